Background: an optimization exercise with open tools, aiming at small area, a short achievable clock period and few clock cycles per item. Do not read the settings as production practice. Only simulation tests tie the RTL to the original design; equivalence was not proved. Runs are listed by start time; runs that overlapped did not see each other's results, and the first one shown may already differ from the original design. The series may have gaps, and a smaller design here may also do less where the tests do not look.

==> flow/design.v <==
package tad_pkg;
    localparam int unsigned SAMPLE_BITS_DEF  = 10;
    localparam int unsigned CORDIC_STEPS_DEF = 16;
    localparam int unsigned ITER_W     = 5;
    localparam int unsigned ANGLE_W    = 16;
    localparam int unsigned MAG_W      = 15;
    localparam int unsigned RAD_DEG_W  = 22;
    localparam int unsigned PROD_W     = MAG_W + RAD_DEG_W;
    localparam int unsigned DEG_SHIFT  = 30;
    localparam int unsigned LIMIT_W    = 7;
    localparam int unsigned DEG_W      = 8;
    localparam int unsigned CFG_ADDR_W = 2;
    localparam int unsigned OUT_W      = 24;
    localparam logic [RAD_DEG_W-1:0] RAD_TO_DEG_Q16 = 22'd3754936;
    localparam logic [LIMIT_W-1:0]   DEG_MAX        = 7'd90;
    localparam logic [LIMIT_W-1:0]   LIMIT_RESET    = 7'd30;
    localparam int unsigned X_OFF_RESET = 502;
    localparam int unsigned Y_OFF_RESET = 497;
    localparam int unsigned Z_OFF_RESET = 512;
    localparam logic [CFG_ADDR_W-1:0] REG_X_OFF = 2'd0;
    localparam logic [CFG_ADDR_W-1:0] REG_Y_OFF = 2'd1;
    localparam logic [CFG_ADDR_W-1:0] REG_Z_OFF = 2'd2;
    localparam logic [CFG_ADDR_W-1:0] REG_LIMIT = 2'd3;
    typedef struct packed {
        logic              load;
        logic              square;
        logic              sqrt_load;
        logic              sqrt_step;
        logic              cordic_load;
        logic              cordic_step;
        logic [ITER_W-1:0] iter;
        logic              deg_load;
        logic              out_load;
    } t_dp_cmd;
    function automatic logic [ANGLE_W-1:0] atan_q14(input logic [ITER_W-1:0] idx);
        logic [ANGLE_W-1:0] v;
        case (idx)
            5'd0:    v = 16'd12868;
            5'd1:    v = 16'd7596;
            5'd2:    v = 16'd4014;
            5'd3:    v = 16'd2037;
            5'd4:    v = 16'd1023;
            5'd5:    v = 16'd512;
            5'd6:    v = 16'd256;
            5'd7:    v = 16'd128;
            5'd8:    v = 16'd64;
            5'd9:    v = 16'd32;
            5'd10:   v = 16'd16;
            5'd11:   v = 16'd8;
            5'd12:   v = 16'd4;
            5'd13:   v = 16'd2;
            5'd14:   v = 16'd1;
            default: v = 16'd0;
        endcase
        atan_q14 = v;
    endfunction
endpackage
import tad_pkg::*;
module tad_lane
#(
    parameter int unsigned SAMPLE_BITS = SAMPLE_BITS_DEF
) (
    input  logic                      i_clk,
    input  tad_pkg::t_dp_cmd                   i_cmd,
    input  logic [2*SAMPLE_BITS:0]    i_sq_sum,
    input  logic signed [SAMPLE_BITS:0] i_num,
    input  logic [LIMIT_W-1:0]        i_limit,
    output logic signed [DEG_W-1:0]   o_deg,
    output logic                      o_over
);
    localparam int unsigned ROOT_W = SAMPLE_BITS + 9;
    localparam int unsigned RAD_W  = 2 * ROOT_W;
    localparam int unsigned CW     = SAMPLE_BITS + 12;
    logic [RAD_W-1:0]  r_rad, n_rad;
    logic [ROOT_W:0]   r_rem, n_rem;
    logic [ROOT_W-1:0] r_root, n_root;
    logic [ROOT_W+2:0] w_rem_t, w_trial, w_diff;
    logic              w_ge;
    logic signed [CW-1:0]      r_x, r_y, n_x, n_y;
    logic signed [ANGLE_W-1:0] r_z, n_z;
    logic signed [CW-1:0]      w_xs, w_ys;
    logic                      w_y_pos, w_y_neg;
    logic [ANGLE_W-1:0]        w_atan;
    logic [ANGLE_W-1:0]  w_z_abs;
    logic [MAG_W-1:0]    w_mag;
    logic [PROD_W-1:0]   w_prod, r_m;
    logic                r_neg;
    logic [LIMIT_W-1:0]  w_deg_u, w_deg_c;
    logic signed [DEG_W-1:0] w_deg_pos;
    assign w_rem_t = {r_rem, r_rad[RAD_W-1 -: 2]};
    assign w_trial = {1'b0, r_root, 2'b01};
    assign w_ge    = (w_rem_t >= w_trial);
    assign w_diff  = w_rem_t - w_trial;
    assign n_rem   = w_ge ? w_diff[ROOT_W:0] : w_rem_t[ROOT_W:0];
    assign n_root  = {r_root[ROOT_W-2:0], w_ge};
    assign n_rad   = {r_rad[RAD_W-3:0], 2'b00};
    always_ff @(posedge i_clk) begin
        if (i_cmd.sqrt_load) begin
            r_rad  <= {1'b0, i_sq_sum, 16'd0};
            r_rem  <= '0;
            r_root <= '0;
        end else if (i_cmd.sqrt_step) begin
            r_rad  <= n_rad;
            r_rem  <= n_rem;
            r_root <= n_root;
        end
    end
    assign w_xs    = r_x >>> i_cmd.iter;
    assign w_ys    = r_y >>> i_cmd.iter;
    assign w_y_neg = r_y[CW-1];
    assign w_y_pos = !r_y[CW-1] && (r_y != '0);
    assign w_atan  = tad_pkg::atan_q14(i_cmd.iter);
    always_comb begin
        n_x = r_x;
        n_y = r_y;
        n_z = r_z;
        if (w_y_pos) begin
            n_x = r_x + w_ys;
            n_y = r_y - w_xs;
            n_z = r_z + $signed(w_atan);
        end else if (w_y_neg) begin
            n_x = r_x - w_ys;
            n_y = r_y + w_xs;
            n_z = r_z - $signed(w_atan);
        end
    end
    always_ff @(posedge i_clk) begin
        if (i_cmd.cordic_load) begin
            r_x <= $signed({3'b000, r_root});
            r_y <= $signed({{3{i_num[SAMPLE_BITS]}}, i_num, 8'd0});
            r_z <= '0;
        end else if (i_cmd.cordic_step) begin
            r_x <= n_x;
            r_y <= n_y;
            r_z <= n_z;
        end
    end
    assign w_z_abs = r_z[ANGLE_W-1] ? 16'(-r_z) : 16'(r_z);
    assign w_mag   = w_z_abs[MAG_W-1:0];
    assign w_prod  = w_mag * RAD_TO_DEG_Q16;
    always_ff @(posedge i_clk) begin
        if (i_cmd.deg_load) begin
            r_m   <= w_prod;
            r_neg <= r_z[ANGLE_W-1];
        end
    end
    assign w_deg_u   = r_m[PROD_W-1:DEG_SHIFT];
    assign w_deg_c   = (w_deg_u > DEG_MAX) ? DEG_MAX : w_deg_u;
    assign w_deg_pos = $signed({1'b0, w_deg_c});
    assign o_deg     = r_neg ? -w_deg_pos : w_deg_pos;
    assign o_over    = (r_m > {i_limit, {DEG_SHIFT{1'b0}}});
endmodule
import tad_pkg::*;
module tad_dp
#(
    parameter int unsigned SAMPLE_BITS = SAMPLE_BITS_DEF
) (
    input  logic                    i_clk,
    input  logic                    i_rst_n,
    input  tad_pkg::t_dp_cmd                 i_cmd,
    input  logic                    i_cfg_we,
    input  logic [CFG_ADDR_W-1:0]   i_cfg_addr,
    input  logic [SAMPLE_BITS-1:0]  i_cfg_wdata,
    input  logic [SAMPLE_BITS-1:0]  i_x,
    input  logic [SAMPLE_BITS-1:0]  i_y,
    input  logic [SAMPLE_BITS-1:0]  i_z,
    output logic signed [DEG_W-1:0] o_pitch,
    output logic signed [DEG_W-1:0] o_roll,
    output logic                    o_level
);
    localparam int unsigned SB   = SAMPLE_BITS;
    localparam int unsigned SQ_W = 2 * SB + 1;
    logic [SB-1:0]      r_x_off, r_y_off, r_z_off;
    logic [LIMIT_W-1:0] r_limit;
    logic               r_prior;
    logic signed [SB:0]     r_dx, r_dy, r_dz, n_dx, n_dy, n_dz;
    logic signed [2*SB+1:0] w_x2, w_y2, w_z2;
    logic [2*SB-1:0]        r_x2, r_y2, r_z2;
    logic [SQ_W-1:0]        w_sum_p, w_sum_r;
    logic signed [DEG_W-1:0] w_pitch, w_roll, r_pitch, r_roll;
    logic                    w_over_p, w_over_r, w_tilt;
    logic                    r_level;
    always_ff @(posedge i_clk) begin
        if (!i_rst_n) begin
            r_x_off <= SB'(X_OFF_RESET);
            r_y_off <= SB'(Y_OFF_RESET);
            r_z_off <= SB'(Z_OFF_RESET);
            r_limit <= LIMIT_RESET;
        end else if (i_cfg_we) begin
            unique case (i_cfg_addr)
                REG_X_OFF: r_x_off <= i_cfg_wdata;
                REG_Y_OFF: r_y_off <= i_cfg_wdata;
                REG_Z_OFF: r_z_off <= i_cfg_wdata;
                REG_LIMIT: r_limit <= i_cfg_wdata[LIMIT_W-1:0];
            endcase
        end
    end
    assign n_dx = $signed({1'b0, i_x}) - $signed({1'b0, r_x_off});
    assign n_dy = $signed({1'b0, i_y}) - $signed({1'b0, r_y_off});
    assign n_dz = $signed({1'b0, i_z}) - $signed({1'b0, r_z_off});
    assign w_x2 = r_dx * r_dx;
    assign w_y2 = r_dy * r_dy;
    assign w_z2 = r_dz * r_dz;
    always_ff @(posedge i_clk) begin
        if (i_cmd.load) begin
            r_dx <= n_dx;
            r_dy <= n_dy;
            r_dz <= n_dz;
        end
        if (i_cmd.square) begin
            r_x2 <= w_x2[2*SB-1:0];
            r_y2 <= w_y2[2*SB-1:0];
            r_z2 <= w_z2[2*SB-1:0];
        end
    end
    assign w_sum_p = {1'b0, r_y2} + {1'b0, r_z2};
    assign w_sum_r = {1'b0, r_x2} + {1'b0, r_z2};
    tad_lane #(
        .SAMPLE_BITS(SAMPLE_BITS)
    ) u_pitch (
        .i_clk    (i_clk),
        .i_cmd    (i_cmd),
        .i_sq_sum (w_sum_p),
        .i_num    (r_dx),
        .i_limit  (r_limit),
        .o_deg    (w_pitch),
        .o_over   (w_over_p)
    );
    tad_lane #(
        .SAMPLE_BITS(SAMPLE_BITS)
    ) u_roll (
        .i_clk    (i_clk),
        .i_cmd    (i_cmd),
        .i_sq_sum (w_sum_r),
        .i_num    (r_dy),
        .i_limit  (r_limit),
        .o_deg    (w_roll),
        .o_over   (w_over_r)
    );
    assign w_tilt = w_over_p || w_over_r;
    always_ff @(posedge i_clk) begin
        if (!i_rst_n) begin
            r_prior <= 1'b0;
        end else if (i_cmd.out_load) begin
            r_prior <= w_tilt;
        end
    end
    always_ff @(posedge i_clk) begin
        if (i_cmd.out_load) begin
            r_pitch <= w_pitch;
            r_roll  <= w_roll;
            r_level <= !(w_tilt && r_prior);
        end
    end
    assign o_pitch = r_pitch;
    assign o_roll  = r_roll;
    assign o_level = r_level;
endmodule
import tad_pkg::*;
module tad_ctrl
#(
    parameter int unsigned SAMPLE_BITS  = SAMPLE_BITS_DEF,
    parameter int unsigned CORDIC_STEPS = CORDIC_STEPS_DEF
) (
    input  logic    i_clk,
    input  logic    i_rst_n,
    input  logic    i_s_valid,
    output logic    o_s_ready,
    output logic    o_m_valid,
    input  logic    i_m_ready,
    output tad_pkg::t_dp_cmd o_cmd
);
    localparam int unsigned SQRT_STEPS = SAMPLE_BITS + 9;
    localparam logic [2:0] ST_IDLE    = 3'd0;
    localparam logic [2:0] ST_SQUARE  = 3'd1;
    localparam logic [2:0] ST_SQRT_LD = 3'd2;
    localparam logic [2:0] ST_SQRT    = 3'd3;
    localparam logic [2:0] ST_CORD_LD = 3'd4;
    localparam logic [2:0] ST_CORDIC  = 3'd5;
    localparam logic [2:0] ST_DEG     = 3'd6;
    localparam logic [2:0] ST_FINISH  = 3'd7;
    logic [2:0]        r_state, n_state;
    logic [ITER_W-1:0] r_cnt, n_cnt;
    logic              r_m_valid, n_m_valid;
    always_comb begin
        n_state = r_state;
        n_cnt   = r_cnt;
        o_cmd   = '0;
        o_cmd.iter = r_cnt;
        unique case (r_state)
            ST_IDLE: begin
                if (i_s_valid) begin
                    o_cmd.load = 1'b1;
                    n_state    = ST_SQUARE;
                end
            end
            ST_SQUARE: begin
                o_cmd.square = 1'b1;
                n_state      = ST_SQRT_LD;
            end
            ST_SQRT_LD: begin
                o_cmd.sqrt_load = 1'b1;
                n_cnt           = '0;
                n_state         = ST_SQRT;
            end
            ST_SQRT: begin
                o_cmd.sqrt_step = 1'b1;
                if (r_cnt == ITER_W'(SQRT_STEPS - 1)) begin
                    n_cnt   = '0;
                    n_state = ST_CORD_LD;
                end else begin
                    n_cnt = r_cnt + 1'b1;
                end
            end
            ST_CORD_LD: begin
                o_cmd.cordic_load = 1'b1;
                n_cnt             = '0;
                n_state           = ST_CORDIC;
            end
            ST_CORDIC: begin
                o_cmd.cordic_step = 1'b1;
                if (r_cnt == ITER_W'(CORDIC_STEPS - 1)) begin
                    n_cnt   = '0;
                    n_state = ST_DEG;
                end else begin
                    n_cnt = r_cnt + 1'b1;
                end
            end
            ST_DEG: begin
                o_cmd.deg_load = 1'b1;
                n_state        = ST_FINISH;
            end
            ST_FINISH: begin
                if (!r_m_valid || i_m_ready) begin
                    o_cmd.out_load = 1'b1;
                    n_state        = ST_IDLE;
                end
            end
            default: n_state = ST_IDLE;
        endcase
    end
    always_comb begin
        if (o_cmd.out_load) begin
            n_m_valid = 1'b1;
        end else if (i_m_ready) begin
            n_m_valid = 1'b0;
        end else begin
            n_m_valid = r_m_valid;
        end
    end
    always_ff @(posedge i_clk) begin
        if (!i_rst_n) begin
            r_state   <= ST_IDLE;
            r_cnt     <= '0;
            r_m_valid <= 1'b0;
        end else begin
            r_state   <= n_state;
            r_cnt     <= n_cnt;
            r_m_valid <= n_m_valid;
        end
    end
    assign o_s_ready = (r_state == ST_IDLE);
    assign o_m_valid = r_m_valid;
endmodule
import tad_pkg::*;
module accel_tilt_angle_detector
#(
    parameter int unsigned SAMPLE_BITS  = SAMPLE_BITS_DEF,
    parameter int unsigned CORDIC_STEPS = CORDIC_STEPS_DEF
) (
    input  logic                   i_clk,
    input  logic                   i_rst_n,
    input  logic                   i_s_axis_tvalid,
    output logic                   o_s_axis_tready,
    input  logic [((3*SAMPLE_BITS+7)/8)*8-1:0] i_s_axis_tdata,
    output logic                   o_m_axis_tvalid,
    input  logic                   i_m_axis_tready,
    output logic [OUT_W-1:0]       o_m_axis_tdata,
    input  logic                   i_cfg_we,
    input  logic [CFG_ADDR_W-1:0]  i_cfg_addr,
    input  logic [SAMPLE_BITS-1:0] i_cfg_wdata
);
    localparam int unsigned SB = SAMPLE_BITS;
    tad_pkg::t_dp_cmd                 w_cmd;
    logic signed [DEG_W-1:0] w_pitch, w_roll;
    logic                    w_level;
    tad_ctrl #(
        .SAMPLE_BITS  (SAMPLE_BITS),
        .CORDIC_STEPS (CORDIC_STEPS)
    ) u_ctrl (
        .i_clk     (i_clk),
        .i_rst_n   (i_rst_n),
        .i_s_valid (i_s_axis_tvalid),
        .o_s_ready (o_s_axis_tready),
        .o_m_valid (o_m_axis_tvalid),
        .i_m_ready (i_m_axis_tready),
        .o_cmd     (w_cmd)
    );
    tad_dp #(
        .SAMPLE_BITS(SAMPLE_BITS)
    ) u_dp (
        .i_clk       (i_clk),
        .i_rst_n     (i_rst_n),
        .i_cmd       (w_cmd),
        .i_cfg_we    (i_cfg_we),
        .i_cfg_addr  (i_cfg_addr),
        .i_cfg_wdata (i_cfg_wdata),
        .i_x         (i_s_axis_tdata[SB-1:0]),
        .i_y         (i_s_axis_tdata[2*SB-1:SB]),
        .i_z         (i_s_axis_tdata[3*SB-1:2*SB]),
        .o_pitch     (w_pitch),
        .o_roll      (w_roll),
        .o_level     (w_level)
    );
    assign o_m_axis_tdata = {{(OUT_W-2*DEG_W-1){1'b0}}, w_level, w_roll, w_pitch};
endmodule
==> flow/run.sh <==
#!/bin/bash
# synth_recipe.tcl (not shown) runs the flow's synth.tcl, then flattens the netlist and writes it again
# the make line also repeats each setting of config.mk as NAME=value (left out here)
make -C /OpenROAD-flow-scripts/flow DESIGN_CONFIG=/design/flow/config.mk WORK_HOME=/design/flow/orfs CLKGATE_MAP_FILE= SYNTH_SCRIPT=/design/flow/synth_recipe.tcl finish
==> flow/config.mk <==
export PLATFORM = sky130hd
export DESIGN_NAME = accel_tilt_angle_detector
export DESIGN_NICKNAME = accel_tilt_angle_detector
export VERILOG_FILES = /design/flow/design.v
export SDC_FILE = /design/flow/constraint.sdc
export NUM_CORES = 4
export LEC_CHECK = 0
export CAP_MARGIN = 20
export CORE_MARGIN = 2
export CORE_UTILIZATION = 40
export SLEW_MARGIN = 20
==> flow/constraint.sdc <==
create_clock -name core_clock -period 10.0 [get_ports {i_clk}]
set_input_delay 2.0000 -clock core_clock [delete_from_list [all_inputs] [get_ports {i_clk}]]
set_output_delay 2.0000 -clock core_clock [all_outputs]
set_load 0.01 [all_outputs]
==> run notes, run 1 <==
Synth top cells by count inv_1, ha_1, nand2_1; Routed Wire Length 154000 µm; # DRC 0; Die Span Y 386 µm; final setup margin 1.62 ns; Initial Util 0.402; Worst-path clk slew 0.06 ns; dpl ws 1.54 ns; crit-path max FO 9; die footprint 149000 µm²; Post-synth ARST share 0; largest net degree at the start of global routing 78; H-Tree Depth 3; gr usage total 0.209; main area contributors after synthesis fa_1, edfxtp_1, ha_1; HPWL Detailed 122000 µm; count leader, synth inv_1; Layout Skew 0.0538 ns; CTS buffer count 66; GP Congestion 0.953; synth unique cells 95; Synth top area share 0.176; CTS root buf clkbuf_16; # clock sinks 480; Max stage delay cell, worst path xor2_1; CP peak stage delay 0.56 ns; Hold Path Class register to register; R2R depth 28; Post-synth EDFFs 285; Nets 7673; setup TNS 0 ns; Layout area overhead 7.98%; Core ar. 145000 µm²; endpoints failing hold 0; 1st-iter DRT viols 3230; Slew @ Worst Pin 1.03 ns; Worst slew margin 0.310; FF-to-FF setup slack 1.62 ns; Clock Path Buffers 3; synthesized area 58400 µm²; hold path cells 2; Post-DP Area 60800 µm²; RSZ-0062 raised after global routing false; synth warn 3; crit path DAT 8.81 ns; part of the cycle the worst path needs 0.838; Critical Path Source Type register; clk latency of the worst-skew pair 0.69 ns; Final ANT Viol Nets 0; cell area after layout 63000 µm²; max-cap violation count 0; sequential-to-total area share from yosys stat 0.214; fmax 0.119 GHz; vias per inst 5.37; Final Critical Period 8.38 ns; worst hold start u_dp.r_limit[6]$_SDFFE_PN0P_; Post-CTS Setup Inserts 0; CTS-repair resized insts 0; port buffer count 65; Syn Inst Count 6500; reg-to-reg startpoint u_dp.u_pitch.r_z[0]$_SDFFE_PP0P_; Main synth FF type edfxtp_1; CP Data Required Time 10.42 ns; # hold bufs at CTS 0; max-slew violations 0; status finished clean; CTS tree done; DR vias 45100; first-pass GRT wire length 248000 µm; final setup violation count 0; Crit. End Element register; area leader, netlist fa_1; routed len/inst 18.4 µm; #FFs+latches synth 480; GRT overflow 0; Chip Width 386 µm; vias in the first global route 44700; Cell Rows 140; # IOs 75; capture point of the worst reg-to-reg path u_dp.u_pitch.r_m[36]$_DFFE_PN_; kind of critical path register to register; fraction of layout cells with a size suffix above 1 0.0453; initial antenna violation count 2; Mean Syn Cell Area 8.98 µm²; Worst Hold End u_dp.r_limit[6]$_SDFFE_PN0P_; drt pass-1 iters 8
layer usage:
layer	GRT usage	part of all wire	vias to the layer above
li1	-	-	22100
met1	0.284	0.45	21900
met2	0.352	0.48	970
met3	0.0219	0.046	183
met4	0.0601	0.026	0
met5	0	0	-
registers in the layout, indices dropped and copies added, names as in the netlist, 22 cells and up, named ones only:
name	flops
u_dp.u_roll.r_x	22
u_dp.u_pitch.r_m	34
u_dp.u_pitch.r_x	22
u_dp.u_roll.r_y	22
u_dp.u_pitch.r_y	22
u_dp.u_roll.r_rad	22
u_dp.u_roll.r_m	34
u_dp.u_pitch.r_rad	22
layout make-up:
cell class / count / area (µm²)
Fill cell: 14200 / 82200
Inverter: 963 / 3620
Tap cell: 1917 / 2400
Multi-Input combinational cell: 4812 / 41400
Clock inverter: 33 / 354
Antenna cell: 1 / 2.50
Sequential cell: 480 / 12500
Clock buffer: 86 / 1810
Timing Repair Buffer: 112 / 1000
layout by cell type, fill, tap and decap left out, drive strengths merged, types with 21 or more instances in the layout:
master	instances
a21o	101
fa	512
a21oi	381
a211oi	44
nor2	360
xor2	118
nand2b	84
or2	21
nor3	74
clkbuf	86
and2	147
buf	47
o211ai	49
dfxtp	195
o31ai	41
nand3	154
and3	37
nand4	24
o21bai	37
a31oi	46
o21ai	422
nand2	534
edfxtp	285
nor4	34
mux4	42
mux2i	105
or3	24
o21a	60
mux2	42
clkinv	26
inv	967
xnor2	261
clkdlybuf4s50	65
nor2b	75
ha	677
logic make-up after synthesis:
| kind of cell | synth area share |
|---|---|
| simple gates | 0.132 |
| compound gates | 0.155 |
| buf+inv | 0.0795 |
| fa+ha+maj | 0.321 |
| flops | 0.214 |
| xor+xnor | 0.0569 |
| mux | 0.0428 |
| other cells | 0.0000643 |
worst max-delay path by stage:
stage | startpoint | to | slack [ns] | cells past startpoint
2_1_floorplan | u_dp.u_roll.r_z[3]$_SDFFE_PP0P_ | u_dp.u_roll.r_m[33]$_DFFE_PN_ | 2.61 | 25
3_3_place_gp | u_dp.u_pitch.r_z[0]$_SDFFE_PP0P_ | u_dp.u_pitch.r_m[36]$_DFFE_PN_ | 1.62 | 28
3_5_place_dp | u_dp.u_pitch.r_z[0]$_SDFFE_PP0P_ | u_dp.u_pitch.r_m[36]$_DFFE_PN_ | 1.54 | 28
4_1_cts | u_dp.u_pitch.r_z[0]$_SDFFE_PP0P_ | u_dp.u_pitch.r_m[36]$_DFFE_PN_ | 1.51 | 28
5_1_grt | u_dp.u_pitch.r_z[0]$_SDFFE_PP0P_ | u_dp.u_pitch.r_m[36]$_DFFE_PN_ | 1.07 | 28
6_report | u_dp.u_pitch.r_z[0]$_SDFFE_PP0P_ | u_dp.u_pitch.r_m[36]$_DFFE_PN_ | 1.62 | 28
through the flow:
step / utilization / cells / hold WS, ns
2_1_floorplan: - / 6506 / 0.406
3_3_place_gp: 0.419 / 8284 / 0.445
3_5_place_dp: 0.419 / 8284 / 0.450
4_1_cts: 0.434 / 8403 / 0.458
5_1_grt: 0.434 / 8403 / 0.472
6_report: 0.434 / 8404 / 0.456
worst max-delay path: cells and delay by family, from the launching register on:
family,cells,cell delay (ns)
xor gates and xnor gates,2,0.64
and+or+nand+nor,5,1.12
AOI/OAI and AO/OA,8,2.00
adders and majority gates,8,3.27
DFF,1,0.50
buffers and inverters,5,0.59
Testbench counts, summed over its fixed seeds: cycles 131,208, items 3,200.
Power of run 1 is left out: the tool's default activity adds up to more than one toggle a clock period on the data nets, which glitch-free logic cannot reach.
--- run 2: outline of the changes from run 1 ---
flow/design.v: 416 -> 2111 lines; modules unchanged: 0
  accel_tilt_angle_detector: edited, 51 -> 2109 lines, shown in part
  removed: tad_lane, tad_dp, tad_ctrl
  code outside the modules changed too, not shown
==> module accel_tilt_angle_detector, changes in run 2, first 48 of 2159 lines <==
@@ -1,51 +1,2109 @@
-module accel_tilt_angle_detector
-#(
-    parameter int unsigned SAMPLE_BITS  = SAMPLE_BITS_DEF,
-    parameter int unsigned CORDIC_STEPS = CORDIC_STEPS_DEF
-) (
-    input  logic                   i_clk,
-    input  logic                   i_rst_n,
-    input  logic                   i_s_axis_tvalid,
-    output logic                   o_s_axis_tready,
-    input  logic [((3*SAMPLE_BITS+7)/8)*8-1:0] i_s_axis_tdata,
-    output logic                   o_m_axis_tvalid,
-    input  logic                   i_m_axis_tready,
-    output logic [OUT_W-1:0]       o_m_axis_tdata,
-    input  logic                   i_cfg_we,
-    input  logic [CFG_ADDR_W-1:0]  i_cfg_addr,
-    input  logic [SAMPLE_BITS-1:0] i_cfg_wdata
+module accel_tilt_angle_detector (
+    input  logic        i_clk,
+    input  logic        i_rst_n,
+    input  logic        i_s_axis_tvalid,
+    output logic        o_s_axis_tready,
+    input  logic [31:0] i_s_axis_tdata,
+    output logic        o_m_axis_tvalid,
+    input  logic        i_m_axis_tready,
+    output logic [23:0] o_m_axis_tdata,
+    input  logic        i_cfg_we,
+    input  logic [1:0]  i_cfg_addr,
+    input  logic [9:0]  i_cfg_wdata
 );
-    localparam int unsigned SB = SAMPLE_BITS;
-    tad_pkg::t_dp_cmd                 w_cmd;
-    logic signed [DEG_W-1:0] w_pitch, w_roll;
-    logic                    w_level;
-    tad_ctrl #(
-        .SAMPLE_BITS  (SAMPLE_BITS),
-        .CORDIC_STEPS (CORDIC_STEPS)
-    ) u_ctrl (
-        .i_clk     (i_clk),
-        .i_rst_n   (i_rst_n),
-        .i_s_valid (i_s_axis_tvalid),
-        .o_s_ready (o_s_axis_tready),
-        .o_m_valid (o_m_axis_tvalid),
-        .i_m_ready (i_m_axis_tready),
-        .o_cmd     (w_cmd)
-    );
-    tad_dp #(
-        .SAMPLE_BITS(SAMPLE_BITS)
==> run 2 against run 1 <==
Compared with the run above:
- still clean on timing, DRC and antenna
- die area grew to 3.1 times the previous value
- sequential share of layout area is 19 points higher
- final area grew to 3.2 times the previous value
- clock-buffer cell count is 439 higher
- critical path type unchanged
- critical endpoint is now r_mem[11][16]$_DFFE_PP_
==> run notes, run 2 <==
Layout area overhead 11.8%; Synth top cells by count dfxtp_1, ha_1, xnor2_1; Worst slew margin 0.321; Buf/Inv on CP 2; Worst-path clk slew 0.06 ns; count leader, synth dfxtp_1; simple-gate portion of the synthesized area 0.108; crit-path cells ha_1 -> a31o_2 -> a31oi_1 -> o221ai_1 -> a211oi_2 -> buf_4 -> nor2_1 -> xnor2_1 -> ha_1 -> nor2b_1 -> o21a_1 -> o21a_1 -> o21a_1 -> o21a_1 -> o21a_1 -> o32ai_1 -> a21boi_0 -> inv_1; max reg flops 629; Synth top area share 0.331; first-pass GRT wire length 601000 µm; final setup margin 4.84 ns; fraction of layout cells with a size suffix above 1 0.0666; 1st-iter DRT viols 5789; Routed Wire Length 367000 µm; Final Critical Period 5.16 ns; Cells after DPL 23100; CP peak stage delay 0.76 ns; Chip Width 674 µm; #FFs+latches synth 3615; Post-synth ARST share 0; # clock sinks 3615; # IOs 75; Post-synth EDFFs 646; # hold bufs at CTS 0; max-slew violations 0; commonest non-fill, non-tap cell in the layout dfxtp_1; Syn Inst Count 17300; R2R depth 18; hold path cells 0; CTS root buf clkbuf_16; Top delay family on crit path compound AO/OA/AOI/OAI gates; Critical Path Stages 18; dpl ws 4.85 ns; Final ANT Viol Nets 0; Max stage delay cell, worst path inv_1; vias in the first global route 118000; Hold Path Class register to register; fmax 0.194 GHz; Slew @ Worst Pin 1.01 ns; sequential-to-total area share from yosys stat 0.438; HPWL Detailed 271000 µm; Mean Syn Cell Area 10.4 µm²; DR vias 119000; # DRC 0; XOR/XNOR share of the synthesized area 0.106; RSZ-0062 raised after global routing false; synth warn 1; max-cap violation count 0; part of the cycle the worst path needs 0.516; main area contributors after synthesis dfxtp_1, ha_1, edfxtp_1; drt pass-1 iters 7; CTS tree done; Clock Path Buffers 4; gr usage total 0.159; area leader, netlist dfxtp_1; Adder-Cell Fraction of Synth Area 0.159; status finished clean; port buffer count 65; Main synth FF type dfxtp_1; Layout Skew 0.113 ns; largest net degree at the start of global routing 104; mux share of post-synthesis cell area 0.0348; non-filler cells, final 23800; synthesized area 180000 µm²; Nets 19700; synth unique cells 95; Initial Util 0.401; die footprint 455000 µm²; crit-path max FO 37; clk latency of the worst-skew pair 0.99 ns; Most Frequent Cell on Critical Path o21a_1; H-Tree Depth 5; CP Data Required Time 10.59 ns; Critical Path Source Type register; setup TNS 0 ns; Die Span Y 674 µm; CTS-repair resized insts 0; Crit. End Element register; endpoints failing hold 0; main combinational cell family by area after synthesis adder cells; final setup violation count 0; Top Registers r_mem: 629 flops, r_v: 36 flops, r1_in: 30 flops; GRT overflow 0; most frequent cells in the layout dfxtp_1, ha_1, xnor2_1; largest reg by FF count r_mem; CTS buffer count 390; Cell Rows 246; Post-CTS Setup Inserts 0; Compound-Gate Fraction of Synth Area 0.120; Core ar. 448000 µm²; kind of critical path register to register; crit path DAT 5.74 ns; GP Congestion 0.849; routed len/inst 15.4 µm; initial antenna violation count 7; vias per inst 4.98
[run 2: logic make-up after synthesis]
family	after synthesis
AO/OA/AOI/OAI	3378
XOR/XNOR	2183
adder cells (fa/ha/maj)	2088
buffers and inverters	1574
flip-flops	3615
multiplexers	379
other	1
AND/OR/NAND/NOR	4070
[run 2: through the flow]
| stage | util | hold WS [ns] | area [µm²] |
|---|---|---|---|
| global route | 0.449 | 0.268 | 201000 |
| CTS | 0.449 | 0.262 | 201000 |
| detailed placement | 0.419 | 0.312 | 188000 |
| floorplan | - | 0.310 | 180000 |
| global placement | 0.419 | 0.310 | 188000 |
| finish | 0.449 | 0.262 | 201000 |
[run 2: worst register-to-register path: cells and delay by family (launching register included)]
family	cells	cell delay, ns
AO/OA/AOI/OAI	11	2.23
AND/OR/NAND/NOR	2	0.23
XOR/XNOR	1	0.44
buffers and inverters	2	1.02
flip-flops	1	0.30
adder cells (fa/ha/maj)	2	0.62
[run 2: cell type report]
cell class | instances | area, µm²
fillers | 42200 | 247000
multi-input cells | 12100 | 95200
flip-flops and latches | 3615 | 78800
clock buffers | 525 | 11000
well taps | 5952 | 7450
inverters | 1237 | 4640
clock inverters | 198 | 2470
repair buffers | 174 | 1480
diodes | 4 | 10.0
[run 2: worst paths after layout]
check / startpoint / endpoint / slack, ns
max: r36_pap[1]$_DFF_P_ / r_mem[11][16]$_DFFE_PP_ / 4.84
min: r11_nump[2]$_DFF_P_ / r12_nump[2]$_DFF_P_ / 0.26
max reg2reg: r36_pap[1]$_DFF_P_ / r_mem[11][16]$_DFFE_PP_ / 4.84
min reg2reg: r11_nump[2]$_DFF_P_ / r12_nump[2]$_DFF_P_ / 0.26
[run 2: routing by layer]
metal  wire length [µm]  vias to the layer above  GRT usage  share of wire
met3              13000                      550     0.0188          0.035
li1                   -                    61000          -              -
met1             168000                    55400      0.205           0.46
met2             177000                     1605      0.283           0.48
met5                 13                        -          0       0.000035
met4               9070                        2     0.0417          0.025
Testbench counts for the RTL of run 2, summed over its fixed seeds: cycles 3,496, items 3,200.
Power of run 2 is left out for the same reason.
==> run 3: changes to the inputs <==
--- a/flow/config.mk
+++ b/flow/config.mk
@@ -7,2 +7,3 @@
 export LEC_CHECK = 0
+export ABC_AREA = 1
 export CAP_MARGIN = 20
==> run 3 against run 2 <==
Compared with the run above:
- highest routed layer is now met4
- worst setup slack better by 0.64 ns
- hold slack better by 0.047 ns
- flip-flop and latch count stayed put
- final area is 2.7% higher
- cell count is 15% higher
- via count is 13% higher
- largest cell class unchanged
- clock skew is 0.032 ns lower
- global-route usage is 1.3 points higher
- non-clock buffer count is 10 lower
- sequential share of layout area is 1.0 points lower
- clock-buffer cell count is 9 lower
==> run notes, run 3 <==
CP Data Required Time 10.87 ns; Worst-path clk slew 0.07 ns; fraction of layout cells with a size suffix above 1 0.0421; CTS tree done; dpl ws 5.29 ns; synth warn 1; commonest non-fill, non-tap cell in the layout nand2_1; synth unique cells 77; 1st-iter DRT viols 7721; CTS buffer count 386; Post-synth ARST share 0; vias in the first global route 133000; final setup violation count 0; Nets 23100; part of the cycle the worst path needs 0.452; max reg flops 629; port buffer count 65; Top Registers r_mem: 629 flops, r_v: 36 flops, r1_in: 30 flops; die footprint 469000 µm²; # hold bufs at CTS 0; R2R depth 14; max-slew violations 0; Post-synth EDFFs 646; Layout Skew 0.0811 ns; most frequent cells in the layout nand2_1, dfxtp_1, inv_1; setup TNS 0 ns; Hold Path Class register to register; CTS-repair resized insts 0; sequential-to-total area share from yosys stat 0.425; Main synth FF type dfxtp_1; HPWL Detailed 307000 µm; routed len/inst 15.0 µm; Routed Wire Length 413000 µm; # DRC 0; GRT overflow 0; status finished clean; Mean Syn Cell Area 8.92 µm²; Slew @ Worst Pin 1.02 ns; H-Tree Depth 5; # IOs 75; final setup margin 5.48 ns; CTS root buf clkbuf_16; Layout area overhead 11.4%; GP Congestion 0.873; first-pass GRT wire length 676000 µm; initial antenna violation count 9; endpoints failing hold 0; Chip Width 685 µm; Core ar. 463000 µm²; Synth top area share 0.321; Layout fillers 44600; Worst slew margin 0.314; Critical Path Source Type register; area leader, netlist dfxtp_1; drt pass-1 iters 6; Final ANT Viol Nets 0; hold path cells 0; #FFs+latches synth 3615; Syn Inst Count 20800; synthesized area 185000 µm²; largest net degree at the start of global routing 121; max-cap violation count 0; DR vias 134000; main area contributors after synthesis dfxtp_1, ha_1, edfxtp_1; RSZ-0062 raised after global routing false; largest reg by FF count r_mem; vias per inst 4.89; crit path DAT 5.39 ns; kind of critical path register to register; Initial Util 0.401; Final Critical Period 4.52 ns; Clock Path Buffers 4; gr usage total 0.172; Cell Rows 250; Die Span Y 685 µm; fmax 0.221 GHz; count leader, synth nand2_1; Post-CTS Setup Inserts 0; # clock sinks 3615; crit-path max FO 12; clk latency of the worst-skew pair 1.01 ns; Crit. End Element register; Synth top cells by count nand2_1, dfxtp_1, inv_1
run 3: per-layer routing:
metal,track usage,share of wire,up-vias
li1,-,-,69500
met1,0.227,0.47,61700
met2,0.294,0.46,2310
met3,0.0226,0.044,661
met4,0.0513,0.028,0
met5,0,0,-
run 3: final timing paths:
path | from | to | slack, ns
min reg2reg | r10_nump[0]$_DFF_P_ | r11_nump[0]$_DFF_P_ | 0.31
max reg2reg | r2_az[1]$_DFF_P_ | r3_rpa[11]$_DFF_P_ | 5.48
max | r2_az[1]$_DFF_P_ | r3_rpa[11]$_DFF_P_ | 5.48
min | r10_nump[0]$_DFF_P_ | r11_nump[0]$_DFF_P_ | 0.31
run 3: worst max-delay path, cell delays in order (launching register included):
cell     delay (ns)
dfxtp_1        0.62
inv_1          0.08
nor2_1         0.18
ha_1           0.18
a21oi_1        0.06
fa_1           0.43
fa_1           0.40
fa_1           0.41
fa_1           0.39
fa_1           0.40
fa_1           0.38
inv_1          0.08
fa_1           0.18
fa_1           0.20
fa_1           0.41
run 3: area by class of cell:
| class | instances | area [µm²] | area share |
|---|---|---|---|
| Sequential cell | 3615 | 78800 | 0.382 |
| Tap cell | 6174 | 7720 | 0.0374 |
| Inverter | 2279 | 8570 | 0.0415 |
| Clock buffer | 516 | 10900 | 0.0526 |
| Multi-Input combinational cell | 14500 | 96500 | 0.467 |
| Timing Repair Buffer | 164 | 1480 | 0.00715 |
| Antenna cell | 5 | 12.5 | 0.0000606 |
| Clock inverter | 191 | 2530 | 0.0123 |
run 3: metrics by stage:
stage,std cells,instance area (µm²),hold slack [ns],utilization
after floorplan,20800,185000,0.310,-
after global placement,26700,193000,0.310,0.417
after detailed placement,26700,193000,0.312,0.417
after CTS,27400,206000,0.287,0.446
after global routing,27400,206000,0.308,0.446
final,27400,207000,0.309,0.446
run 3: logic make-up after synthesis:
| kind of cell | after synthesis | share of synthesized area |
|---|---|---|
| xor gates and xnor gates | 2275 | 0.108 |
| DFF | 3615 | 0.425 |
| other | 1 | 0.0000202 |
| and+or+nand+nor | 6233 | 0.139 |
| buffers and inverters | 2682 | 0.0558 |
| AOI/OAI and AO/OA | 3887 | 0.117 |
| muxes | 5 | 0.000270 |
| adders and majority gates | 2088 | 0.155 |
Power of run 3 is left out for the same reason.
## Run 4: large edit since run 3, in outline
flow/design.v: 2111 -> 2102 lines; modules unchanged: 0
  accel_tilt_angle_detector: edited, 2109 -> 2100 lines, shown in part
==> module accel_tilt_angle_detector, changes in run 4, first 37 of 2129 lines <==
@@ -580,36 +580,36 @@
     assign qr_181 = ~rmr_180[1];
-    logic [10:0] r4_nump;
-    always_ff @(posedge i_clk) r4_nump <= r3_nump;
-    logic [10:0] r4_numr;
-    always_ff @(posedge i_clk) r4_numr <= r3_numr;
-    logic [0:0] r4_qp;
-    always_ff @(posedge i_clk) r4_qp <= qp_179;
-    logic [0:0] r4_qr;
-    always_ff @(posedge i_clk) r4_qr <= qr_181;
-    logic [19:0] r4_radp;
-    always_ff @(posedge i_clk) r4_radp <= radp_176[19:0];
-    logic [19:0] r4_radr;
-    always_ff @(posedge i_clk) r4_radr <= radr_177[19:0];
-    logic [1:0] r4_rmp;
-    always_ff @(posedge i_clk) r4_rmp <= rmp_178;
-    logic [1:0] r4_rmr;
-    always_ff @(posedge i_clk) r4_rmr <= rmr_180;
     logic [3:0] rmp_182;
-    assign rmp_182 = 4'({r4_rmp, r4_radp[19:18]}) + 4'({~r4_rmp[1], r4_qp ^ {1{~r4_rmp[1]}}, 1'b1, r4_rmp[1]}) + {3'd0, ~r4_rmp[1]};
+    assign rmp_182 = 4'({rmp_178, radp_176[19:0][19:18]}) + 4'({~rmp_178[1], qp_179 ^ {1{~rmp_178[1]}}, 1'b1, rmp_178[1]}) + {3'd0, ~rmp_178[1]};
     logic [1:0] qp_183;
-    assign qp_183 = {r4_qp, ~rmp_182[3]};
+    assign qp_183 = {qp_179, ~rmp_182[3]};
     logic [3:0] rmr_184;
-    assign rmr_184 = 4'({r4_rmr, r4_radr[19:18]}) + 4'({~r4_rmr[1], r4_qr ^ {1{~r4_rmr[1]}}, 1'b1, r4_rmr[1]}) + {3'd0, ~r4_rmr[1]};
+    assign rmr_184 = 4'({rmr_180, radr_177[19:0][19:18]}) + 4'({~rmr_180[1], qr_181 ^ {1{~rmr_180[1]}}, 1'b1, rmr_180[1]}) + {3'd0, ~rmr_180[1]};
     logic [1:0] qr_185;
-    assign qr_185 = {r4_qr, ~rmr_184[3]};
+    assign qr_185 = {qr_181, ~rmr_184[3]};
+    logic [10:0] r4_nump;
+    always_ff @(posedge i_clk) r4_nump <= r3_nump;
+    logic [10:0] r4_numr;
+    always_ff @(posedge i_clk) r4_numr <= r3_numr;
+    logic [1:0] r4_qp;
+    always_ff @(posedge i_clk) r4_qp <= qp_183;
+    logic [1:0] r4_qr;
--- a/flow/config.mk
+++ b/flow/config.mk
@@ -7,3 +7,2 @@
 export LEC_CHECK = 0
-export ABC_AREA = 1
 export CAP_MARGIN = 20
==> run 4 against run 3 <==
Compared with the run above:
- synthesized area is 3.5% lower
- final area is 3.3% lower
- routed wire length is 13% lower
==> run notes, run 4 <==
synth warn 1; non-filler cells, final 23600; Worst Setup SP r2_az[5]$_DFF_P_; met1 Resource Use GR 0.205; CTS buffer count 379; Clock Path Buffers 4; reg-to-reg startpoint r2_az[5]$_DFF_P_; sequential-to-total area share from yosys stat 0.437; Nets 19500; fmax 0.216 GHz; status finished clean; Critical Path Source Type register; GRT overflow 0; CP Data Required Time 10.81 ns; Synth top area share 0.326; Critical Path Sink r3_rra[11]$_DFF_P_; area leader, netlist dfxtp_1; commonest non-fill, non-tap cell in the layout dfxtp_1; initial antenna violation count 9; CTS-repair resized insts 0; max-slew violations 0; Chip Width 673 µm; crit path DAT 5.43 ns; most frequent cells in the layout dfxtp_1, ha_1, xnor2_1; drt pass-1 iters 7; # DRC 0; synth unique cells 103; die footprint 453000 µm²; port buffer count 65; capture point of the worst reg-to-reg path r3_rra[11]$_DFF_P_; FF-to-FF setup slack 5.38 ns; Post-synth ARST share 0; Initial Util 0.402; max-cap violation count 0; R2R depth 12; CP peak stage delay 0.61 ns; Mean Syn Cell Area 10.5 µm²; final setup violation count 0; Final ANT Viol Nets 0; Most Frequent Cell on Critical Path fa_1; part of the cycle the worst path needs 0.462; CTS tree done; most used routing layer met2; Slew @ Worst Pin 1.09 ns; Final Critical Period 4.62 ns; met3 usage 0.0188; cell area after layout 200000 µm²; Post-DP Area 187000 µm²; #FFs+latches synth 3576; # hold bufs at CTS 0; Die Span Y 673 µm; Main synth FF type dfxtp_1; vias per inst 4.96; Post-synth EDFFs 663; largest net degree at the start of global routing 107; Worst slew margin 0.270; fraction of layout cells with a size suffix above 1 0.0657; GP Congestion 0.836; Worst-path clk slew 0.06 ns; Top Registers r_mem: 646 flops, r_v: 36 flops, r1_in: 30 flops; count leader, synth dfxtp_1; main area contributors after synthesis dfxtp_1, ha_1, edfxtp_1; Cell Rows 245; gr usage total 0.156; endpoints failing hold 0; Fin Hold WS 0.308 ns; crit-path cells and2_1 -> fa_1 -> fa_1 -> inv_1 -> fa_1 -> fa_1 -> fa_1 -> fa_1 -> inv_1 -> fa_1 -> fa_1 -> fa_1; H-Tree Depth 5; # IOs 75; clk latency of the worst-skew pair 0.98 ns; routed len/inst 15.3 µm; # clock sinks 3576; first-pass GRT wire length 590000 µm; Hold Path Class register to register; crit-path max FO 11; largest reg by FF count r_mem; CTS root buf clkbuf_16; Cells after DPL 22900; kind of critical path register to register; Synth top cells by count dfxtp_1, ha_1, xnor2_1; 1st-iter DRT viols 5944; max reg flops 646; Post-CTS Setup Inserts 0; HPWL Detailed 267000 µm; DR vias 117000; Layout Skew 0.0614 ns; setup TNS 0 ns; Max stage delay cell, worst path dfxtp_1; Core ar. 445000 µm²; Layout area overhead 11.6%; RSZ-0062 raised after global routing false; synthesized area 179000 µm²; Routed Wire Length 360000 µm; vias in the first global route 115000; Crit. End Element register; Syn Inst Count 17100; grt met2 use 0.271
==> run 4: layer usage <==
layer / share of wire / wire length (µm)
met5: 0.000036 / 13
met4: 0.024 / 8730
met3: 0.035 / 12600
met2: 0.47 / 170000
met1: 0.47 / 168000
==> run 4: area by class of cell <==
class / instances / area (µm²)
fillers: 41400 / 246000
multi-input cells: 12000 / 95000
flip-flops and latches: 3576 / 78200
clock buffers: 510 / 10600
well taps: 5928 / 7420
inverters: 1190 / 4470
clock inverters: 189 / 2270
repair buffers: 188 / 1580
diodes: 3 / 7.51
==> run 4: how the worst min path moves through the flow <==
stage,start,to,slack [ns],depth (start not counted)
finish,r17_nump[3]$_DFF_P_,r18_nump[3]$_DFF_P_,0.31,0
global route,r9_numr[3]$_DFF_P_,r10_numr[3]$_DFF_P_,0.32,0
CTS,r17_nump[3]$_DFF_P_,r18_nump[3]$_DFF_P_,0.31,0
detailed placement,r9_radr[0]$_DFF_P_,r10_radr[0]$_DFF_P_,0.31,0
global placement,r17_numr[8]$_DFF_P_,r18_numr[8]$_DFF_P_,0.31,0
floorplan,r9_nump[0]$_DFF_P_,r10_nump[0]$_DFF_P_,0.31,0
==> run 4: worst max-delay path, delay by kind of cell (launching register included) <==
kind | cells | cell delay, ns
adders and majority gates | 9 | 3.42
buffers and inverters | 2 | 0.13
DFF | 1 | 0.61
and+or+nand+nor | 1 | 0.28
==> run 4: cells by family (layout without fill, tap and decap cells) <==
family                     count (synthesis)  count (layout)  share of synthesized area
other                                      1              10                  0.0000210
muxes                                    380             380                     0.0350
DFF                                     3576            3576                      0.437
and+or+nand+nor                         3984            3984                      0.108
xor gates and xnor gates                2206            2206                      0.108
adders and majority gates               2083            2083                      0.160
AOI/OAI and AO/OA                       3352            3352                      0.120
buffers and inverters                   1517            2077                     0.0324
==> run 4: per-stage QoR <==
stage | setup WS (ns) | utilization
floorplan | 5.75 | -
global placement | 5.48 | 0.419
detailed placement | 5.46 | 0.419
CTS | 5.38 | 0.448
global route | 5.19 | 0.448
finish | 5.38 | 0.448
Testbench counts for the RTL of run 4, summed over its fixed seeds: cycles 3,496, items 3,200.
Power of run 4 is left out for the same reason.
==> run 5: too many edits to list; what changed since run 4 <==
flow/design.v: 2102 -> 2130 lines; modules unchanged: 0
  accel_tilt_angle_detector: edited, 2100 -> 2128 lines, shown in part
==> module accel_tilt_angle_detector as of run 5, first 51 of 2128 lines <==
module accel_tilt_angle_detector (
    input  logic        i_clk,
    input  logic        i_rst_n,
    input  logic        i_s_axis_tvalid,
    output logic        o_s_axis_tready,
    input  logic [31:0] i_s_axis_tdata,
    output logic        o_m_axis_tvalid,
    input  logic        i_m_axis_tready,
    output logic [23:0] o_m_axis_tdata,
    input  logic        i_cfg_we,
    input  logic [1:0]  i_cfg_addr,
    input  logic [9:0]  i_cfg_wdata
);
    logic [9:0] r_xoff, r_yoff, r_zoff;
    logic [6:0] r_limit;
    always_ff @(posedge i_clk) begin
        if (!i_rst_n) begin
            r_xoff  <= 10'd502;
            r_yoff  <= 10'd497;
            r_zoff  <= 10'd512;
            r_limit <= 7'd30;
        end else if (i_cfg_we) begin
            case (i_cfg_addr)
                2'd0: r_xoff  <= i_cfg_wdata;
                2'd1: r_yoff  <= i_cfg_wdata;
                2'd2: r_zoff  <= i_cfg_wdata;
                default: r_limit <= i_cfg_wdata[6:0];
            endcase
        end
    end
    logic w_acc;
    assign w_acc = i_s_axis_tvalid && o_s_axis_tready;
    logic [29:0] r1_in;
    always_ff @(posedge i_clk) r1_in <= i_s_axis_tdata[29:0];
    logic [10:0] dfx_1;
    assign dfx_1 = {1'b0, r1_in[9:0]} - {1'b0, r_xoff};
    logic [9:0] dnx_2;
    assign dnx_2 = r_xoff - r1_in[9:0];
    logic [9:0] ax_3;
    assign ax_3 = dfx_1[10] ? dnx_2 : dfx_1[9:0];
    logic [10:0] dfy_4;
    assign dfy_4 = {1'b0, r1_in[19:10]} - {1'b0, r_yoff};
    logic [9:0] dny_5;
    assign dny_5 = r_yoff - r1_in[19:10];
    logic [9:0] ay_6;
    assign ay_6 = dfy_4[10] ? dny_5 : dfy_4[9:0];
    logic [10:0] dfz_7;
    assign dfz_7 = {1'b0, r1_in[29:20]} - {1'b0, r_zoff};
    logic [9:0] dnz_8;
    assign dnz_8 = r_zoff - r1_in[29:20];
    logic [9:0] az_9;
--- a/flow/config.mk
+++ b/flow/config.mk
@@ -7,2 +7,3 @@
 export LEC_CHECK = 0
+export ABC_AREA = 1
 export CAP_MARGIN = 20
@@ -10,2 +11,4 @@
 export CORE_UTILIZATION = 40
+export CTS_CLUSTER_DIAMETER = 100
+export CTS_CLUSTER_SIZE = 25
 export SLEW_MARGIN = 20
==> run 5 against run 4 <==
Compared with the run above:
- non-clock buffer count fell by 16
- flip-flop and latch count is 110 higher
- final area increased by 0.16%
- via count rose by 14%
- still clean
- synthesized cell count grew 22%
- critical path depth decreased by 3
- cell count rose by 15%
- utilization decreased by 1.7 points
- sequential share of layout area is 1.1 points higher
- hold slack worse by 0.014 ns
==> run notes, run 5 <==
fraction of layout cells with a size suffix above 1 0.0245; routed len/inst 15.2 µm; Post-CTS Setup Inserts 0; Post-synth ARST share 0; RSZ-0062 raised after global routing false; # hold bufs at CTS 0; CTS-repair resized insts 0; Syn Inst Count 20900; # clock sinks 3686; dpl ws 5.82 ns; Core ar. 464000 µm²; kind of critical path register to register; Final ANT Viol Nets 0; final setup margin 5.68 ns; FF-to-FF setup slack 5.68 ns; drt pass-1 iters 6; Initial Util 0.402; crit path DAT 5.16 ns; Critical Path Source Type register; setup TNS 0 ns; Slew @ Worst Pin 1.11 ns; DR vias 134000; synth warn 1; HPWL Detailed 312000 µm; Worst slew margin 0.263; largest net degree at the start of global routing 206; # DRC 0; H-Tree Depth 4; CTS tree done; gr usage total 0.170; vias in the first global route 131000; CTS buffer count 181; clk latency of the worst-skew pair 0.98 ns; Top Registers r_mem: 663 flops, r_v: 37 flops, r1_in: 30 flops; main area contributors after synthesis dfxtp_1, ha_1, edfxtp_1; Synth top cells by count nand2_1, dfxtp_1, inv_1; Mean Syn Cell Area 8.95 µm²; CP Data Required Time 10.84 ns; Layout Skew 0.113 ns; synth unique cells 69; Main synth FF type dfxtp_1; die footprint 473000 µm²; initial antenna violation count 10; max-cap violation count 0; status finished clean; Layout area overhead 7.04%; synthesized area 187000 µm²; #FFs+latches synth 3686; # IOs 75; sequential-to-total area share from yosys stat 0.431; final setup violation count 0; Post-synth EDFFs 680; port buffer count 65; commonest non-fill, non-tap cell in the layout nand2_1; vias per inst 4.94; Synth top area share 0.322; Clock Path Buffers 4; Chip Width 687 µm; Cell Rows 250; part of the cycle the worst path needs 0.432; 1st-iter DRT viols 7592; Final Critical Period 4.32 ns; fmax 0.232 GHz; first-pass GRT wire length 670000 µm; most frequent cells in the layout nand2_1, dfxtp_1, inv_1; area leader, netlist dfxtp_1; Hold Path Class register to register; Worst-path clk slew 0.09 ns; Nets 23000; Die Span Y 687 µm; endpoints failing hold 0; Crit. End Element register; Routed Wire Length 412000 µm; GRT overflow 0; max-slew violations 0; largest reg by FF count r_mem; CTS root buf clkbuf_16; crit-path max FO 26; GP Congestion 0.884; max reg flops 663; count leader, synth nand2_1
-- run 5: cell count changes in the layout (fill, tap and decap cells not counted), moves of 254 or more --
cell	before	now
nand2_1	867	3207
inv_1	1185	2245
o21ai_0	715	1424
xor2_1	692	1359
a21oi_1	1007	1671
xnor2_1	1501	893
nand3_1	177	744
nor2_1	1199	1496
nor3_1	497	243
-- run 5: layout make-up --
class,count,area (µm²)
fillers,45500,264000
multi-input cells,14500,96200
flip-flops and latches,3686,80600
inverters,2271,8530
well taps,6174,7720
clock buffers,219,4730
repair buffers,172,1490
clock inverters,44,644
diodes,9,22.5
-- run 5: kinds of logic after synthesis --
group,after synthesis,synth area share
fa+ha+maj,2085,0.152
simple gates,6124,0.136
buf+inv,2673,0.0551
flops,3686,0.431
compound gates,4033,0.119
xor+xnor,2265,0.106
other cells,1,0.0000201
-- run 5: final timing paths --
path                              from                   end  depth (start not counted)
setup / recovery    r31_yr[10]$_DFF_P_    r32_xr[16]$_DFF_P_                          9
hold / removal    r17_numr[10]$_DFF_P_  r18_numr[10]$_DFF_P_                          0
setup reg to reg    r31_yr[10]$_DFF_P_    r32_xr[16]$_DFF_P_                          9
hold reg to reg   r17_numr[10]$_DFF_P_  r18_numr[10]$_DFF_P_                          0
-- run 5: through the flow --
| stage | instance area, µm² | std cells | hold WS (ns) | util |
|---|---|---|---|---|
| after floorplan | 187000 | 20900 | 0.310 | - |
| after global placement | 194000 | 26800 | 0.310 | 0.419 |
| after detailed placement | 195000 | 26800 | 0.312 | 0.419 |
| after CTS | 200000 | 27100 | 0.280 | 0.431 |
| after global routing | 200000 | 27100 | 0.302 | 0.431 |
| final | 200000 | 27100 | 0.294 | 0.431 |
-- run 5: critical path, cell delays in order (launching register included) --
cell and delay, ns:
dfxtp_1 1.02, clkinv_1 1.01, ha_1 0.68, nand2_1 0.08
o21ai_0 0.33, a21oi_1 0.15, o21ai_0 0.40, a21oi_1 0.17
o21ai_0 0.22, xor2_1 0.16
-- run 5: layer usage --
layer  part of all wire  GRT usage  up-vias
met2               0.46      0.292     2272
li1                   -          -    69200
met1               0.46      0.226    61800
met3              0.045     0.0202      557
met4              0.027     0.0464        2
met5           0.000029          0        -
Testbench counts for the RTL of run 5, summed over its fixed seeds: cycles 3,504, items 3,200.
Power of run 5 is left out for the same reason.
## Run 6: large edit since run 5, in outline
flow/design.v: 2130 -> 2390 lines; modules unchanged: 0
  accel_tilt_angle_detector: edited, 2128 -> 2388 lines, shown in part
==> module accel_tilt_angle_detector, changes in run 6, first 47 of 3893 lines <==
@@ -32,8 +32,6 @@
     assign w_acc = i_s_axis_tvalid && o_s_axis_tready;
-    logic [29:0] r1_in;
-    always_ff @(posedge i_clk) r1_in <= i_s_axis_tdata[29:0];
     logic [10:0] dfx_1;
-    assign dfx_1 = {1'b0, r1_in[9:0]} - {1'b0, r_xoff};
+    assign dfx_1 = {1'b0, i_s_axis_tdata[9:0]} - {1'b0, r_xoff};
     logic [9:0] dnx_2;
-    assign dnx_2 = r_xoff - r1_in[9:0];
+    assign dnx_2 = r_xoff - i_s_axis_tdata[9:0];
     logic [9:0] ax_3;
@@ -41,5 +39,5 @@
     logic [10:0] dfy_4;
-    assign dfy_4 = {1'b0, r1_in[19:10]} - {1'b0, r_yoff};
+    assign dfy_4 = {1'b0, i_s_axis_tdata[19:10]} - {1'b0, r_yoff};
     logic [9:0] dny_5;
-    assign dny_5 = r_yoff - r1_in[19:10];
+    assign dny_5 = r_yoff - i_s_axis_tdata[19:10];
     logic [9:0] ay_6;
@@ -47,62 +45,62 @@
     logic [10:0] dfz_7;
-    assign dfz_7 = {1'b0, r1_in[29:20]} - {1'b0, r_zoff};
+    assign dfz_7 = {1'b0, i_s_axis_tdata[29:20]} - {1'b0, r_zoff};
     logic [9:0] dnz_8;
-    assign dnz_8 = r_zoff - r1_in[29:20];
+    assign dnz_8 = r_zoff - i_s_axis_tdata[29:20];
     logic [9:0] az_9;
     assign az_9 = dfz_7[10] ? dnz_8 : dfz_7[9:0];
-    logic [9:0] r2_ax;
-    always_ff @(posedge i_clk) r2_ax <= ax_3;
-    logic [9:0] r2_ay;
-    always_ff @(posedge i_clk) r2_ay <= ay_6;
-    logic [9:0] r2_az;
-    always_ff @(posedge i_clk) r2_az <= az_9;
-    logic [10:0] r2_dx;
-    always_ff @(posedge i_clk) r2_dx <= dfx_1;
-    logic [10:0] r2_dy;
-    always_ff @(posedge i_clk) r2_dy <= dfy_4;
+    logic [9:0] r1_ax;
+    always_ff @(posedge i_clk) r1_ax <= ax_3;
+    logic [9:0] r1_ay;
+    always_ff @(posedge i_clk) r1_ay <= ay_6;
+    logic [9:0] r1_az;
+    always_ff @(posedge i_clk) r1_az <= az_9;
+    logic [10:0] r1_dx;
+    always_ff @(posedge i_clk) r1_dx <= dfx_1;
+    logic [10:0] r1_dy;
==> run 6 against run 5 <==
Compared with the run above:
- largest cell class unchanged
- critical path type unchanged
- synthesized area fell by 7.6%
- still clean
- maximum frequency grew 0.38%
- routed wire length fell by 10%
- clock skew decreased by 0.044 ns
- final area down 7.3%
- utilization is essentially flat
- clock-buffer cell count rose by 2
- worst setup slack better by 0.016 ns
- cell count fell by 12%
==> run notes, run 6 <==
port buffer count 65; vias per inst 4.84; FF-to-FF setup slack 5.70 ns; Post-CTS Setup Inserts 0; # DRC 0; Core Util, Final 0.431; synthesized area 173000 µm²; Worst slew margin 0.231; max reg flops 646; CTS tree done; GP Congestion 0.910; vias in the first global route 113000; Core ar. 430000 µm²; Routed Wire Length 371000 µm; Post-synth EDFFs 663; commonest non-fill, non-tap cell in the layout dfxtp_1; #FFs+latches synth 3698; # clock sinks 3698; synth warn 1; Mean Syn Cell Area 9.58 µm²; drt pass-1 iters 6; Slew @ Worst Pin 1.15 ns; crit path DAT 5.09 ns; count leader, synth dfxtp_1; CTS-repair resized insts 0; Cell Rows 241; Main synth FF type dfxtp_1; routed len/inst 15.5 µm; Hold Path Class register to register; CTS buffer count 179; # IOs 75; synth unique cells 80; Syn Inst Count 18000; initial antenna violation count 13; kind of critical path register to register; largest reg by FF count r_mem; DR vias 115000; RSZ-0062 raised after global routing false; final setup violation count 0; most frequent cells in the layout dfxtp_1, nand2_1, inv_1; H-Tree Depth 4; GRT overflow 0; largest net degree at the start of global routing 84; max-slew violations 0; Synth top area share 0.352; status finished clean; HPWL Detailed 281000 µm; 1st-iter DRT viols 6947; crit-path cells inv_1 -> ha_1 -> nor3b_1 -> nand4_1 -> nand2_1 -> nor2_1 -> ha_1 -> a21oi_1 -> nand2_1 -> a21oi_1 -> o21ai_0 -> a21oi_1 -> o21ai_0 -> xor2_1; Layout area overhead 7.39%; main area contributors after synthesis dfxtp_1, edfxtp_1, ha_1; endpoints failing hold 0; Most Frequent Cell on Critical Path a21oi_1; Crit. End Element register; Max stage delay cell, worst path dfxtp_2; first-pass GRT wire length 594000 µm; gr usage total 0.166; CTS root buf clkbuf_16; part of the cycle the worst path needs 0.430; Nets 19900; CP peak stage delay 0.94 ns; CP Data Required Time 10.79 ns; fraction of layout cells with a size suffix above 1 0.0263; Final Critical Period 4.30 ns; setup TNS 0 ns; # hold bufs at CTS 0; die footprint 437000 µm²; sequential-to-total area share from yosys stat 0.468; Critical Path Source Type register; Initial Util 0.401; Chip Width 661 µm; Post-synth ARST share 0; Fin Hold WS 0.314 ns; max-cap violation count 0; Synth top cells by count dfxtp_1, nand2_1, inv_1; Final ANT Viol Nets 0; Worst-path clk slew 0.09 ns; Layout Skew 0.0697 ns; clk latency of the worst-skew pair 0.94 ns; crit-path max FO 34; area leader, netlist dfxtp_1; Top Registers r_mem: 646 flops, r_rph: 38 flops, r_v: 36 flops; fmax 0.232 GHz; Die Span Y 661 µm; Clock Path Buffers 4
## run 6: cell count changes after synthesis, moves of 235 or more
cell / previous run / this run
a21oi_1: 1671 / 1393
ha_1: 1780 / 1535
inv_1: 2247 / 1830
nand2_1: 3207 / 2853
nand3_1: 744 / 509
nor2_1: 1509 / 900
o21ai_0: 1426 / 703
xnor2_1: 897 / 1177
## run 6: final timing paths
path,to,start,cells after the start
setup / recovery,r24_zr[11]$_DFF_P_,r23_yr[17]$_DFF_P_,14
hold / removal,r26_zp[7]$_DFF_P_,r25_zp[7]$_DFF_P_,0
setup reg to reg,r24_zr[11]$_DFF_P_,r23_yr[17]$_DFF_P_,14
hold reg to reg,r26_zp[7]$_DFF_P_,r25_zp[7]$_DFF_P_,0
## run 6: metal layers
metal | share of wire | vias to the layer above | GRT usage
met5 | 0.000032 | - | 0
li1 | - | 59600 | -
met4 | 0.026 | 2 | 0.0418
met2 | 0.46 | 1761 | 0.283
met3 | 0.037 | 490 | 0.0164
met1 | 0.48 | 53500 | 0.227
## run 6: cell families (layout without fill, tap and decap cells)
| group | count (synthesis) | in the layout | synth area share |
|---|---|---|---|
| AND/OR/NAND/NOR | 4938 | 4938 | 0.121 |
| AO/OA/AOI/OAI | 2896 | 2896 | 0.0954 |
| other | 1 | 11 | 0.0000217 |
| buffers and inverters | 2161 | 2279 | 0.0483 |
| XOR/XNOR | 2530 | 2530 | 0.129 |
| adder cells (fa/ha/maj) | 1776 | 1776 | 0.139 |
| flip-flops | 3698 | 3698 | 0.468 |
## run 6: per-stage QoR
step                      setup slack (ns)  cell area (µm²)  std cells
after global routing                  5.31           185000      23800
after global placement                5.12           180000      23600
after floorplan                       6.30           173000      18000
after CTS                             5.67           185000      23800
after detailed placement              5.06           180000      23600
final                                 5.70           185000      23800
## run 6: worst max-delay path, delay by kind of cell (launching register included)
family	cells	cell delay, ns
flip-flops	1	0.94
AND/OR/NAND/NOR	5	1.08
buffers and inverters	1	0.30
AO/OA/AOI/OAI	5	1.03
adder cells (fa/ha/maj)	2	0.68
XOR/XNOR	1	0.16
## run 6: final cells by class
class,count,area [µm²]
clock buffer,221,4750
clock inverter,37,529
fill,41400,245000
antenna,4,10.0
inverter,1846,6930
multi-input combinational,12100,83800
tap,5710,7140
sequential,3698,80700
timing repair buffer,175,1470
Testbench counts for the RTL of run 6, summed over its fixed seeds: cycles 3,496, items 3,200.
Power of run 6 is left out for the same reason.
==> run 7: changes to the inputs <==
--- a/flow/config.mk
+++ b/flow/config.mk
@@ -13,2 +13,2 @@
 export CTS_CLUSTER_SIZE = 25
-export SLEW_MARGIN = 20
+export SLEW_MARGIN = 70
==> run 7 against run 6 <==
Compared with the run above:
- still clean on timing, DRC and antenna
- non-clock buffer count is 35 higher
- final area is 0.79% higher
- clock-buffer cell count is 14 higher
- synthesized area stayed put
- largest cell class unchanged
==> run notes, run 7 <==
commonest non-fill, non-tap cell in the layout dfxtp_1; capture point of the worst reg-to-reg path r21_zr[15]$_DFF_P_; gr usage total 0.167; status finished clean; Hold Path Class register to register; Layout fillers 41300; Critical Path Source Type register; kind of critical path register to primary output; largest net degree at the start of global routing 46; synthesized area 173000 µm²; most frequent cells in the layout dfxtp_1, nand2_1, inv_1; Mean Syn Cell Area 9.58 µm²; CTS root buf clkbuf_16; main area contributors after synthesis dfxtp_1, edfxtp_1, ha_1; Buf/Inv on CP 1; reg-to-reg startpoint r20_yr[19]$_DFF_P_; worst hold start r9_numr[9]$_DFF_P_; max-cap violation count 0; Routed Wire Length 371000 µm; die footprint 437000 µm²; Core Util, Final 0.434; first-pass GRT wire length 596000 µm; Syn Inst Count 18000; Worst-path clk slew 0.10 ns; Layout area overhead 8.24%; Top delay family on crit path buffers and inverters; HPWL Detailed 281000 µm; crit-path max FO 1; CP peak stage delay 0.58 ns; CTS buffer count 179; max-slew violations 0; hold path cells 0; Worst Hold End r10_numr[9]$_DFF_P_; largest reg by FF count r_mem; Final Critical Period 3.96 ns; Max stage delay cell, worst path clkdlybuf4s50_1; Initial Util 0.401; area leader, netlist dfxtp_1; Synth top cells by count dfxtp_1, nand2_1, inv_1; Cell Rows 241; Die Span Y 661 µm; part of the cycle the worst path needs 0.396; Post-synth EDFFs 663; Clock Path Buffers 4; crit path DAT 1.96 ns; # IOs 75; Chip Width 661 µm; sequential-to-total area share from yosys stat 0.468; CTS-repair resized insts 0; Post-DP Area 181000 µm²; Cells after DPL 23600; area of the multi-input gates 84500 µm²; # clock sinks 3698; routed len/inst 15.5 µm; # DRC 0; setup TNS 0 ns; max reg flops 646; fraction of layout cells with a size suffix above 1 0.0389; endpoints failing hold 0; Synth top area share 0.352; drt pass-1 iters 8; Final ANT Viol Nets 0; GRT overflow 0; Post-synth ARST share 0; synth warn 1; RSZ-0062 raised after global routing false; Main synth FF type dfxtp_1; 1st-iter DRT viols 6691; DR vias 116000; initial antenna violation count 13; final setup violation count 0; vias in the first global route 113000; H-Tree Depth 4; clk latency of the worst-skew pair 0.93 ns; Layout Skew 0.0594 ns; #FFs+latches synth 3698; Core ar. 430000 µm²; Post-CTS Setup Inserts 0; Nets 19900; fmax 0.253 GHz; non-filler cells, final 23900; CTS tree done; Crit. End Element primary output; R2R depth 16; synth unique cells 80; crit-path cells clkdlybuf4s50_1; sequential cell area 80900 µm²; # hold bufs at CTS 0; vias per inst 4.84; port buffer count 65; cell area after layout 187000 µm²; count leader, synth dfxtp_1; GP Congestion 0.910; CP Data Required Time 8.00 ns; FF-to-FF setup slack 6.40 ns; Top Registers r_mem: 646 flops, r_rph: 38 flops, r_v: 36 flops
[run 7: through the flow]
step                      setup slack, ns  hold slack [ns]
after global routing                 5.95            0.323
after detailed placement             5.44            0.312
after global placement               5.12            0.310
final                                6.04            0.306
after floorplan                      6.30            0.310
after CTS                            5.96            0.296
[run 7: cells by family after synthesis]
kind of cell             after synthesis  share of synthesized area
AO/OA/AOI/OAI                       2896                     0.0954
XOR/XNOR                            2530                      0.129
adder cells (fa/ha/maj)             1776                      0.139
buffers and inverters               2161                     0.0483
flip-flops                          3698                      0.468
other                                  1                  0.0000217
AND/OR/NAND/NOR                     4938                      0.121
[run 7: layout make-up]
cell class | instances | area share
antenna | 6 | 0.0000804
clock buffer | 235 | 0.0260
clock inverter | 33 | 0.00225
inverter | 1846 | 0.0372
multi-input combinational | 12100 | 0.453
sequential | 3698 | 0.433
tap | 5710 | 0.0383
timing repair buffer | 210 | 0.0107
[run 7: worst max-delay path by stage]
stage | start | depth (start not counted) | slack [ns] | end
6_report | r_od[3]$_DFFE_PN_ | 1 | 6.04 | o_m_axis_tdata[3]
5_1_grt | r_od[3]$_DFFE_PN_ | 1 | 5.95 | o_m_axis_tdata[3]
4_1_cts | r_od[3]$_DFFE_PN_ | 1 | 5.96 | o_m_axis_tdata[3]
3_5_place_dp | i_s_axis_tdata[20] | 13 | 5.44 | r1_az[1]$_DFF_P_
3_3_place_gp | i_m_axis_tready | 8 | 5.12 | r_rp[1]$_SDFFE_PN0P_
2_1_floorplan | i_s_axis_tdata[0] | 11 | 6.30 | r1_ax[3]$_DFF_P_
[run 7: layer usage]
metal / wire, µm / track usage / vias up / part of all wire
met3: 14400 / 0.0187 / 496 / 0.039
met2: 170000 / 0.282 / 1798 / 0.46
met5: 336 / 0 / - / 0.00091
met1: 176000 / 0.227 / 53500 / 0.48
met4: 9690 / 0.0425 / 4 / 0.026
li1: - / - / 59800 / -
Power of run 7 is left out for the same reason.
==> run 8: changes to the inputs <==
--- a/flow/config.mk
+++ b/flow/config.mk
@@ -10,5 +10,6 @@
 export CORE_MARGIN = 2
-export CORE_UTILIZATION = 40
+export CORE_UTILIZATION = 55
 export CTS_CLUSTER_DIAMETER = 100
 export CTS_CLUSTER_SIZE = 25
-export SLEW_MARGIN = 70
+export PLACE_DENSITY = 0.68
+export SLEW_MARGIN = 20
==> run 8 against run 7 <==
Compared with the run above:
- non-clock buffer count shrank 39
- synthesized area stayed put
- hold slack worse by 0.014 ns
- global-route usage is 5.6 points higher
- worst setup slack got worse by 0.27 ns
- register-to-register slack got worse by 0.63 ns
- clock-buffer cell count fell by 16
- sequential share of layout area increased by 0.80 points
- clock skew fell by 0.00070 ns
- first-iteration DRC count decreased by 0.22%
- final area decreased by 2.0%
- flip-flop and latch count is the same
==> run notes, run 8 <==
initial antenna violation count 8; max-cap violation count 0; GRT overflow 0; H-Tree Depth 4; Worst-path clk slew 0.10 ns; gr usage total 0.223; Routed Wire Length 360000 µm; #FFs+latches synth 3698; final setup violation count 0; Core Util, Final 0.586; CTS buffer count 175; Clock Path Buffers 4; first-pass GRT wire length 579000 µm; Slew @ Worst Pin 1.16 ns; 1st-iter DRT viols 6676; die footprint 318000 µm²; capture point of the worst reg-to-reg path r24_zp[12]$_DFF_P_; Crit. End Element register; Cell Rows 205; most frequent cells in the layout dfxtp_1, nand2_1, inv_1; synth unique cells 80; Syn Inst Count 18000; # DRC 0; main area contributors after synthesis dfxtp_1, edfxtp_1, ha_1; CTS-repair resized insts 0; status finished clean; Post-CTS Setup Inserts 0; Critical Path Sink r24_zp[12]$_DFF_P_; port buffer count 65; Chip Width 564 µm; # hold bufs at CTS 0; kind of critical path register to register; RSZ-0062 raised after global routing false; largest net degree at the start of global routing 72; clk latency of the worst-skew pair 0.91 ns; crit path DAT 5.04 ns; drt pass-1 iters 8; Worst slew margin 0.229; part of the cycle the worst path needs 0.423; Hold Path Class register to register; max-slew violations 0; reg-to-reg startpoint r23_yp[17]$_DFF_P_; commonest non-fill, non-tap cell in the layout dfxtp_1; Mean Syn Cell Area 9.58 µm²; Post-synth ARST share 0; crit-path max FO 34; Nets 19900; count leader, synth dfxtp_1; HPWL Detailed 271000 µm; synth warn 1; Initial Util 0.553; CTS root buf clkbuf_16; Main synth FF type dfxtp_1; FF-to-FF setup slack 5.77 ns; Final Critical Period 4.23 ns; Post-synth EDFFs 663; Cells after DPL 22000; vias per inst 5.21; Worst Setup SP r23_yp[17]$_DFF_P_; Layout Skew 0.0587 ns; CP Data Required Time 10.81 ns; endpoints failing hold 0; max reg flops 646; DR vias 116000; fmax 0.237 GHz; fraction of layout cells with a size suffix above 1 0.0247; setup TNS 0 ns; largest reg by FF count r_mem; area leader, netlist dfxtp_1; Layout area overhead 6.02%; synthesized area 173000 µm²; Core ar. 312000 µm²; Synth top cells by count dfxtp_1, nand2_1, inv_1; routed len/inst 16.2 µm; R2R depth 14; Final ANT Viol Nets 0; GP Congestion 0.907; Critical Path Source Type register; Die Span Y 564 µm; # IOs 75; Top Registers r_mem: 646 flops, r_rph: 38 flops, r_v: 36 flops; Synth top area share 0.352; vias in the first global route 112000; non-filler cells, final 22200; # clock sinks 3698; sequential-to-total area share from yosys stat 0.468; CTS tree done
[run 8: final cells by class]
cell class | count | area, µm²
inverters | 1846 | 6930
clock buffers | 219 | 4670
multi-input cells | 12100 | 83700
clock inverters | 21 | 268
diodes | 1 | 2.50
flip-flops and latches | 3698 | 80700
fillers | 27300 | 129000
well taps | 4140 | 5180
repair buffers | 171 | 1440
[run 8: logic make-up after synthesis]
family,after synthesis,share of synthesized area
other,1,0.0000217
buffers and inverters,2161,0.0483
adder cells (fa/ha/maj),1776,0.139
AND/OR/NAND/NOR,4938,0.121
flip-flops,3698,0.468
XOR/XNOR,2530,0.129
AO/OA/AOI/OAI,2896,0.0954
[run 8: per-stage QoR]
stage	hold slack [ns]	area, µm²	setup slack, ns
finish	0.292	183000	5.77
global placement	0.310	178000	5.00
floorplan	0.310	173000	6.30
global route	0.300	183000	5.40
CTS	0.288	183000	5.77
detailed placement	0.312	178000	5.00
[run 8: layer usage]
layer | global-route usage | vias to the layer above | wire length [µm]
li1 | - | 59600 | -
met2 | 0.383 | 2099 | 168000
met4 | 0.0593 | 10 | 9520
met5 | 0 | - | 63
met3 | 0.0242 | 483 | 16500
met1 | 0.299 | 53600 | 165000
[run 8: worst min-delay path by stage]
stage               depth (start not counted)                start  slack (ns)                   to
floorplan                                   0   r9_nump[0]$_DFF_P_        0.31  r10_nump[0]$_DFF_P_
global placement                            0   r4_nump[6]$_DFF_P_        0.31   r5_nump[6]$_DFF_P_
detailed placement                          0    r29_zp[1]$_DFF_P_        0.31    r30_zp[1]$_DFF_P_
CTS                                         0   r8_numr[7]$_DFF_P_        0.29   r9_numr[7]$_DFF_P_
global route                                0   r8_numr[7]$_DFF_P_        0.30   r9_numr[7]$_DFF_P_
finish                                      0  r18_nump[5]$_DFF_P_        0.29  r19_nump[5]$_DFF_P_
[run 8: critical path: stages, from the launching register on]
cell and delay [ns]:
dfxtp_2 0.93, inv_1 0.24, ha_1 0.24, nor3b_1 0.13, nand4_1 0.11, nand2_1 0.14, nor2_1 0.57, inv_1 0.14
fa_1 0.46, o21ai_1 0.24, a21oi_1 0.16, o21ai_1 0.21, a21boi_0 0.18, o21ai_0 0.24, xor2_1 0.16
Power of run 8 is left out for the same reason.
==> run 9: changes to the inputs <==
--- a/flow/config.mk
+++ b/flow/config.mk
@@ -10,6 +10,5 @@
 export CORE_MARGIN = 2
-export CORE_UTILIZATION = 55
+export CORE_UTILIZATION = 40
 export CTS_CLUSTER_DIAMETER = 100
 export CTS_CLUSTER_SIZE = 25
-export PLACE_DENSITY = 0.68
-export SLEW_MARGIN = 20
+export SLEW_MARGIN = 85
==> run 9 against run 8 <==
Compared with the run above:
- synthesized cell count unchanged
- first-iteration DRC count up 0.49%
- worst setup slack worse by 5.2 ns
- hold slack better by 0.016 ns
- critical path depth up 9
- largest cell class unchanged
==> run notes, run 9 <==
count leader, synth dfxtp_1; reg-to-reg startpoint r_rph[8]$_SDFFE_PN0P_; Chip Width 661 µm; Core Util, Final 0.475; setup TNS 0 ns; DR vias 119000; Core ar. 430000 µm²; Crit. End Element register; CTS buffer count 181; largest net degree at the start of global routing 32; GRT overflow 0; CTS root buf clkbuf_16; max reg flops 646; Critical Path Source Type register; final setup violation count 0; clk latency of the worst-skew pair 0.96 ns; Top Registers r_mem: 646 flops, r_rph: 38 flops, r_v: 36 flops; Hold Path Class register to register; Worst Setup SP r_rph[8]$_SDFFE_PN0P_; max-cap violation count 0; vias in the first global route 118000; Final Critical Period 9.42 ns; synthesized area 173000 µm²; first-pass GRT wire length 618000 µm; Buf/Inv on CP 19; # DRC 0; crit-path cells buf_6 -> a22o_1 -> a2111oi_4 -> clkdlybuf4s50_1 -> clkdlybuf4s50_1 -> clkdlybuf4s50_1 -> clkdlybuf4s50_1 -> clkdlybuf4s50_1 -> clkdlybuf4s50_1 -> clkdlybuf4s50_1 -> clkdlybuf4s50_1 -> clkdlybuf4s50_1 -> clkdlybuf4s50_1 -> clkdlybuf4s50_1 -> clkdlybuf4s50_1 -> clkdlybuf4s50_1 -> clkdlybuf4s50_1 -> clkdlybuf4s18_1 -> clkdlybuf4s18_1 -> clkdlybuf4s18_1 -> clkdlybuf4s25_1 -> nand4_1 -> o21a_1; max-slew violations 0; kind of critical path register to register; Most Frequent Cell on Critical Path clkdlybuf4s50_1; Clock Path Buffers 4; port buffer count 65; Die Span Y 661 µm; synth unique cells 80; largest reg by FF count r_mem; H-Tree Depth 4; Layout area overhead 18.4%; Initial Util 0.401; Nets 20600; gr usage total 0.172; Mean Syn Cell Area 9.58 µm²; CP peak stage delay 0.55 ns; CTS tree done; # clock sinks 3698; Syn Inst Count 18000; Cell Rows 241; most frequent cells in the layout nand2_1, dfxtp_1, inv_1; drt pass-1 iters 6; fraction of layout cells with a size suffix above 1 0.161; Routed Wire Length 386000 µm; Layout Skew 0.0615 ns; CP Data Required Time 10.70 ns; # IOs 75; #FFs+latches synth 3698; 1st-iter DRT viols 6709; Post-synth EDFFs 663; die footprint 437000 µm²; status finished clean; crit-path max FO 15; Worst-path clk slew 0.10 ns; Main synth FF type dfxtp_1; FF-to-FF setup slack 0.58 ns; fmax 0.106 GHz; Max stage delay cell, worst path clkdlybuf4s50_1; routed len/inst 15.7 µm; main area contributors after synthesis dfxtp_1, edfxtp_1, ha_1; sequential-to-total area share from yosys stat 0.468; part of the cycle the worst path needs 0.942; crit path DAT 10.12 ns; area leader, netlist dfxtp_1; CTS-repair resized insts 0; Final ANT Viol Nets 0; commonest non-fill, non-tap cell in the layout nand2_1; initial antenna violation count 11; Synth top cells by count dfxtp_1, nand2_1, inv_1; Post-synth ARST share 0; RSZ-0062 raised after global routing false; vias per inst 4.86; worst hold start r9_numr[9]$_DFF_P_; endpoints failing hold 0; Top delay family on crit path buffers and inverters; GP Congestion 0.910; Synth top area share 0.352; HPWL Detailed 294000 µm; synth warn 1; Fin Hold WS 0.308 ns
-- run 9: kinds of logic (layout without fill, tap and decap cells) --
logic type               count (synthesis)  after routing  synth area share
AO/OA/AOI/OAI                         2896           2896            0.0954
XOR/XNOR                              2530           2530             0.129
adder cells (fa/ha/maj)               1776           1776             0.139
buffers and inverters                 2161           3005            0.0483
flip-flops                            3698           3698             0.468
other                                    1             13         0.0000217
AND/OR/NAND/NOR                       4938           4938             0.121
-- run 9: worst paths after layout --
| kind | end | cells after the start |
|---|---|---|
| worst max-delay path | r_od[16]$_DFFE_PN_ | 23 |
| worst min-delay path | r10_numr[9]$_DFF_P_ | 0 |
| worst max register to register | r_od[16]$_DFFE_PN_ | 23 |
| worst min register to register | r10_numr[9]$_DFF_P_ | 0 |
-- run 9: through the flow --
step / cells / cell area, µm² / setup slack [ns]
floorplan: 18000 / 173000 / 6.30
global placement: 23600 / 180000 / 5.12
detailed placement: 24200 / 194000 / -6.51
CTS: 24500 / 199000 / 0.118
global route: 24600 / 204000 / 0.343
finish: 24600 / 204000 / 0.575
-- run 9: area by class of cell --
type | instances | area [µm²]
inverters | 1846 | 6990
clock inverters | 38 | 433
multi-input cells | 12100 | 95500
well taps | 5710 | 7140
diodes | 6 | 15.0
repair buffers | 870 | 7840
fillers | 39600 | 226000
flip-flops and latches | 3698 | 81500
clock buffers | 251 | 4940
-- run 9: repair_timing --
action | 4_1_cts | 5_1_grt
gates cloned | 0 | 0
setup buffers | 1 | 0
hold buffers | 0 | 0
setup endpoints to repair | 1 | 2
pin swaps | 0 | 2
-- run 9: per-layer routing --
metal,wire [µm],global-route usage,part of all wire
met5,34,0,0.000088
met3,14500,0.0178,0.038
met4,9890,0.0434,0.026
met1,180000,0.232,0.46
met2,182000,0.295,0.47
Power of run 9 is left out for the same reason.
==> run 10: changes to the inputs <==
--- a/flow/config.mk
+++ b/flow/config.mk
@@ -10,5 +10,6 @@
 export CORE_MARGIN = 2
-export CORE_UTILIZATION = 40
+export CORE_UTILIZATION = 55
 export CTS_CLUSTER_DIAMETER = 100
 export CTS_CLUSTER_SIZE = 25
-export SLEW_MARGIN = 85
+export PLACE_DENSITY = 0.68
+export SLEW_MARGIN = 70
==> run 10 against run 9 <==
Compared with the run above:
- final area is 9.9% lower
- flip-flop and latch count unchanged
- cell count shrank 9.3%
- routed wire length shrank 6.6%
- synthesized cell count did not move
- synthesized area is the same
- first-iteration DRC count grew 4.7%
- worst setup slack better by 5.6 ns
- die area fell by 27%
- utilization is 12 points higher
- non-clock buffer count decreased by 670
- largest cell class unchanged
- highest routed layer unchanged
==> run notes, run 10 <==
CTS-repair resized insts 0; Top delay family on crit path buffers and inverters; CTS root buf clkbuf_16; H-Tree Depth 4; Synth top area share 0.352; # clock sinks 3698; Nets 19900; # DRC 0; most frequent cells in the layout dfxtp_1, nand2_1, inv_1; GRT overflow 0; Layout Skew 0.0585 ns; Final ANT Viol Nets 0; routed len/inst 16.2 µm; Clock Path Buffers 4; Top Registers r_mem: 646 flops, r_rph: 38 flops, r_v: 36 flops; Routed Wire Length 361000 µm; GP Congestion 0.907; sequential-to-total area share from yosys stat 0.468; Syn Inst Count 18000; final setup margin 6.13 ns; max-slew violations 0; largest net degree at the start of global routing 72; crit path DAT 1.87 ns; crit-path cells clkdlybuf4s50_1; drt pass-1 iters 6; Cell Rows 205; Mean Syn Cell Area 9.58 µm²; final setup violation count 0; port buffer count 65; clk latency of the worst-skew pair 0.91 ns; Buf/Inv on CP 1; max reg flops 646; Post-synth ARST share 0; Max stage delay cell, worst path clkdlybuf4s50_1; Post-CTS Setup Inserts 0; count leader, synth dfxtp_1; fraction of layout cells with a size suffix above 1 0.0357; CTS tree done; fmax 0.259 GHz; Core ar. 312000 µm²; RSZ-0062 raised after global routing false; DR vias 116000; kind of critical path register to primary output; Main synth FF type dfxtp_1; CTS buffer count 175; synth warn 1; Chip Width 564 µm; vias per inst 5.22; Critical Path Source Type register; Initial Util 0.553; first-pass GRT wire length 582000 µm; # IOs 75; #FFs+latches synth 3698; Final Critical Period 3.87 ns; gr usage total 0.224; 1st-iter DRT viols 7021; status finished clean; synth unique cells 80; vias in the first global route 113000; Crit. End Element primary output; largest reg by FF count r_mem; Synth top cells by count dfxtp_1, nand2_1, inv_1; Layout area overhead 6.76%; die footprint 318000 µm²; Post-DP Area 179000 µm²; # hold bufs at CTS 0; dpl ws 5.50 ns; max-cap violation count 0; CP peak stage delay 0.56 ns; initial antenna violation count 8; area leader, netlist dfxtp_1; endpoints failing hold 0; synthesized area 173000 µm²; Worst-path clk slew 0.09 ns; Post-synth EDFFs 663; cell area after layout 184000 µm²; Die Span Y 564 µm; crit-path max FO 3; part of the cycle the worst path needs 0.387; main area contributors after synthesis dfxtp_1, edfxtp_1, ha_1; HPWL Detailed 272000 µm; Hold Path Class register to register; CP Data Required Time 8.00 ns; commonest non-fill, non-tap cell in the layout dfxtp_1; setup TNS 0 ns
## run 10: cell counts after synthesis
No cell type changed its count.
## run 10: layout make-up
class / count / area, µm²
repair buffers: 200 / 1860
flip-flops and latches: 3698 / 80900
well taps: 4140 / 5180
multi-input cells: 12100 / 84500
fillers: 27200 / 128000
inverters: 1846 / 6940
clock buffers: 225 / 4620
clock inverters: 21 / 256
diodes: 5 / 12.5
## run 10: per-stage QoR
step,hold slack (ns),std cells,util
global placement,0.310,22000,0.571
CTS,0.296,22300,0.590
detailed placement,0.312,22000,0.574
finish,0.290,22300,0.591
global route,0.319,22300,0.590
floorplan,0.310,18000,-
## run 10: logic make-up (layout without fill, tap and decap cells)
family,after synthesis,count (layout),share of synthesized area
and+or+nand+nor,4938,4938,0.121
DFF,3698,3698,0.468
AOI/OAI and AO/OA,2896,2896,0.0954
xor gates and xnor gates,2530,2530,0.129
buffers and inverters,2161,2292,0.0483
adders and majority gates,1776,1776,0.139
other,1,12,0.0000217
## run 10: metal layers
layer	vias up	routed length [µm]	global-route usage
met1	53800	165000	0.300
met3	521	17100	0.0234
met2	2281	168000	0.384
li1	59700	-	-
met5	-	57	0
met4	10	10200	0.0623
## run 10: worst paths after layout
check	start	endpoint	slack, ns	depth (start not counted)
worst min register to register	r18_nump[4]$_DFF_P_	r19_nump[4]$_DFF_P_	0.29	0
worst max register to register	r2_s0z[2]$_DFF_P_	r3_radr[15]$_DFF_P_	6.43	13
worst min-delay path	r18_nump[4]$_DFF_P_	r19_nump[4]$_DFF_P_	0.29	0
worst max-delay path	r_ov$_SDFFE_PN0N_	o_m_axis_tvalid	6.13	1
Power of run 10 is left out for the same reason.

re-timing with driven ports:
Ports are ideal in the flow. The routed layouts listed here were re-timed in OpenROAD. Step 1 (the two cells are an assumption about what drives the block):
set clk [get_ports {i_clk}]
set_driving_cell -lib_cell sky130_fd_sc_hd__clkbuf_16 $clk
set_driving_cell -lib_cell sky130_fd_sc_hd__buf_2 [delete_from_list [all_inputs] $clk]
Step 2 moves the port delays by t, midway between the first and last clock arrival at a register: inputs arrive t later, outputs are due t later. That takes back most of the time a late clock gives input paths. a / b / c = no drivers / after step 1 / after step 2; a / b = the first two.
| run | shift t [ns] | setup slack, ns | hold slack, ns | clock arrival spread, ns |
|---|---|---|---|---|
| run 1 | 0.738 | 1.616 / 1.616 / 1.616 | 0.456 / 0.456 / 0.456 | 0.055 / 0.055 |
| run 2 | 1.042 | 4.845 / 4.845 / 4.845 | 0.262 / 0.262 / 0.262 | 0.114 / 0.113 |
| run 3 | 1.077 | 5.481 / 5.481 / 5.323 | 0.309 / 0.309 / 0.309 | 0.093 / 0.094 |
| run 4 | 1.054 | 5.381 / 5.381 / 5.381 | 0.308 / 0.308 / 0.308 | 0.077 / 0.078 |
| run 5 | 1.035 | 5.682 / 5.661 / 5.682 | 0.294 / 0.294 / 0.294 | 0.115 / 0.115 |
| run 6 | 1.017 | 5.698 / 5.698 / 5.111 | 0.314 / 0.314 / 0.314 | 0.081 / 0.082 |
| run 7 | 1.006 | 6.040 / 5.936 / 5.383 | 0.306 / 0.306 / 0.306 | 0.070 / 0.070 |
| run 8 | 0.972 | 5.774 / 5.774 / 5.061 | 0.292 / 0.292 / 0.292 | 0.096 / 0.096 |
| run 9 | 1.034 | 0.575 / 0.575 / 0.575 | 0.308 / 0.308 / 0.308 | 0.085 / 0.085 |
| run 10 | 0.982 | 6.134 / 6.035 / 5.487 | 0.290 / 0.290 / 0.290 | 0.084 / 0.084 |
After both steps every run listed still meets setup and hold. For run 8, which loses most, drivers alone change the setup slack by 0.000 ns; drivers and shift together by -0.713 ns.
